Source: an optimization exercise on an open RTL-to-GDS flow (aim: small area, a short achievable clock period and few clock cycles per item). Production flows keep margins and buffers that such runs may drop.
In this exercise RTL edits were held to simulation tests only and were not proved equivalent to the original.
The runs stand in the order in which they began. Some may have run side by side, so a run need not build on the results above it, and the first need not be the original design.
Some runs may be left out. An edit can pass the tests and still lose a function that they never use.
Power and IR drop assume default switching activity.

===== design/flow/config.mk =====
export PLATFORM = sky130hd
export DESIGN_NAME = container_pool_allocator
export DESIGN_NICKNAME = container_pool_allocator
export VERILOG_FILES = /design/flow/design.v
export SDC_FILE = /design/flow/constraint.sdc
export NUM_CORES = 4
export LEC_CHECK = 0
export CAP_MARGIN = 20
export CORE_MARGIN = 2
export CORE_UTILIZATION = 40
export SLEW_MARGIN = 20

===== design/flow/constraint.sdc =====
create_clock -name core_clock -period 8.0 [get_ports {clock}]
set_input_delay 1.6000 -clock core_clock [delete_from_list [all_inputs] [get_ports {clock}]]
set_output_delay 1.6000 -clock core_clock [all_outputs]
set_load 0.01 [all_outputs]

===== design/flow/design.v =====
`timescale 1ns / 1ps
`default_nettype none
package cpa_pkg;
   localparam int MAX_CONTAINERS = 16;
   localparam int BUFFER_BYTES   = 4096;
   localparam int HEADER_BYTES   = 16;
   localparam int ID_W  = $clog2(MAX_CONTAINERS);
   localparam int OFF_W = 12;
   localparam int BYT_W = 13;
   localparam logic [1:0] ST_CREATED = 2'd0;
   localparam logic [1:0] ST_FREED   = 2'd1;
   localparam logic [1:0] ST_REJECT  = 2'd2;
   localparam logic ACT_CREATE = 1'b0;
   localparam logic ACT_FREE   = 1'b1;
   typedef struct packed {
      logic [OFF_W-1:0] offset;
      logic [BYT_W-1:0] bytes;
   } entry_type;
endpackage
`default_nettype wire
`timescale 1ns / 1ps
`default_nettype none
module container_pool_allocator (
   input  wire logic                      clock,
   input  wire logic                      reset,
   input  wire logic                      req_valid,
   output logic                           req_ready,
   input  wire logic                      req_action,
   input  wire logic [15:0]               req_elem_count,
   input  wire logic [15:0]               req_elem_size,
   input  wire logic [3:0]                req_container_id,
   output logic                           rsp_valid,
   input  wire logic                      rsp_ready,
   output logic [1:0]                     rsp_status,
   output logic [3:0]                     rsp_result_id,
   output logic [11:0]                    rsp_region_offset
);
   localparam int NC = cpa_pkg::MAX_CONTAINERS;
   localparam int CW = cpa_pkg::ID_W + 1;
   localparam logic [cpa_pkg::BYT_W:0] LIMIT = (cpa_pkg::BYT_W+1)'(cpa_pkg::BUFFER_BYTES - cpa_pkg::HEADER_BYTES);
   localparam logic [cpa_pkg::BYT_W:0] HDR   = (cpa_pkg::BYT_W+1)'(cpa_pkg::HEADER_BYTES);
   localparam logic [cpa_pkg::BYT_W:0] BUF   = (cpa_pkg::BYT_W+1)'(cpa_pkg::BUFFER_BYTES);
   localparam logic [3:0] S_IDLE  = 4'd0;
   localparam logic [3:0] S_MUL   = 4'd1;
   localparam logic [3:0] S_SCAN  = 4'd2;   
   localparam logic [3:0] S_SCHK  = 4'd3;   
   localparam logic [3:0] S_SPLIT = 4'd4;   
   localparam logic [3:0] S_MSRCH = 4'd5;   
   localparam logic [3:0] S_MCHK  = 4'd6;
   localparam logic [3:0] S_MWB   = 4'd7;   
   localparam logic [3:0] S_FRD   = 4'd8;
   localparam logic [3:0] S_FCHK  = 4'd9;
   localparam logic [3:0] S_TOP   = 4'd10;
   localparam logic [3:0] S_TAKE  = 4'd11;  
   localparam logic [3:0] S_RSP   = 4'd12;
   logic [cpa_pkg::OFF_W+cpa_pkg::BYT_W-1:0] mem [0:NC-1];
   cpa_pkg::entry_type rd_ff;
   logic [cpa_pkg::ID_W-1:0] ra;
   logic            we;
   logic [cpa_pkg::ID_W-1:0] wa;
   cpa_pkg::entry_type       wd;
   always_ff @(posedge clock) begin
      if (we) mem[wa] <= wd;
      rd_ff <= mem[ra];
   end
   logic [NC-1:0] pres_ff, pres_in, free_ff, free_in;
   logic [cpa_pkg::BYT_W-1:0] top_ff, top_in;
   logic [3:0] st_ff, st_in;
   logic [15:0] cnt_ff, cnt_in, sz_ff, sz_in;
   logic [cpa_pkg::ID_W-1:0] cid_ff, cid_in;
   logic [cpa_pkg::BYT_W:0] need_ff, need_in;
   logic [CW-1:0] scan_ff, scan_in, k_ff, k_in;
   logic [cpa_pkg::ID_W-1:0] head_ff, head_in, reuse_ff, reuse_in;
   logic [cpa_pkg::BYT_W:0] hbytes_ff, hbytes_in, nxt_ff, nxt_in;
   logic [cpa_pkg::OFF_W-1:0] hoff_ff, hoff_in;
   logic       mret_ff, mret_in;  
   logic [1:0] stat_ff, stat_in;
   logic [3:0] rid_ff, rid_in;
   logic [11:0] roff_ff, roff_in;
   logic [31:0] prod_ff, prod_in;
   logic [cpa_pkg::ID_W-1:0] spare;
   logic            spare_ok;
   always_comb begin
      spare = '0;
      spare_ok = 1'b0;
      for (int i = NC-1; i >= 0; i--) begin
         if (!pres_ff[i]) begin
            spare = cpa_pkg::ID_W'(i);
            spare_ok = 1'b1;
         end
      end
   end
   assign req_ready = (st_ff == S_IDLE);
   assign rsp_valid = (st_ff == S_RSP);
   assign rsp_status = stat_ff;
   assign rsp_result_id = rid_ff;
   assign rsp_region_offset = roff_ff;
   always_comb begin
      logic [cpa_pkg::BYT_W:0] ebytes, tail;
      logic [cpa_pkg::BYT_W:0] eend;
      st_in = st_ff; cnt_in = cnt_ff; sz_in = sz_ff; cid_in = cid_ff;
      need_in = need_ff; scan_in = scan_ff; k_in = k_ff; head_in = head_ff;
      reuse_in = reuse_ff; hbytes_in = hbytes_ff; nxt_in = nxt_ff; hoff_in = hoff_ff;
      mret_in = mret_ff; stat_in = stat_ff; rid_in = rid_ff; roff_in = roff_ff;
      pres_in = pres_ff; free_in = free_ff; top_in = top_ff; prod_in = prod_ff;
      ra = scan_ff[cpa_pkg::ID_W-1:0]; we = 1'b0; wa = '0; wd = '0;
      ebytes = {1'b0, rd_ff.bytes};
      tail = ebytes - HDR - need_ff;
      eend = (cpa_pkg::BYT_W+1)'(rd_ff.offset) + HDR + ebytes;
      unique case (st_ff)
         S_IDLE: if (req_valid) begin
            cnt_in = req_elem_count; sz_in = req_elem_size;
            cid_in = req_container_id;
            stat_in = cpa_pkg::ST_REJECT; rid_in = '0; roff_in = '0;
            if (req_action == cpa_pkg::ACT_FREE) begin
               if (pres_ff[req_container_id]) st_in = S_FRD;
               else st_in = S_RSP;
            end else st_in = S_MUL;
         end
         S_MUL: begin
            prod_in = cnt_ff * sz_ff;
            scan_in = '0;
            if (cnt_ff == 16'd0 || sz_ff == 16'd0) st_in = S_RSP;
            else st_in = S_SCAN;
         end
         S_SCAN: begin
            if (scan_ff == CW'(NC)) st_in = S_TOP;
            else if (scan_ff == '0 && prod_ff > 32'(LIMIT)) st_in = S_RSP;
            else begin
               need_in = prod_ff[cpa_pkg::BYT_W:0];
               if (pres_ff[scan_ff[cpa_pkg::ID_W-1:0]] && free_ff[scan_ff[cpa_pkg::ID_W-1:0]]) begin
                  ra = scan_ff[cpa_pkg::ID_W-1:0];
                  st_in = S_SCHK;
               end else scan_in = scan_ff + 1'b1;
            end
         end
         S_SCHK: begin
            reuse_in = scan_ff[cpa_pkg::ID_W-1:0];
            if (ebytes == need_ff) begin
               hoff_in = rd_ff.offset;
               st_in = S_TAKE;
            end else if (ebytes >= need_ff + HDR + 1'b1 && spare_ok) begin
               hoff_in = rd_ff.offset;
               head_in = spare;
               hbytes_in = tail;
               nxt_in = eend;  
               st_in = S_SPLIT;
            end else begin
               scan_in = scan_ff + 1'b1;
               st_in = S_SCAN;
            end
         end
         S_SPLIT: begin
            we = 1'b1; wa = head_ff;
            wd.offset = cpa_pkg::OFF_W'((cpa_pkg::BYT_W+1)'(hoff_ff) + HDR + need_ff);
            wd.bytes = hbytes_ff[cpa_pkg::BYT_W-1:0];
            hoff_in = wd.offset;  
            pres_in[head_ff] = 1'b1; free_in[head_ff] = 1'b1;
            mret_in = 1'b1; k_in = '0;
            st_in = S_MSRCH;
         end
         S_MSRCH: begin
            if (nxt_ff >= {1'b0, top_ff} || k_ff == CW'(NC)) st_in = S_MWB;
            else if (pres_ff[k_ff[cpa_pkg::ID_W-1:0]] && free_ff[k_ff[cpa_pkg::ID_W-1:0]]) begin
               ra = k_ff[cpa_pkg::ID_W-1:0];
               st_in = S_MCHK;
            end else k_in = k_ff + 1'b1;
         end
         S_MCHK: begin
            if ((cpa_pkg::BYT_W+1)'(rd_ff.offset) == nxt_ff) begin
               hbytes_in = hbytes_ff + ebytes + HDR;
               nxt_in = nxt_ff + HDR + ebytes;
               if (k_ff[cpa_pkg::ID_W-1:0] != head_ff) pres_in[k_ff[cpa_pkg::ID_W-1:0]] = 1'b0;
               k_in = '0;
            end else k_in = k_ff + 1'b1;
            st_in = S_MSRCH;
         end
         S_MWB: begin
            we = 1'b1; wa = head_ff;
            wd.offset = hoff_ff; wd.bytes = hbytes_ff[cpa_pkg::BYT_W-1:0];
            if (mret_ff) begin
               ra = reuse_ff;
               st_in = S_TAKE;
            end else begin
               stat_in = cpa_pkg::ST_FREED;
               st_in = S_RSP;
            end
         end
         S_FRD: begin
            ra = cid_ff; st_in = S_FCHK;
         end
         S_FCHK: begin
            if (eend == {1'b0, top_ff}) begin
               top_in = cpa_pkg::BYT_W'(rd_ff.offset);
               pres_in[cid_ff] = 1'b0; free_in[cid_ff] = 1'b0;
               stat_in = cpa_pkg::ST_FREED;
               st_in = S_RSP;
            end else begin
               free_in[cid_ff] = 1'b1;
               head_in = cid_ff; hoff_in = rd_ff.offset; hbytes_in = ebytes;
               nxt_in = eend; mret_in = 1'b0; k_in = '0;
               st_in = S_MSRCH;
            end
         end
         S_TOP: begin
            if (BUF - {1'b0, top_ff} >= HDR + need_ff && spare_ok) begin
               we = 1'b1; wa = spare;
               wd.offset = top_ff[cpa_pkg::OFF_W-1:0]; wd.bytes = need_ff[cpa_pkg::BYT_W-1:0];
               pres_in[spare] = 1'b1; free_in[spare] = 1'b0;
               top_in = cpa_pkg::BYT_W'({1'b0, top_ff} + HDR + need_ff);
               stat_in = cpa_pkg::ST_CREATED; rid_in = 4'(spare); roff_in = top_ff[11:0];
            end
            st_in = S_RSP;
         end
         S_TAKE: begin
            we = 1'b1; wa = reuse_ff;
            wd.offset = rd_ff.offset;
            wd.bytes = need_ff[cpa_pkg::BYT_W-1:0];
            free_in[reuse_ff] = 1'b0;
            stat_in = cpa_pkg::ST_CREATED; rid_in = 4'(reuse_ff);
            roff_in = rd_ff.offset;
            st_in = S_RSP;
         end
         S_RSP: if (rsp_ready) st_in = S_IDLE;
         default: st_in = S_IDLE;
      endcase
   end
   always_ff @(posedge clock) begin
      if (reset) begin
         st_ff <= S_IDLE; pres_ff <= '0; free_ff <= '0; top_ff <= '0;
      end else begin
         st_ff <= st_in; pres_ff <= pres_in; free_ff <= free_in; top_ff <= top_in;
      end
      cnt_ff <= cnt_in; sz_ff <= sz_in; cid_ff <= cid_in;
      need_ff <= need_in; scan_ff <= scan_in; k_ff <= k_in; head_ff <= head_in;
      reuse_ff <= reuse_in; hbytes_ff <= hbytes_in; nxt_ff <= nxt_in;
      hoff_ff <= hoff_in; mret_ff <= mret_in; stat_ff <= stat_in; rid_ff <= rid_in;
      roff_ff <= roff_in; prod_ff <= prod_in;
   end
endmodule
`default_nettype wire

===== design/flow/run.sh =====
#!/bin/bash
# synth_recipe.tcl (not shown) runs the flow's synth.tcl, then flattens the netlist and writes it again
# the make line also repeats each setting of config.mk as NAME=value (left out here)
make -C /OpenROAD-flow-scripts/flow DESIGN_CONFIG=/design/flow/config.mk WORK_HOME=/design/flow/orfs CLKGATE_MAP_FILE= SYNTH_SCRIPT=/design/flow/synth_recipe.tcl finish

==> reports/results.ini, run 1 <==
[layout]
finish.utilization_pct = 44.97
final_layout_size_suffix_gt1_share_pct = 7.250
multi_input_area_um2 = 21680
fin_area_um2 = 46540
fin_nets = 4353
antenna_cells = 0
final_common_cell = edfxtp_1
area_growth_pct = 11.49
register_area_um2 = 18240
nFillCells = 9566
instances_no_fill = 5242
layout_common_cells = edfxtp_1, nand2_1, inv_1, ha_1, mux2i_1

[grt]
met1_usage_pct = 29.70
grtUsageTotal_pct = 21.25
grt_pass1_wl_mm = 175.1
grt-ovfl-total = 0
grt_max_degree = 147
grt-busiest-layer = met2
met3_usage_pct = 3.046
grt_util_met2_pct = 34.14
antenna_found_initial = 1
grt_pass1_vias = 28891

[floorplanning]
dieArea_um2 = 107000
dieWidth_um = 327.1
core_area_um2 = 103500
boundaryPins = 61
initial_core_util_pct = 40.34
die_h_um = 327.1
num_rows = 118

[detailed_routing]
routed_via_density = 5.598
drt_iter0_drc = 2683
totalWireLength_mm = 114.2
drtPass1Iterations = 6
vias = 29345
postRouteAntennaNets = 0
wl_per_cell_um = 21.79
drc = 0

[critical_path]
cp.depth = 22
critical_path_class = reg -> reg
reg2reg_depth = 22
critical_path.max_stage_delay_ns = 0.64
path_cells = and2_1 -> fa_1 -> inv_1 -> fa_1 -> fa_1 -> inv_1 -> fa_1 -> fa_1 -> inv_1 -> fa_1 -> inv_1 -> ha_1 -> a21o_1 -> a21o_1 -> a21oi_1 -> o21ai_0 -> o211ai_1 -> a311oi_1 -> o31a_1 -> a21o_1 -> a21oi_1 -> xnor2_1
crit_family = adder cells
r2r-end = prod_ff[31]$_DFFE_PP_
crit_fanout = 17
arrival_ns = 7.07
path_common_cell = fa_1
end_kind = register
path_buf_inv = 4
r2r_slack_ns = 1.30
startpoint_type = register
worst_ep_required_time_ns = 8.37
critPathSlowestCell = edfxtp_1
regToRegStartpoint = sz_ff[4]$_DFFE_PP_

[yosys]
yosysSeqAreaShare_pct = 43.69
avgSynthCellArea_um2 = 11.06
synth_edf_count = 558
async_flop_share_pct = 0
ys_ff_latch = 632
syn_nets = 4324
synth_cell_type_count = 78
syn-cell-area_um2 = 41750
synth_cells = 3774
ys.flop_type = edfxtp_1
ys_warn_count = 1

[timing]
finalMaxSlewViolations = 0
fin_crit_sh_pct = 83.78
setup-tns-final_ns = 0
setup_viol = 0
finalHoldViolations = 0
tightest_slew_ns = 1.158
fin_skew_ns = 0.05374
slew_headroom_pct = 22.80
min_period_ns = 6.703
clock.fmax_ghz = 0.1492
rsz0062_at_grt = false

[clocking]
cts_setup_buffers = 0
cts_hold_buf = 0
clkTransAtPathRegs_ns = 0.06
root_buffer = clkbuf_16
numCtsBuffers = 72
ctsResizeCount = 0
clk_latency_ns = 0.66
cts_tree = done
htreeDepth = 3
clk_path_buf_depth = 3
clock_sinks = 632

[place]
dp_cells = 5107
gp_congestion = 0.9626
place_area_um2 = 44030
portBuffers = 60
hpwlAfterDp_mm = 79.68

[flow_run]
maxCapViolations = 0

[worst_hold_path]
hp-start = prod_ff[1]$_DFFE_PP_
worstHoldPathType = reg -> reg
min_path_cells = 0
hold_path_end = need_ff[1]$_DFFE_PP_

[outcome]
status = finished clean

[cells in the mapped netlist, drive strengths merged (29+ instances only)]
cell / count / share of area [%]
buf: 47 / 0.55
fa: 200 / 9.6
ha: 309 / 9.3
and2: 127 / 1.9
nor4: 33 / 0.53
dfxtp: 74 / 3.5
mux2: 51 / 1.4
a21o: 44 / 0.79
xnor2: 102 / 2.1
xor2: 52 / 1.1
o221ai: 29 / 0.62
mux2i: 206 / 4.9
edfxtp: 558 / 40
nand2: 398 / 3.6
nor3: 45 / 0.54
nor2: 179 / 1.6
nand3: 64 / 0.77
a21oi: 153 / 1.8
nor2b: 29 / 0.45
o21ai: 172 / 2.1
clkbuf: 116 / 1.1
a22oi: 43 / 0.77
inv: 358 / 3.2
[routing by layer]
metal / vias up / share of wire (%)
met5: - / 0.011
met3: 209 / 5.9
met4: 2 / 3.1
met1: 14630 / 44
met2: 960 / 46
li1: 13544 / -
[state kept, by name, indices dropped and copies added (netlist names), 12 cells and up]
name and count:
hbytes_ff 13, cnt_ff 16, pres_ff 16, nxt_ff 14, need_ff 14, top_ff 13, hoff_ff 12, mem 400
prod_ff 32, free_ff 16, sz_ff 16, roff_ff 12, rd_ff 25
[area by class of cell]
| cell class | count | share of cell area (%) |
|---|---|---|
| clock buffers | 104 | 4.304 |
| multi-input cells | 2621 | 46.57 |
| repair buffers | 118 | 2.363 |
| flip-flops and latches | 632 | 39.18 |
| well taps | 1380 | 3.710 |
| clock inverters | 29 | 0.9839 |
| inverters | 358 | 2.887 |
[metrics by stage]
stage | setup slack [ns] | hold WS, ns
after floorplan | 1.926 | 0.4260
after global placement | 1.334 | 0.4447
after detailed placement | 1.279 | 0.4381
after CTS | 1.267 | 0.4548
after global routing | 0.9037 | 0.4589
final | 1.297 | 0.4512
[cell families (layout without fill, tap and decap cells)]
logic type / count (synthesis) / in the layout / share of synthesized area, %
fa+ha+maj: 509 / 509 / 18.85
buf+inv: 521 / 609 / 4.822
xor+xnor: 155 / 155 / 3.285
simple gates: 997 / 997 / 11.36
flops: 632 / 632 / 43.69
compound gates: 689 / 689 / 10.92
mux: 271 / 271 / 7.070
[worst max path at each step]
stage | endpoint | slack [ns] | from
detailed placement | prod_ff[31]$_DFFE_PP_ | 1.28 | sz_ff[4]$_DFFE_PP_
global route | prod_ff[30]$_DFFE_PP_ | 0.90 | cnt_ff[9]$_DFFE_PP_
CTS | prod_ff[31]$_DFFE_PP_ | 1.27 | sz_ff[4]$_DFFE_PP_
global placement | prod_ff[31]$_DFFE_PP_ | 1.33 | sz_ff[4]$_DFFE_PP_
finish | prod_ff[31]$_DFFE_PP_ | 1.30 | sz_ff[4]$_DFFE_PP_
floorplan | prod_ff[31]$_DFFE_PP_ | 1.93 | sz_ff[1]$_DFFE_PP_
Testbench counts, summed over its fixed seeds: cycles 76,837, requests 3,200.
Power of run 1 is not shown: default switching activity piles up to over one toggle a cycle in this logic, so the estimate is an artifact.
==> inputs of run 2 (changes only) <==
==> design/flow/design.v (replaced) <==
`timescale 1ns / 1ps
`default_nettype none
package cpa_pkg;
   localparam int MAX_CONTAINERS = 16;
   localparam int BUFFER_BYTES   = 4096;
   localparam int HEADER_BYTES   = 16;
   localparam int ID_W  = $clog2(MAX_CONTAINERS);
   localparam int OFF_W = 12;
   localparam int BYT_W = 13;
   localparam logic [1:0] ST_CREATED = 2'd0;
   localparam logic [1:0] ST_FREED   = 2'd1;
   localparam logic [1:0] ST_REJECT  = 2'd2;
   localparam logic ACT_CREATE = 1'b0;
   localparam logic ACT_FREE   = 1'b1;
   typedef struct packed {
      logic [OFF_W-1:0] offset;
      logic [BYT_W-1:0] bytes;
   } entry_type;
endpackage
`default_nettype wire
`timescale 1ns / 1ps
`default_nettype none
module container_pool_allocator (
   input  wire logic                      clock,
   input  wire logic                      reset,
   input  wire logic                      req_valid,
   output logic                           req_ready,
   input  wire logic                      req_action,
   input  wire logic [15:0]               req_elem_count,
   input  wire logic [15:0]               req_elem_size,
   input  wire logic [3:0]                req_container_id,
   output logic                           rsp_valid,
   input  wire logic                      rsp_ready,
   output logic [1:0]                     rsp_status,
   output logic [3:0]                     rsp_result_id,
   output logic [11:0]                    rsp_region_offset
);
   localparam int NC = cpa_pkg::MAX_CONTAINERS;
   logic        q_v, q_act, q_bad;
   logic [3:0]  q_cid;
   logic [11:0] q_need;
   logic [NC-1:0][11:0] off, byt;
   logic [NC-1:0][3:0]  nx;
   logic [NC-1:0]       pres, fre;
   logic [12:0]         top;
   logic [3:0]          last;
   logic                mrg;
   logic [3:0]          mh;
   logic        r_v;
   logic [1:0]  r_st;
   logic [3:0]  r_id;
   logic [11:0] r_off;
   assign rsp_valid = r_v;
   assign rsp_status = r_st;
   assign rsp_result_id = r_id;
   assign rsp_region_offset = r_off;
   logic go, acc;
   assign go = q_v && !mrg && (!r_v || rsp_ready);
   assign req_ready = !q_v || go;
   assign acc = req_valid && req_ready;
   logic        m_zero, m_ovf, m_bad;
   logic [12:0] m_prod;
   always_comb begin
      m_zero = (req_elem_count == 16'd0) || (req_elem_size == 16'd0);
      m_ovf = 1'b0;
      for (int k = 0; k < 16; k++)
         m_ovf = m_ovf | (req_elem_count[k] & (|(req_elem_size >> ((k >= 12) ? 0 : (12 - k)))));
      m_prod = 13'(req_elem_count[11:0] * req_elem_size[11:0]);
      m_bad = m_zero || m_ovf || (m_prod > 13'd4080);
   end
   always_ff @(posedge clock) begin
      if (reset) q_v <= 1'b0;
      else if (acc) q_v <= 1'b1;
      else if (go) q_v <= 1'b0;
      if (acc) begin
         q_act <= req_action;
         q_cid <= req_container_id;
         q_need <= m_prod[11:0];
         q_bad <= m_bad;
      end
   end
   logic [NC-1:0] pf;
   assign pf = pres & fre;
   logic [NC-1:0] sp1h;
   logic [3:0]    sp;
   logic          sp_ok;
   always_comb begin
      sp = '0; sp_ok = 1'b0; sp1h = '0;
      for (int i = NC-1; i >= 0; i--)
         if (!pres[i]) begin sp = 4'(i); sp_ok = 1'b1; end
      sp1h[sp] = sp_ok;
   end
   function automatic logic ge13(input logic [12:0] a, input logic [12:0] b);
      logic gt, eqv;
      gt = 1'b0; eqv = 1'b1;
      for (int k = 12; k >= 0; k--) begin
         gt = gt | (eqv & a[k] & ~b[k]);
         eqv = eqv & ~(a[k] ^ b[k]);
      end
      ge13 = gt | eqv;
   endfunction
   logic [NC-1:0] l1h;
   always_comb begin
      l1h = '0; l1h[last] = 1'b1;
   end
   logic [12:0]   n17;
   logic [NC-1:0] eq, cand, first;
   logic          hit, f_eq, f_last;
   logic [11:0]   f_off, f_byt;
   logic [3:0]    f_id, f_nx;
   always_comb begin
      n17 = {1'b0, q_need} + 13'd17;
      for (int i = 0; i < NC; i++) begin
         eq[i] = (byt[i] == q_need);
         cand[i] = pf[i] && (eq[i] || (sp_ok && ge13({1'b0, byt[i]}, n17)));
      end
      first = cand & ~(cand - 1'b1);
      hit = |cand;
      f_off = '0; f_byt = '0; f_nx = '0; f_id = '0; f_eq = 1'b0; f_last = 1'b0;
      for (int i = 0; i < NC; i++) begin
         f_off = f_off | (off[i] & {12{first[i]}});
         f_byt = f_byt | (byt[i] & {12{first[i]}});
         f_nx = f_nx | (nx[i] & {4{first[i]}});
         f_id = f_id | (4'(i) & {4{first[i]}});
         f_eq = f_eq | (eq[i] & first[i]);
         f_last = f_last | (l1h[i] & first[i]);
      end
   end
   logic [13:0] top_sum;
   logic        top_fit;
   assign top_sum = {1'b0, top} + 14'd16 + {2'b0, q_need};
   assign top_fit = (top_sum <= 14'd4096);
   logic [3:0]  h, s, s2;
   logic        h_last, s_last, s_pf, s2_pf;
   logic [11:0] m_sum;
   always_comb begin
      h = mrg ? mh : q_cid;
      s = nx[h];
      s2 = nx[s];
      h_last = (h == last);
      s_last = (s == last);
      s_pf = pf[s];
      s2_pf = pf[s2];
      m_sum = byt[h] + 12'd16 + byt[s];
   end
   logic [3:0] pred;
   always_comb begin
      pred = '0;
      for (int j = 0; j < NC; j++)
         if (pres[j] && nx[j] == q_cid && 4'(j) != q_cid) pred = pred | 4'(j);
   end
   logic do_c, do_split, do_topc, do_f, do_ftop, do_fmid, do_abs;
   always_comb begin
      do_c = go && q_act == cpa_pkg::ACT_CREATE && !q_bad;
      do_split = do_c && hit && !f_eq;
      do_topc = do_c && !hit && top_fit && sp_ok;
      do_f = go && q_act == cpa_pkg::ACT_FREE && pres[q_cid];
      do_ftop = do_f && h_last;
      do_fmid = do_f && !h_last;
      do_abs = mrg || (do_fmid && s_pf);
   end
   logic [NC-1:0] h1h, s1h, c1h;
   always_comb begin
      h1h = '0; h1h[h] = 1'b1;
      s1h = '0; s1h[s] = 1'b1;
      c1h = '0; c1h[q_cid] = 1'b1;
   end
   logic [11:0] bus_off, bus_ba, bus_bb;
   logic [3:0]  bus_nx;
   assign bus_off = do_split ? (f_off + 12'd16 + q_need) : top[11:0];
   assign bus_ba = q_need;
   assign bus_bb = do_split ? (f_byt - 12'd16 - q_need) : m_sum;
   assign bus_nx = do_split ? f_nx : nx[s];
   logic [NC-1:0] we_off, we_ba, we_bb, we_nx, we_nsp, pres_set, pres_clr, fre_set, fre_clr;
   always_comb begin
      we_off = (do_split || do_topc) ? sp1h : '0;
      we_ba = ({NC{do_split}} & first) | ({NC{do_topc}} & sp1h);
      we_bb = ({NC{do_split}} & sp1h) | ({NC{do_abs}} & h1h);
      we_nx = ({NC{do_split}} & sp1h) | ({NC{do_abs}} & h1h);
      we_nsp = ({NC{do_split}} & first) | ({NC{do_topc && top != 13'd0}} & l1h);
      pres_set = (do_split || do_topc) ? sp1h : '0;
      pres_clr = ({NC{do_ftop}} & c1h) | ({NC{do_abs}} & s1h);
      fre_set = ({NC{do_split}} & sp1h) | ({NC{do_fmid}} & c1h);
      fre_clr = ({NC{do_c && hit}} & first) | ({NC{do_topc}} & sp1h);
   end
   logic [12:0] top_n;
   logic [3:0]  last_n, mh_n;
   logic        mrg_n;
   logic [1:0]  st_n;
   logic [3:0]  id_n;
   logic [11:0] roff_n;
   always_comb begin
      top_n = top; last_n = last; mrg_n = mrg; mh_n = mh;
      if (do_topc) begin top_n = top_sum[12:0]; last_n = sp; end
      if (do_ftop) begin top_n = top - 13'd16 - {1'b0, byt[h]}; last_n = pred; end
      if (do_split && f_last) last_n = sp;
      if (do_abs && s_last) last_n = h;
      if (mrg) mrg_n = !s_last && s2_pf;
      if (do_split && !f_last && pf[f_nx]) begin mrg_n = 1'b1; mh_n = sp; end
      if (do_fmid && s_pf && !s_last && s2_pf) begin mrg_n = 1'b1; mh_n = q_cid; end
      st_n = cpa_pkg::ST_REJECT; id_n = '0; roff_n = '0;
      if (do_c && hit) begin st_n = cpa_pkg::ST_CREATED; id_n = f_id; roff_n = f_off; end
      else if (do_topc) begin st_n = cpa_pkg::ST_CREATED; id_n = sp; roff_n = top[11:0]; end
      else if (do_f) st_n = cpa_pkg::ST_FREED;
   end
   always_ff @(posedge clock) begin
      for (int i = 0; i < NC; i++) begin
         if (we_off[i]) off[i] <= bus_off;
         if (we_bb[i]) byt[i] <= bus_bb;
         else if (we_ba[i]) byt[i] <= bus_ba;
         if (we_nx[i]) nx[i] <= bus_nx;
         else if (we_nsp[i]) nx[i] <= sp;
         if (reset) pres[i] <= 1'b0;
         else if (pres_set[i]) pres[i] <= 1'b1;
         else if (pres_clr[i]) pres[i] <= 1'b0;
         if (fre_set[i]) fre[i] <= 1'b1;
         else if (fre_clr[i]) fre[i] <= 1'b0;
      end
      if (reset) begin
         top <= '0; mrg <= 1'b0;
      end else begin
         top <= top_n; mrg <= mrg_n;
      end
      last <= last_n; mh <= mh_n;
      if (reset) r_v <= 1'b0;
      else if (go) r_v <= 1'b1;
      else if (rsp_ready) r_v <= 1'b0;
      if (go) begin
         r_st <= st_n; r_id <= id_n; r_off <= roff_n;
      end
   end
endmodule
`default_nettype wire
--- a/design/flow/config.mk
+++ b/design/flow/config.mk
@@ -7,2 +7,3 @@
 export LEC_CHECK = 0
+export ABC_AREA = 1
 export CAP_MARGIN = 20
==> run 2 against run 1 <==
Clock skew is 0.019 ns lower. Cell count rose by 39%. Core utilization down 0.093 points. First-iteration DRC count up 130%. Fmax down 13%. Wire length up 81%. Still clean. Synthesized cell count up 53%. Register-to-register slack got worse by 1.0 ns. Sequential cell count is 92 lower.
==> reports/results.ini, run 2 <==
[place]
place_area_um2 = 46340
portBuffers = 60
gp_congestion = 1.029
hpwlAfterDp_mm = 156.4

[critical_path]
reg2reg_depth = 34
crit_family = simple AND/OR/NAND/NOR gates
end_kind = register
critical_path.max_stage_delay_ns = 0.73
critical_path_class = reg -> reg
critPathSlowestCell = a221oi_1
worst_ep_required_time_ns = 8.38
regToRegStartpoint = q_need[1]$_DFFE_PP_
startpoint_type = register
path_common_cell = nand2_1
r2r-end = byt[131]$_DFFE_PP_
r2r_slack_ns = 0.27
arrival_ns = 8.11
path_buf_inv = 7
crit_fanout = 25

[power_and_ir_drop]
peakVddDrop_mv = 0.1723
powerDensity_nw_per_um2 = 229.6
p_leak_uw = 0.02061
power.total_uw = 11180

[floorplanning]
initial_core_util_pct = 40.25
core_area_um2 = 108600
dieWidth_um = 334.5
boundaryPins = 61
dieArea_um2 = 111900
die_h_um = 334.5
num_rows = 121

[grt]
antenna_found_initial = 2
grtUsageTotal_pct = 36.23
grt-busiest-layer = met2
grt_pass1_vias = 41246
grt_util_met2_pct = 54.34
grt_max_degree = 78
grt-ovfl-total = 0
met3_usage_pct = 8.784
met1_usage_pct = 49.43
grt_pass1_wl_mm = 294.9

[timing]
whs_ns = 0.5144
clock.fmax_ghz = 0.1294
fin_skew_ns = 0.03426
finalHoldViolations = 0
tightest_slew_ns = 1.185
slew_headroom_pct = 20.17
min_period_ns = 7.726
fin_crit_sh_pct = 96.58
finalMaxSlewViolations = 0
rsz0062_at_grt = false
setup_viol = 0
setup-tns-final_ns = 0

[clocking]
root_buffer = clkbuf_16
clock_sinks = 540
cts_tree = done
clk_latency_ns = 0.67
clkTransAtPathRegs_ns = 0.06
numCtsBuffers = 67
clk_path_buf_depth = 3
htreeDepth = 3
cts_hold_buf = 0

[worst_hold_path]
min_path_cells = 2
worstHoldPathType = reg -> reg
hold_path_end = top[0]$_SDFFE_PP0P_
hp-start = top[0]$_SDFFE_PP0P_

[yosys]
ys_top_cells_by_count = nand2_1, inv_1, edfxtp_1
synth_edf_count = 492
synth_cell_type_count = 67
synth_top_area_share_pct = 33.81
synth.top_cells.by_area = edfxtp_1, nand2_1, inv_1
yosysSeqAreaShare_pct = 36.01
yosys.area.top_type = edfxtp_1
syn_nets = 6039
ys.flop_type = edfxtp_1
ys_warn_count = 1
avgSynthCellArea_um2 = 7.555
syn-cell-area_um2 = 43690
synth_most_common_cell = nand2_1
async_flop_share_pct = 0
synth_cells = 5783
ys_ff_latch = 540

[layout]
top_regs = byt: 192 flops, off: 192 flops, nx: 64 flops
fin_area_um2 = 48720
final_layout_size_suffix_gt1_share_pct = 8.669
fin_nets = 6065
final_common_cell = nand2_1
area_growth_pct = 11.50
layout_common_cells = nand2_1, inv_1, edfxtp_1, o21ai_0, nor2_1
antenna_cells = 0

[detailed_routing]
drtPass1Iterations = 6
vias = 44507
routed_via_density = 6.119
drt_iter0_drc = 6110
drc = 0
wl_per_cell_um = 28.41
totalWireLength_mm = 206.7
postRouteAntennaNets = 0

[flow_run]
maxCapViolations = 0

[outcome]
status = finished clean

run 2: changes by cell type after synthesis, moves of 113 or more:
| cell | before | now |
|---|---|---|
| inv_1 | 355 | 641 |
| xor2_1 | 52 | 166 |
| fa_1 | 200 | 54 |
| and2_1 | 127 | 1 |
| o21ai_1 | 1 | 262 |
| nor2_1 | 179 | 292 |
| ha_1 | 309 | 161 |
| o21ai_0 | 171 | 327 |
| mux2i_1 | 206 | 0 |
| nand2_1 | 398 | 1570 |
| nand3_1 | 64 | 231 |
run 2: worst reg2reg max path, delay by kind of cell, from the launching register on:
kind	cells	cell delay, ns
AO/OA/AOI/OAI	8	2.32
buffers and inverters	7	1.49
AND/OR/NAND/NOR	16	2.54
XOR/XNOR	1	0.11
flip-flops	1	0.45
adder cells (fa/ha/maj)	2	0.55
run 2: repair_timing:
item	in CTS	in global routing
resized for setup	0	11
setup buffers	0	11
setup endpoints to repair	0	47
run 2: worst max path at each step:
stage	endpoint	slack (ns)	cells after the start	start
global route	off[155]$_DFFE_PP_	0.01	44	q_need[1]$_DFFE_PP_
floorplan	off[107]$_DFFE_PP_	1.39	49	q_need[0]$_DFFE_PP_
finish	byt[131]$_DFFE_PP_	0.27	34	q_need[1]$_DFFE_PP_
CTS	off[118]$_DFFE_PP_	0.27	31	q_need[1]$_DFFE_PP_
global placement	off[10]$_DFFE_PP_	0.19	42	q_need[0]$_DFFE_PP_
detailed placement	off[10]$_DFFE_PP_	0.34	31	q_need[1]$_DFFE_PP_
run 2: area by class of cell:
cell class / count / area [um^2]
clock inverters: 40 / 434.2
clock buffers: 80 / 1735
repair buffers: 309 / 2651
fillers: 10818 / 59830
multi-input cells: 4215 / 23840
well taps: 1414 / 1769
inverters: 676 / 2556
flip-flops and latches: 540 / 15740
run 2: metal layers:
layer | wire [um] | share of wire (%)
met1 | 84410 | 41
met2 | 87760 | 42
met3 | 24330 | 12
met4 | 10150 | 4.9
met5 | 29 | 0.014
run 2: power breakdown:
| part | leakage, uW | internal [uW] | switching (uW) |
|---|---|---|---|
| clock | 0.00106 | 1760 | 1340 |
| combinational | 0.0147 | 1430 | 3370 |
| sequential | 0.00483 | 3230 | 41.7 |
| total | 0.0206 | 6430 | 4750 |
run 2: kinds of logic (layout without fill, tap and decap cells):
group / after synthesis / in the layout / synth area share (%)
fa+ha+maj: 215 / 215 / 7.085
flops: 540 / 540 / 36.01
compound gates: 1375 / 1375 / 19.55
simple gates: 2418 / 2418 / 23.39
xor+xnor: 207 / 207 / 4.149
buf+inv: 1028 / 1105 / 9.814
run 2: metrics by stage:
| step | setup slack, ns | instances | utilization, % |
|---|---|---|---|
| after floorplan | 1.388 | 5783 | - |
| after global placement | 0.1927 | 7140 | 42.67 |
| after detailed placement | 0.3382 | 7141 | 42.69 |
| after CTS | 0.2703 | 7261 | 44.69 |
| after global routing | 0.01189 | 7274 | 44.88 |
| final | 0.2738 | 7274 | 44.88 |
Testbench counts for the RTL of run 2, summed over its fixed seeds: cycles 3,454, requests 3,200.
==> inputs of run 3 (changes only) <==
==> design/flow/design.v (replaced) <==
`timescale 1ns / 1ps
`default_nettype none
package cpa_pkg;
   localparam int MAX_CONTAINERS = 16;
   localparam int BUFFER_BYTES   = 4096;
   localparam int HEADER_BYTES   = 16;
   localparam int ID_W  = $clog2(MAX_CONTAINERS);
   localparam int OFF_W = 12;
   localparam int BYT_W = 13;
   localparam logic [1:0] ST_CREATED = 2'd0;
   localparam logic [1:0] ST_FREED   = 2'd1;
   localparam logic [1:0] ST_REJECT  = 2'd2;
   localparam logic ACT_CREATE = 1'b0;
   localparam logic ACT_FREE   = 1'b1;
   typedef struct packed {
      logic [OFF_W-1:0] offset;
      logic [BYT_W-1:0] bytes;
   } entry_type;
endpackage
`default_nettype wire
`timescale 1ns / 1ps
`default_nettype none
module container_pool_allocator (
   input  wire logic                      clock,
   input  wire logic                      reset,
   input  wire logic                      req_valid,
   output logic                           req_ready,
   input  wire logic                      req_action,
   input  wire logic [15:0]               req_elem_count,
   input  wire logic [15:0]               req_elem_size,
   input  wire logic [3:0]                req_container_id,
   output logic                           rsp_valid,
   input  wire logic                      rsp_ready,
   output logic [1:0]                     rsp_status,
   output logic [3:0]                     rsp_result_id,
   output logic [11:0]                    rsp_region_offset
);
   localparam int NC = cpa_pkg::MAX_CONTAINERS;
   logic        a_v, a_act, a_oz;
   logic [3:0]  a_cid;
   logic [11:0] a_cnt, a_sz;
   logic        q_v, q_act, q_bad;
   logic [3:0]  q_cid;
   logic [15:0] q_c1h;     
   logic [11:0] q_nm1;     
   logic [12:0] q_n16;     
   logic [NC-1:0][11:0] off, bm;    
   logic [NC-1:0][3:0]  nx;
   logic [NC-1:0]       pres, fre;
   logic [12:0]         top;
   logic [3:0]          last;
   logic                mrg;      
   logic [3:0]          mh;       
   logic [NC-1:0]       m1h;      
   logic                pv;       
   logic [3:0]          pid;
   logic [11:0]         pb, pn;
   logic        r_v;
   logic [1:0]  r_st;
   logic [3:0]  r_id;
   logic [11:0] r_off;
   assign rsp_valid = r_v;
   assign rsp_status = r_st;
   assign rsp_result_id = r_id;
   assign rsp_region_offset = r_off;
   logic go, q_free, a_mv, acc;
   assign go = q_v && !mrg && (!r_v || rsp_ready);
   assign q_free = !q_v || go;
   assign a_mv = a_v && q_free;
   assign req_ready = !a_v || q_free;
   assign acc = req_valid && req_ready;
   logic        m_ovf, m_bad;
   logic [12:0] m_prod;
   always_comb begin
      m_ovf = 1'b0;
      for (int k = 0; k < 16; k++)
         m_ovf = m_ovf | (req_elem_count[k] & (|(req_elem_size >> ((k >= 12) ? 0 : (12 - k)))));
      m_prod = 13'(a_cnt * a_sz);
      m_bad = a_oz || (m_prod > 13'd4080);
   end
   always_ff @(posedge clock) begin
      if (reset) a_v <= 1'b0;
      else if (acc) a_v <= 1'b1;
      else if (a_mv) a_v <= 1'b0;
      if (acc) begin
         a_act <= req_action;
         a_cid <= req_container_id;
         a_cnt <= req_elem_count[11:0];
         a_sz <= req_elem_size[11:0];
         a_oz <= (req_elem_count == 16'd0) || (req_elem_size == 16'd0) || m_ovf;
      end
      if (reset) q_v <= 1'b0;
      else if (a_mv) q_v <= 1'b1;
      else if (go) q_v <= 1'b0;
      if (a_mv) begin
         q_act <= a_act;
         q_cid <= a_cid;
         for (int i = 0; i < NC; i++) q_c1h[i] <= (a_cid == 4'(i));
         q_nm1 <= m_prod[11:0] - 12'd1;
         q_n16 <= {1'b0, m_prod[11:0]} + 13'd16;
         q_bad <= m_bad;
      end
   end
   logic [NC-1:0] pf;
   assign pf = pres & fre;
   function automatic logic [11:0] add12(input logic [11:0] a, input logic [11:0] b);
      logic [11:0] g, p, gg, pp, g2, p2;
      g = a & b; p = a ^ b;
      gg = g; pp = p;
      for (int d = 1; d < 12; d = d * 2) begin
         g2 = gg; p2 = pp;
         for (int k = 0; k < 12; k++)
            if (k >= d) begin
               g2[k] = gg[k] | (pp[k] & gg[k-d]);
               p2[k] = pp[k] & pp[k-d];
            end
         gg = g2; pp = p2;
      end
      add12 = p ^ {gg[10:0], 1'b0};
   endfunction
   logic [NC-1:0] sp1h;
   logic [3:0]    sp;
   logic          sp_ok;
   always_comb begin
      sp = '0;
      for (int i = NC-1; i >= 0; i--)
         if (!pres[i]) sp = 4'(i);
      sp_ok = ~&pres;
      for (int i = 0; i < NC; i++)
         sp1h[i] = !pres[i] && !(|(~pres & ((16'd1 << i) - 16'd1)));
   end
   logic [NC-1:0] l1h, c1h, p1h;
   always_comb begin
      l1h = '0; l1h[last] = 1'b1;
      c1h = q_c1h;
      p1h = '0; p1h[pid] = pv;
   end
   logic [NC-1:0][12:0] dif;
   logic [NC-1:0] eq, cand, first;
   logic          hit;
   always_comb begin
      for (int i = 0; i < NC; i++) begin
         dif[i] = {1'b0, bm[i]} - q_n16;
         eq[i] = (bm[i] == q_nm1);
         cand[i] = pf[i] && (eq[i] || (sp_ok && !dif[i][12]));
      end
      for (int i = 0; i < NC; i++)
         first[i] = cand[i] && !(|(cand & ((16'd1 << i) - 16'd1)));
      hit = |cand;
   end
   logic [11:0]   a_off, a_dif, pval;
   logic [3:0]    a_nx, a_id;
   logic          a_eq, a_last, a_pend, a_nxpf;
   always_comb begin
      pval = pb + pn;
      a_off = '0; a_dif = '0; a_nx = '0; a_id = '0;
      a_eq = 1'b0; a_last = 1'b0; a_pend = 1'b0;
      for (int i = 0; i < NC; i++) begin
         a_off = a_off | (off[i] & {12{first[i] & !p1h[i]}});
         a_dif = a_dif | (dif[i][11:0] & {12{first[i]}});
         a_nx = a_nx | (nx[i] & {4{first[i]}});
         a_id = a_id | (4'(i) & {4{first[i]}});
         a_eq = a_eq | (eq[i] & first[i]);
         a_last = a_last | (l1h[i] & first[i]);
         a_pend = a_pend | (p1h[i] & first[i]);
      end
      if (a_pend) a_off = pval;
      a_nxpf = pf[a_nx];
   end
   logic [NC-1:0] hsel, s1h;
   logic [11:0]   h_bm, b_bm;
   logic [3:0]    h, h_nx, s2;
   logic          h_last, h_pres, s_pf, s_last, s2_pf;
   always_comb begin
      hsel = mrg ? m1h : c1h;
      h = mrg ? mh : q_cid;
      h_bm = '0; h_nx = '0; h_last = 1'b0; h_pres = 1'b0;
      for (int i = 0; i < NC; i++) begin
         h_bm = h_bm | (bm[i] & {12{hsel[i]}});
         h_nx = h_nx | (nx[i] & {4{hsel[i]}});
         h_last = h_last | (l1h[i] & hsel[i]);
         h_pres = h_pres | (pres[i] & hsel[i]);
      end
      s1h = '0; s1h[h_nx] = 1'b1;
      b_bm = '0; s2 = '0; s_pf = 1'b0; s_last = 1'b0;
      for (int i = 0; i < NC; i++) begin
         b_bm = b_bm | (bm[i] & {12{s1h[i]}});
         s2 = s2 | (nx[i] & {4{s1h[i]}});
         s_pf = s_pf | (pf[i] & s1h[i]);
         s_last = s_last | (l1h[i] & s1h[i]);
      end
      s2_pf = pf[s2];
   end
   logic [13:0] top_sum;
   logic        top_fit;
   assign top_sum = {1'b0, top} + {1'b0, q_n16};
   assign top_fit = (top_sum <= 14'd4096);
   logic [3:0] pred;
   always_comb begin
      pred = '0;
      for (int j = 0; j < NC; j++)
         if (pres[j] && nx[j] == q_cid && 4'(j) != q_cid) pred = pred | 4'(j);
   end
   logic wr, do_c, do_split, do_topc, do_f, do_ftop, do_fmid, do_abs;
   always_comb begin
      wr = go || mrg;
      do_c = !mrg && q_act == cpa_pkg::ACT_CREATE && !q_bad;
      do_split = do_c && hit && !a_eq;
      do_topc = do_c && !hit && top_fit && sp_ok;
      do_f = !mrg && q_act == cpa_pkg::ACT_FREE && h_pres;
      do_ftop = do_f && h_last;
      do_fmid = do_f && !h_last;
      do_abs = mrg || (do_fmid && s_pf);
   end
   logic [11:0] bus_ba, bus_bb;
   logic [3:0]  bus_nx;
   assign bus_ba = q_nm1;
   logic cr;
   assign cr = !mrg && q_act == cpa_pkg::ACT_CREATE;
   logic [11:0] h_bm17;
   assign h_bm17 = h_bm + 12'd17;
   assign bus_bb = cr ? a_dif : add12(h_bm17, b_bm);
   assign bus_nx = cr ? a_nx : s2;
   logic [NC-1:0] we_ba, we_bb, we_nx, we_nsp, pres_set, pres_clr, fre_set, fre_clr;
   always_comb begin
      we_ba = ({NC{do_split}} & first) | ({NC{do_topc}} & sp1h);
      we_bb = ({NC{do_split}} & sp1h) | ({NC{do_abs}} & hsel);
      we_nx = ({NC{do_split}} & sp1h) | ({NC{do_abs}} & hsel);
      we_nsp = ({NC{do_split}} & first) | ({NC{do_topc && top != 13'd0}} & l1h);
      pres_set = (do_split || do_topc) ? sp1h : '0;
      pres_clr = ({NC{do_ftop}} & c1h) | ({NC{do_abs}} & s1h);
      fre_set = ({NC{do_split}} & sp1h) | ({NC{do_fmid}} & c1h);
      fre_clr = ({NC{do_c && hit}} & first) | ({NC{do_topc}} & sp1h);
   end
   logic [12:0] top_n;
   logic [3:0]  last_n, mh_n;
   logic [NC-1:0] m1h_n;
   logic        mrg_n;
   logic [1:0]  st_n;
   logic [3:0]  id_n;
   logic [11:0] roff_n;
   always_comb begin
      top_n = top; last_n = last; mrg_n = mrg; mh_n = mh;
      if (do_topc) begin top_n = top_sum[12:0]; last_n = sp; end
      if (do_ftop) begin top_n = top - 13'd17 - {1'b0, h_bm}; last_n = pred; end
      if (do_split && a_last) last_n = sp;
      if (do_abs && s_last) last_n = h;
      if (mrg) mrg_n = !s_last && s2_pf;
      m1h_n = m1h;
      if (do_split && !a_last && a_nxpf) begin mrg_n = 1'b1; mh_n = sp; m1h_n = sp1h; end
      if (do_fmid && s_pf && !s_last && s2_pf) begin mrg_n = 1'b1; mh_n = q_cid; m1h_n = c1h; end
      st_n = cpa_pkg::ST_REJECT; id_n = '0; roff_n = '0;
      if (do_c && hit) begin st_n = cpa_pkg::ST_CREATED; id_n = a_id; roff_n = a_off; end
      else if (do_topc) begin st_n = cpa_pkg::ST_CREATED; id_n = sp; roff_n = top[11:0]; end
      else if (do_f) st_n = cpa_pkg::ST_FREED;
   end
   always_ff @(posedge clock) begin
      for (int i = 0; i < NC; i++)
         if (p1h[i]) off[i] <= pval;
      if (reset) pv <= 1'b0;
      else pv <= wr && (do_split || do_topc);
      if (do_split) begin
         pb <= a_off; pn <= q_n16[11:0];
      end else begin
         pb <= top[11:0]; pn <= '0;
      end
      pid <= sp;
      if (wr) for (int i = 0; i < NC; i++) begin
         if (we_bb[i]) bm[i] <= bus_bb;
         else if (we_ba[i]) bm[i] <= bus_ba;
         if (we_nx[i]) nx[i] <= bus_nx;
         else if (we_nsp[i]) nx[i] <= sp;
         if (pres_set[i]) pres[i] <= 1'b1;
         else if (pres_clr[i]) pres[i] <= 1'b0;
         if (fre_set[i]) fre[i] <= 1'b1;
         else if (fre_clr[i]) fre[i] <= 1'b0;
      end
      if (reset) for (int i = 0; i < NC; i++) pres[i] <= 1'b0;
      if (reset) begin
         top <= '0; mrg <= 1'b0;
      end else if (wr) begin
         top <= top_n; mrg <= mrg_n;
      end
      if (wr) begin
         last <= last_n; mh <= mh_n; m1h <= m1h_n;
      end
      if (reset) r_v <= 1'b0;
      else if (go) r_v <= 1'b1;
      else if (rsp_ready) r_v <= 1'b0;
      if (go) begin
         r_st <= st_n; r_id <= id_n; r_off <= roff_n;
      end
   end
endmodule
`default_nettype wire
==> run 3 against run 2 <==
Still clean on timing, DRC and antenna. Hold slack worse by 0.051 ns. Core utilization up 1.3 points. Synthesized cell count up 9.4%. Global-route usage up 11 points. Critical path depth up 2. Combinational power down 4%. Cell area up 17%. Clock skew up 0.017 ns. Power up 9.9%. Via count up 17%. Sequential share of layout area up 0.56 points. Largest cell class unchanged. Highest routed layer unchanged.
==> reports/results.ini, run 3 <==
[place]
portBuffers = 60
dp_slack_ns = 1.142
place_area_um2 = 54440
gp_congestion = 1.134
hpwlAfterDp_mm = 247.6

[layout]
fin_nets = 6965
final_common_cell = nand2_1
final_layout_size_suffix_gt1_share_pct = 10.16
layout_common_cells = nand2_1, inv_1, edfxtp_1, nor2_1, o21ai_0
area_growth_pct = 14.50
fin_area_um2 = 57060
nFillCells = 12147
top_regs = bm: 192 flops, off: 192 flops, nx: 64 flops
multi_input_area_um2 = 27120
register_area_um2 = 18750
finish.utilization_pct = 46.15

[floorplanning]
die_h_um = 357.0
dieArea_um2 = 127400
boundaryPins = 61
core_area_um2 = 123600
initial_core_util_pct = 40.31
num_rows = 129
dieWidth_um = 357.0

[outcome]
status = finished clean

[critical_path]
critPathSlowestCell = dfxtp_1
path_common_cell = nand2_1
crit_family = simple AND/OR/NAND/NOR gates
critical_path.max_stage_delay_ns = 0.61
regToRegStartpoint = mrg$_SDFFE_PP0P_
crit_fanout = 16
arrival_ns = 7.57
critical_path_class = reg -> reg
worst_ep_required_time_ns = 8.44
path_buf_inv = 5
startpoint_type = register
cp-startpoint = mrg$_SDFFE_PP0P_
end_kind = register

[power_and_ir_drop]
clockPowerShare_pct = 29.8
peakVddDrop_mv = 0.1938
powerDensity_nw_per_um2 = 215.5
comb_power_share_pct = 37.7
power.total_uw = 12290
internal_power_uw = 7451
p_sw_uw = 4844
p_leak_uw = 0.02382
seqPwrFrac_pct = 32.5
switching_share_pct = 39.40

[detailed_routing]
drc = 0
totalWireLength_mm = 307.5
vias = 52224
postRouteAntennaNets = 0
wl_per_cell_um = 37.17
drt_iter0_drc = 8807
routed_via_density = 6.313
drtPass1Iterations = 9

[grt]
antenna_found_initial = 31
grt-ovfl-total = 0
grt_pass1_vias = 47491
grt_pass1_wl_mm = 407.7
grt_max_degree = 43
grtUsageTotal_pct = 47.30

[yosys]
avgSynthCellArea_um2 = 7.874
syn-cell-area_um2 = 49830
yosys.area.top_type = edfxtp_1
syn_nets = 6730
synth_most_common_cell = nand2_1
synth.top_cells.by_area = edfxtp_1, nand2_1, ha_1
ys_top_cells_by_count = nand2_1, inv_1, edfxtp_1
synth_edf_count = 583
ys_ff_latch = 645
ys.flop_type = edfxtp_1
synth_cell_type_count = 77
ys_warn_count = 1
synth_cells = 6329
async_flop_share_pct = 0
yosysSeqAreaShare_pct = 37.62
synth_top_area_share_pct = 35.13

[clocking]
clock_sinks = 645
htreeDepth = 3
cts_setup_buffers = 0
ctsResizeCount = 0
clk_path_buf_depth = 3
root_buffer = clkbuf_16
clkTransAtPathRegs_ns = 0.07
cts_hold_buf = 0
cts_tree = done
clk_latency_ns = 0.74
numCtsBuffers = 75

[timing]
rsz0062_at_grt = false
slew_headroom_pct = 10.93
setup_ws_ns = 0.8681
fin_crit_sh_pct = 89.15
clock.fmax_ghz = 0.1402
setup_viol = 0
finalHoldViolations = 0
setup-tns-final_ns = 0
tightest_slew_ns = 1.336
finalMaxSlewViolations = 0
min_period_ns = 7.132
fin_skew_ns = 0.05174

[worst_hold_path]
hp-start = a_act$_DFFE_PP_
worstHoldPathType = reg -> reg

[flow_run]
maxCapViolations = 0

-- run 3: cell types whose count changed in the layout (fill, tap and decap cells not counted), moves of 58 or more --
cell and delta:
o21ai_1 -199, nor2_1 +195, a21oi_1 +146, ha_1 +131
o21ai_0 +124, buf_4 +91, edfxtp_1 +91, inv_1 +88
nand2_1 -84, o211ai_1 -74, xor2_1 +64, o221ai_1 -62
nand3_1 +58
-- run 3: area by class of cell --
type | instances | share of cell area (%)
multi-input cells | 4658 | 47.53
flip-flops and latches | 645 | 32.86
clock inverters | 47 | 1.039
well taps | 1637 | 3.590
clock buffers | 92 | 3.517
diodes | 10 | 0.04385
inverters | 770 | 5.083
repair buffers | 414 | 6.346
-- run 3: worst paths after layout --
| kind | end | slack [ns] | cells past startpoint |
|---|---|---|---|
| hold reg to reg | q_act$_DFFE_PP_ | 0.46 | 0 |
| setup reg to reg | bm[59]$_DFFE_PP_ | 0.87 | 36 |
| hold / removal | q_act$_DFFE_PP_ | 0.46 | 0 |
| setup / recovery | bm[59]$_DFFE_PP_ | 0.87 | 36 |
-- run 3: power by group through the flow --
| stage | Clock, uW | Sequential (uW) | Combinational (uW) |
|---|---|---|---|
| detailed placement | 0 | 4060 | 4430 |
| global placement | 0 | 4060 | 4350 |
| CTS | 3670 | 3990 | 4460 |
| finish | 3670 | 4000 | 4630 |
| global route | 3790 | 3990 | 5000 |
| floorplan | 0 | 3970 | 3110 |
-- run 3: per-layer routing --
metal	track usage, %	wire length [um]
met5	0	574
met4	27.55	21980
met3	17.95	42940
met2	64.25	118700
met1	63.55	123300
-- run 3: logic make-up after synthesis --
family,after synthesis,share of synthesized area (%)
and+or+nand+nor,2697,23.35
AOI/OAI and AO/OA,1294,15.29
buffers and inverters,1026,8.205
DFF,645,37.62
adders and majority gates,360,10.08
xor gates and xnor gates,306,5.431
muxes,1,0.02009
-- run 3: stage by stage --
stage,cells,hold WS (ns)
after floorplan,6329,0.4003
after global placement,8124,0.4105
after detailed placement,8124,0.4522
after CTS,8263,0.4646
after global routing,8263,0.4781
final,8273,0.4631
-- run 3: worst reg2reg max path: cells and delay by family, from the launching register on --
| family | cells | cell delay, ns |
|---|---|---|
| AND/OR/NAND/NOR | 16 | 2.57 |
| AO/OA/AOI/OAI | 11 | 1.62 |
| buffers and inverters | 5 | 1.02 |
| adder cells (fa/ha/maj) | 2 | 0.73 |
| flip-flops | 1 | 0.61 |
| XOR/XNOR | 2 | 0.35 |
Testbench counts for the RTL of run 3, summed over its fixed seeds: cycles 3,462, requests 3,200.
==> inputs of run 4 (changes only) <==
--- a/design/flow/design.v
+++ b/design/flow/design.v
@@ -38,11 +38,8 @@
    localparam int NC = cpa_pkg::MAX_CONTAINERS;
-   logic        a_v, a_act, a_oz;
-   logic [3:0]  a_cid;
-   logic [11:0] a_cnt, a_sz;
-   logic        q_v, q_act, q_bad;
+   logic        q_v, q_act, q_oz, q_bad;
    logic [3:0]  q_cid;
    logic [15:0] q_c1h;     
-   logic [11:0] q_nm1;     
+   logic [11:0] q_need;
    logic [12:0] q_n16;     
-   logic [NC-1:0][11:0] off, bm;    
+   logic [NC-1:0][11:0] off, byt;
    logic [NC-1:0][3:0]  nx;
@@ -52,7 +49,3 @@
    logic                mrg;      
-   logic [3:0]          mh;       
-   logic [NC-1:0]       m1h;      
-   logic                pv;       
-   logic [3:0]          pid;
-   logic [11:0]         pb, pn;
+   logic [NC-1:0]       hs;       
    logic        r_v;
@@ -65,9 +58,7 @@
    assign rsp_region_offset = r_off;
-   logic go, q_free, a_mv, acc;
+   logic go, acc;
    assign go = q_v && !mrg && (!r_v || rsp_ready);
-   assign q_free = !q_v || go;
-   assign a_mv = a_v && q_free;
-   assign req_ready = !a_v || q_free;
+   assign req_ready = !q_v || go;
    assign acc = req_valid && req_ready;
-   logic        m_ovf, m_bad;
+   logic        m_ovf;
    logic [12:0] m_prod;
@@ -77,26 +68,15 @@
          m_ovf = m_ovf | (req_elem_count[k] & (|(req_elem_size >> ((k >= 12) ? 0 : (12 - k)))));
-      m_prod = 13'(a_cnt * a_sz);
-      m_bad = a_oz || (m_prod > 13'd4080);
+      m_prod = 13'(req_elem_count[11:0] * req_elem_size[11:0]);
    end
    always_ff @(posedge clock) begin
-      if (reset) a_v <= 1'b0;
-      else if (acc) a_v <= 1'b1;
-      else if (a_mv) a_v <= 1'b0;
+      if (reset) q_v <= 1'b0;
+      else if (acc) q_v <= 1'b1;
+      else if (go) q_v <= 1'b0;
       if (acc) begin
-         a_act <= req_action;
-         a_cid <= req_container_id;
-         a_cnt <= req_elem_count[11:0];
-         a_sz <= req_elem_size[11:0];
-         a_oz <= (req_elem_count == 16'd0) || (req_elem_size == 16'd0) || m_ovf;
-      end
-      if (reset) q_v <= 1'b0;
-      else if (a_mv) q_v <= 1'b1;
-      else if (go) q_v <= 1'b0;
-      if (a_mv) begin
-         q_act <= a_act;
-         q_cid <= a_cid;
-         for (int i = 0; i < NC; i++) q_c1h[i] <= (a_cid == 4'(i));
-         q_nm1 <= m_prod[11:0] - 12'd1;
+         q_act <= req_action;
+         q_cid <= req_container_id;
+         for (int i = 0; i < NC; i++) q_c1h[i] <= (req_container_id == 4'(i));
+         q_need <= m_prod[11:0];
          q_n16 <= {1'b0, m_prod[11:0]} + 13'd16;
-         q_bad <= m_bad;
+         q_oz <= (req_elem_count == 16'd0) || (req_elem_size == 16'd0) || m_ovf || m_prod[12];
       end
@@ -105,5 +85,17 @@
    assign pf = pres & fre;
-   function automatic logic [11:0] add12(input logic [11:0] a, input logic [11:0] b);
+   assign q_bad = q_oz || (&q_need[11:4] && |q_need[3:0]);
+   function automatic logic gt13(input logic [12:0] a, input logic [12:0] b);
+      logic g, e;
+      g = 1'b0; e = 1'b1;
+      for (int k = 12; k >= 0; k--) begin
+         g = g | (e & a[k] & ~b[k]);
+         e = e & ~(a[k] ^ b[k]);
+      end
+      gt13 = g;
+   endfunction
+   function automatic logic [11:0] add12(input logic [11:0] a, input logic [11:0] b,
+                                         input logic ci);
       logic [11:0] g, p, gg, pp, g2, p2;
       g = a & b; p = a ^ b;
+      g[0] = g[0] | (p[0] & ci);
       gg = g; pp = p;
@@ -118,3 +110,3 @@
       end
-      add12 = p ^ {gg[10:0], 1'b0};
+      add12 = p ^ {gg[10:0], ci};
    endfunction
@@ -131,9 +123,6 @@
    end
-   logic [NC-1:0] l1h, c1h, p1h;
+   logic [NC-1:0] l1h;
    always_comb begin
       l1h = '0; l1h[last] = 1'b1;
-      c1h = q_c1h;
-      p1h = '0; p1h[pid] = pv;
-   end
-   logic [NC-1:0][12:0] dif;
+   end
    logic [NC-1:0] eq, cand, first;
@@ -142,5 +131,4 @@
       for (int i = 0; i < NC; i++) begin
-         dif[i] = {1'b0, bm[i]} - q_n16;
-         eq[i] = (bm[i] == q_nm1);
-         cand[i] = pf[i] && (eq[i] || (sp_ok && !dif[i][12]));
+         eq[i] = (byt[i] == q_need);
+         cand[i] = pf[i] && (eq[i] || (sp_ok && gt13({1'b0, byt[i]}, q_n16)));
       end
@@ -150,12 +138,11 @@
    end
-   logic [11:0]   a_off, a_dif, pval;
+   logic [11:0]   a_off, a_byt, a_dif, a_toff;
    logic [3:0]    a_nx, a_id;
-   logic          a_eq, a_last, a_pend, a_nxpf;
-   always_comb begin
-      pval = pb + pn;
-      a_off = '0; a_dif = '0; a_nx = '0; a_id = '0;
-      a_eq = 1'b0; a_last = 1'b0; a_pend = 1'b0;
-      for (int i = 0; i < NC; i++) begin
-         a_off = a_off | (off[i] & {12{first[i] & !p1h[i]}});
-         a_dif = a_dif | (dif[i][11:0] & {12{first[i]}});
+   logic          a_eq, a_last, a_nxpf;
+   always_comb begin
+      a_off = '0; a_byt = '0; a_nx = '0; a_id = '0;
+      a_eq = 1'b0; a_last = 1'b0;
+      for (int i = 0; i < NC; i++) begin
+         a_off = a_off | (off[i] & {12{first[i]}});
+         a_byt = a_byt | (byt[i] & {12{first[i]}});
          a_nx = a_nx | (nx[i] & {4{first[i]}});
@@ -164,5 +151,5 @@
          a_last = a_last | (l1h[i] & first[i]);
-         a_pend = a_pend | (p1h[i] & first[i]);
-      end
-      if (a_pend) a_off = pval;
+      end
+      a_toff = add12(a_off, q_n16[11:0], 1'b0);
+      a_dif = add12(a_byt, ~q_n16[11:0], 1'b1);
       a_nxpf = pf[a_nx];
@@ -170,3 +157,3 @@
    logic [NC-1:0] hsel, s1h;
-   logic [11:0]   h_bm, b_bm;
+   logic [11:0]   h_byt, b_byt;
    logic [3:0]    h, h_nx, s2;
@@ -174,7 +161,8 @@
    always_comb begin
-      hsel = mrg ? m1h : c1h;
-      h = mrg ? mh : q_cid;
-      h_bm = '0; h_nx = '0; h_last = 1'b0; h_pres = 1'b0;
-      for (int i = 0; i < NC; i++) begin
-         h_bm = h_bm | (bm[i] & {12{hsel[i]}});
+      hsel = hs;
+      h = '0;
+      for (int i = 0; i < NC; i++) h = h | (4'(i) & {4{hs[i]}});
+      h_byt = '0; h_nx = '0; h_last = 1'b0; h_pres = 1'b0;
+      for (int i = 0; i < NC; i++) begin
+         h_byt = h_byt | (byt[i] & {12{hsel[i]}});
          h_nx = h_nx | (nx[i] & {4{hsel[i]}});
@@ -184,5 +172,5 @@
       s1h = '0; s1h[h_nx] = 1'b1;
-      b_bm = '0; s2 = '0; s_pf = 1'b0; s_last = 1'b0;
-      for (int i = 0; i < NC; i++) begin
-         b_bm = b_bm | (bm[i] & {12{s1h[i]}});
+      b_byt = '0; s2 = '0; s_pf = 1'b0; s_last = 1'b0;
+      for (int i = 0; i < NC; i++) begin
+         b_byt = b_byt | (byt[i] & {12{s1h[i]}});
          s2 = s2 | (nx[i] & {4{s1h[i]}});
@@ -214,13 +202,15 @@
    end
-   logic [11:0] bus_ba, bus_bb;
+   logic [11:0] bus_off, bus_ba, bus_bb;
    logic [3:0]  bus_nx;
-   assign bus_ba = q_nm1;
+   assign bus_ba = q_need;
    logic cr;
    assign cr = !mrg && q_act == cpa_pkg::ACT_CREATE;
-   logic [11:0] h_bm17;
-   assign h_bm17 = h_bm + 12'd17;
-   assign bus_bb = cr ? a_dif : add12(h_bm17, b_bm);
+   logic [11:0] h_byt16;
+   assign h_byt16 = h_byt + 12'd16;
+   assign bus_bb = cr ? a_dif : add12(h_byt16, b_byt, 1'b0);
    assign bus_nx = cr ? a_nx : s2;
-   logic [NC-1:0] we_ba, we_bb, we_nx, we_nsp, pres_set, pres_clr, fre_set, fre_clr;
-   always_comb begin
+   assign bus_off = (hit && !q_bad) ? a_toff : top[11:0];
+   logic [NC-1:0] we_off, we_ba, we_bb, we_nx, we_nsp, pres_set, pres_clr, fre_set, fre_clr;
+   always_comb begin
+      we_off = (do_split || do_topc) ? sp1h : '0;
       we_ba = ({NC{do_split}} & first) | ({NC{do_topc}} & sp1h);
@@ -230,4 +220,4 @@
       pres_set = (do_split || do_topc) ? sp1h : '0;
-      pres_clr = ({NC{do_ftop}} & c1h) | ({NC{do_abs}} & s1h);
-      fre_set = ({NC{do_split}} & sp1h) | ({NC{do_fmid}} & c1h);
+      pres_clr = ({NC{do_ftop}} & hsel) | ({NC{do_abs}} & s1h);
+      fre_set = ({NC{do_split}} & sp1h) | ({NC{do_fmid}} & hsel);
       fre_clr = ({NC{do_c && hit}} & first) | ({NC{do_topc}} & sp1h);
@@ -235,3 +225,3 @@
    logic [12:0] top_n;
-   logic [3:0]  last_n, mh_n;
+   logic [3:0]  last_n;
    logic [NC-1:0] m1h_n;
@@ -242,5 +232,5 @@
    always_comb begin
-      top_n = top; last_n = last; mrg_n = mrg; mh_n = mh;
+      top_n = top; last_n = last; mrg_n = mrg;
       if (do_topc) begin top_n = top_sum[12:0]; last_n = sp; end
-      if (do_ftop) begin top_n = top - 13'd17 - {1'b0, h_bm}; last_n = pred; end
+      if (do_ftop) begin top_n = top - 13'd16 - {1'b0, h_byt}; last_n = pred; end
       if (do_split && a_last) last_n = sp;
@@ -248,5 +238,5 @@
       if (mrg) mrg_n = !s_last && s2_pf;
-      m1h_n = m1h;
-      if (do_split && !a_last && a_nxpf) begin mrg_n = 1'b1; mh_n = sp; m1h_n = sp1h; end
-      if (do_fmid && s_pf && !s_last && s2_pf) begin mrg_n = 1'b1; mh_n = q_cid; m1h_n = c1h; end
+      m1h_n = hs;
+      if (do_split && !a_last && a_nxpf) begin mrg_n = 1'b1; m1h_n = sp1h; end
+      if (do_fmid && s_pf && !s_last && s2_pf) mrg_n = 1'b1;
       st_n = cpa_pkg::ST_REJECT; id_n = '0; roff_n = '0;
@@ -257,15 +247,6 @@
    always_ff @(posedge clock) begin
-      for (int i = 0; i < NC; i++)
-         if (p1h[i]) off[i] <= pval;
-      if (reset) pv <= 1'b0;
-      else pv <= wr && (do_split || do_topc);
-      if (do_split) begin
-         pb <= a_off; pn <= q_n16[11:0];
-      end else begin
-         pb <= top[11:0]; pn <= '0;
-      end
-      pid <= sp;
       if (wr) for (int i = 0; i < NC; i++) begin
-         if (we_bb[i]) bm[i] <= bus_bb;
-         else if (we_ba[i]) bm[i] <= bus_ba;
+         if (we_off[i]) off[i] <= bus_off;
+         if (we_bb[i]) byt[i] <= bus_bb;
+         else if (we_ba[i]) byt[i] <= bus_ba;
          if (we_nx[i]) nx[i] <= bus_nx;
@@ -284,4 +265,7 @@
       if (wr) begin
-         last <= last_n; mh <= mh_n; m1h <= m1h_n;
-      end
+         last <= last_n;
+      end
+      if (!reset && (wr ? mrg_n : mrg)) hs <= m1h_n;
+      else if (acc) for (int i = 0; i < NC; i++) hs[i] <= (req_container_id == 4'(i));
+      else hs <= q_c1h;
       if (reset) r_v <= 1'b0;
--- a/design/flow/config.mk
+++ b/design/flow/config.mk
@@ -10,3 +10,5 @@
 export CORE_MARGIN = 2
-export CORE_UTILIZATION = 40
+export CORE_UTILIZATION = 65
+export SETUP_SLACK_MARGIN = 3.0
 export SLEW_MARGIN = 20
+export TNS_END_PERCENT = 10
==> run 4 against run 3 <==
Synthesized cell count is 14% lower. Area after synthesis is 15% lower. The flow now stops in global routing.
==> reports/results.ini, run 4 <==
[floorplanning]
num_rows = 93
die_h_um = 259.7
initial_core_util_pct = 65.83
boundaryPins = 61
dieWidth_um = 259.7

[yosys]
synth_most_common_cell = nand2_1
avgSynthCellArea_um2 = 7.842
synth_cell_type_count = 84
yosysSeqAreaShare_pct = 39.63
synth_top_area_share_pct = 37.37
async_flop_share_pct = 0
syn-cell-area_um2 = 42510
ys_ff_latch = 577
ys_top_cells_by_count = nand2_1, inv_1, edfxtp_1
synth_edf_count = 529
synth.top_cells.by_area = edfxtp_1, nand2_1, inv_1
syn_nets = 5622
yosys.area.top_type = edfxtp_1
ys.flop_type = edfxtp_1
ys_warn_count = 1
synth_cells = 5421

[outcome]
tool.error = [ERROR GRT-0116] Global routing finished with congestion. Check the congestion regions in the DRC Viewer.
status = did not finish
lastStage = global routing

[place]
dp_cells = 6216
dp_slack_ns = 0.8065
hpwlAfterDp_mm = 159.5
portBuffers = 60
gp_congestion = 1.267

[clocking]
clk_path_buf_depth = 3
root_buffer = clkbuf_16
numCtsBuffers = 59
clock_sinks = 577
htreeDepth = 2

[grt]
grtUsageTotal_pct = 84.73
grt-ovfl-total = 291
grt_max_degree = 60
grt_pass1_vias = 55989
grt_pass1_wl_mm = 415.2

-- run 4: through the flow --
step | cell area [um^2] | util [%] | hold slack [ns]
after floorplan | 42910 | - | 0.4627
after global placement | 44300 | 68.60 | 0.4755
after detailed placement | 44310 | 68.61 | 0.4849
after CTS | 49500 | 76.64 | 0.5009
-- run 4: how the worst max path moves through the flow --
stage	slack (ns)	cells past startpoint	start	endpoint
4_1_cts	1.86	22	q_n16[2]$_DFFE_PP_	nx[17]$_DFFE_PP_
3_5_place_dp	0.81	34	q_n16[4]$_DFFE_PP_	off[106]$_DFFE_PP_
3_3_place_gp	1.11	45	q_n16[4]$_DFFE_PP_	byt[23]$_DFFE_PP_
2_1_floorplan	2.52	19	req_elem_size[5]	q_n16[11]$_DFFE_PP_
-- run 4: timing repair --
| item | 4_1_cts |
|---|---|
| setup buffers | 178 |
| gates cloned | 12 |
| pin swaps | 117 |
| setup endpoints to repair | 1018 |
| hold buffers | 0 |
| resized for setup | 393 |
-- run 4: kinds of logic after synthesis --
| group | synth area share, % |
|---|---|
| xor gates and xnor gates | 3.296 |
| AOI/OAI and AO/OA | 19.47 |
| DFF | 39.63 |
| buffers and inverters | 9.704 |
| and+or+nand+nor | 22.21 |
| adders and majority gates | 5.663 |
| muxes | 0.02355 |
-- run 4: routing by layer --
layer	global-route usage, %	GRT overflow
met1	87.71	18
met2	94.34	127
met3	76.18	20
met4	78.05	125
met5	51.64	1
Testbench counts for the RTL of run 4, summed over its fixed seeds: cycles 3,454, requests 3,200.
==> inputs of run 5 (changes only) <==
--- a/design/flow/design.v
+++ b/design/flow/design.v
@@ -38,7 +38,8 @@
    localparam int NC = cpa_pkg::MAX_CONTAINERS;
-   logic        q_v, q_act, q_oz, q_bad;
+   logic        q_v, q_act, q_oz, q_p12, q_bad;
    logic [3:0]  q_cid;
-   logic [15:0] q_c1h;     
    logic [11:0] q_need;
+   logic [8:0]  q_n16h;
    logic [12:0] q_n16;     
+   assign q_n16 = {q_n16h, q_need[3:0]};
    logic [NC-1:0][11:0] off, byt;
@@ -77,6 +78,6 @@
          q_cid <= req_container_id;
-         for (int i = 0; i < NC; i++) q_c1h[i] <= (req_container_id == 4'(i));
          q_need <= m_prod[11:0];
-         q_n16 <= {1'b0, m_prod[11:0]} + 13'd16;
-         q_oz <= (req_elem_count == 16'd0) || (req_elem_size == 16'd0) || m_ovf || m_prod[12];
+         q_n16h <= {1'b0, m_prod[11:4]} + 9'd1;
+         q_oz <= (req_elem_count == 16'd0) || (req_elem_size == 16'd0) || m_ovf;
+         q_p12 <= m_prod[12];
       end
@@ -85,3 +86,3 @@
    assign pf = pres & fre;
-   assign q_bad = q_oz || (&q_need[11:4] && |q_need[3:0]);
+   assign q_bad = q_oz || q_p12 || (&q_need[11:4] && |q_need[3:0]);
    function automatic logic gt13(input logic [12:0] a, input logic [12:0] b);
@@ -269,3 +270,3 @@
       else if (acc) for (int i = 0; i < NC; i++) hs[i] <= (req_container_id == 4'(i));
-      else hs <= q_c1h;
+      else for (int i = 0; i < NC; i++) hs[i] <= (q_cid == 4'(i));
       if (reset) r_v <= 1'b0;
--- a/design/flow/config.mk
+++ b/design/flow/config.mk
@@ -10,5 +10,6 @@
 export CORE_MARGIN = 2
-export CORE_UTILIZATION = 65
-export SETUP_SLACK_MARGIN = 3.0
+export CORE_UTILIZATION = 42
+export CTS_CLUSTER_SIZE = 30
+export SETUP_SLACK_MARGIN = 1.5
 export SLEW_MARGIN = 20
-export TNS_END_PERCENT = 10
+export TNS_END_PERCENT = 5
==> run 5 against run 4 <==
Synthesized cell count grew 1.5%. Area after synthesis is 0.69% lower. The run now finishes clean.
==> reports/results.ini, run 5 <==
[outcome]
status = finished clean

[grt]
grt-ovfl-total = 0
grtUsageTotal_pct = 49.46
grt_max_degree = 40
grt_pass1_vias = 42594
grt_pass1_wl_mm = 351.3
antenna_found_initial = 18

[flow_run]
maxCapViolations = 0

[critical_path]
path_cells = inv_1 -> buf_4 -> nor4_1 -> a311o_1 -> nor4_1 -> o221a_2 -> nand2_1 -> buf_4 -> a41oi_2 -> nand3_1 -> a21oi_1
startpoint_type = register
r2r_slack_ns = 1.39
crit_fanout = 14
worst_ep_required_time_ns = 8.30
r2r-end = nx[6]$_DFFE_PP_
end_kind = register
critical_path_class = reg -> reg
critPathSlowestCell = nor4_1
endpoint = nx[6]$_DFFE_PP_
regToRegStartpoint = q_need[8]$_DFFE_PP_
cp-startpoint = q_need[8]$_DFFE_PP_
reg2reg_depth = 11
arrival_ns = 6.91
critical_path.max_stage_delay_ns = 1.03

[floorplanning]
core_area_um2 = 99860
dieWidth_um = 321.0
dieArea_um2 = 103100
die_h_um = 321.0
initial_core_util_pct = 42.28
num_rows = 116
boundaryPins = 61

[yosys]
synth_cell_type_count = 80
syn-cell-area_um2 = 42220
ys.flop_type = edfxtp_1
synth_edf_count = 530
yosys.area.top_type = edfxtp_1
synth_most_common_cell = nand2_1
async_flop_share_pct = 0
yosysSeqAreaShare_pct = 39.22
synth_cells = 5500
avgSynthCellArea_um2 = 7.676
synth.top_cells.by_area = edfxtp_1, nand2_1, inv_1
syn_nets = 5701
ys_warn_count = 1
synth_top_area_share_pct = 37.70
ys_top_cells_by_count = nand2_1, inv_1, edfxtp_1
ys_ff_latch = 562

[power_and_ir_drop]
clockPowerShare_pct = 24.9
p_leak_uw = 0.02091
peakVddDrop_mv = 0.2535
seqPwrFrac_pct = 26.7
powerDensity_nw_per_um2 = 257.2
internal_power_uw = 7177
switching_share_pct = 44.95
comb_power_share_pct = 48.4
p_sw_uw = 5861

[clocking]
clk_path_buf_depth = 3
clkTransAtPathRegs_ns = 0.06
numCtsBuffers = 67
cts_hold_buf = 0
cts_tree = done
clock_sinks = 562
htreeDepth = 3
root_buffer = clkbuf_16
clk_latency_ns = 0.72

[detailed_routing]
totalWireLength_mm = 264.0
drt_iter0_drc = 9322
drc = 0
wl_per_cell_um = 36.96
routed_via_density = 6.675
drtPass1Iterations = 14
vias = 47687
postRouteAntennaNets = 0

[layout]
multi_input_area_um2 = 22780
top_regs = byt: 192 flops, off: 192 flops, nx: 64 flops
final_layout_size_suffix_gt1_share_pct = 15.56
layout_common_cells = nand2_1, inv_1, edfxtp_1, buf_4, nor2_1
final_common_cell = nand2_1
register_area_um2 = 16560
area_growth_pct = 20.06
nFillCells = 9668
fin_nets = 5985

[timing]
setup-tns-final_ns = 0
rsz0062_at_grt = true
setup_viol = 0
clock.fmax_ghz = 0.1513
tightest_slew_ns = 1.238
finalHoldViolations = 0
finalMaxSlewViolations = 0
slew_headroom_pct = 16.70
fin_crit_sh_pct = 82.62
whs_ns = 0.5187
fin_skew_ns = 0.05263
min_period_ns = 6.610

[place]
portBuffers = 60
hpwlAfterDp_mm = 200.5
gp_congestion = 1.203

[worst_hold_path]
worstHoldPathType = reg -> reg

## run 5: changes by cell type after synthesis, sizes merged, moves of 9 or more
cell	previous run	this run
nand4	85	98
or2	21	37
xor2	102	118
o2111ai	50	77
a21oi	257	248
nand2	1335	1458
a221oi	80	66
o21bai	7	16
o22ai	234	160
nor2	363	405
inv	705	681
dfxtp	48	32
o221ai	41	32
xnor2	55	35
## run 5: worst max-delay path: cells and delay by family, from the launching register on
family,cells,cell delay (ns)
AOI/OAI and AO/OA,4,2.38
buffers and inverters,3,1.23
DFF,1,0.50
and+or+nand+nor,4,2.08
## run 5: power by group through the flow
stage | clock, uW | combinational (uW) | sequential (uW)
floorplan | 0 | 2980 | 3500
global placement | 0 | 5160 | 3610
detailed placement | 0 | 5180 | 3610
CTS | 3230 | 5430 | 3490
global route | 3330 | 6450 | 3480
finish | 3240 | 6320 | 3480
## run 5: logic make-up (layout without fill, tap and decap cells)
family	count (synthesis)	in the layout	synth area share [%]
AO/OA/AOI/OAI	1269	1269	18.43
XOR/XNOR	153	153	3.219
adder cells (fa/ha/maj)	160	160	5.702
buffers and inverters	987	1321	9.469
flip-flops	562	562	39.22
multiplexers	1	1	0.02371
other	0	11	0
AND/OR/NAND/NOR	2368	2369	23.95
## run 5: worst min-delay path by stage
stage | cells after the start | end | startpoint
5_1_grt | 2 | pres[11]$_SDFFE_PP0P_ | pres[11]$_SDFFE_PP0P_
3_3_place_gp | 2 | pres[11]$_SDFFE_PP0P_ | pres[11]$_SDFFE_PP0P_
2_1_floorplan | 2 | pres[11]$_SDFFE_PP0P_ | pres[11]$_SDFFE_PP0P_
4_1_cts | 2 | pres[11]$_SDFFE_PP0P_ | pres[11]$_SDFFE_PP0P_
6_report | 2 | pres[11]$_SDFFE_PP0P_ | pres[11]$_SDFFE_PP0P_
3_5_place_dp | 2 | pres[11]$_SDFFE_PP0P_ | pres[11]$_SDFFE_PP0P_
## run 5: timing repair
item	4_1_cts	5_1_grt
setup buffers	49	90
resized for setup	77	289
gates cloned	1	3
pin swaps	13	86
endpoints found under the setup margin	113	165
## run 5: final cells by class
type                            count  area share, %
Tap cell                         1298          3.204
Multi-Input combinational cell   3952          44.95
Clock buffer                       87          3.456
Inverter                          689          5.315
Sequential cell                   562          32.67
Timing Repair Buffer              512          9.371
Antenna cell                       11        0.05431
Clock inverter                     33         0.9776
## run 5: metal layers
layer  up-vias  routed length, um  global-route usage (%)
li1      19504                  -                       -
met1     22676              98350                   64.83
met2      4317             101500                   67.61
met3      1176              41040                   19.10
met4        14              22980                   31.47
met5         -                141                  0.3783
## run 5: per-stage QoR
step / util (%) / instance area (um^2) / worst slack (ns) / power (uW) / cells
after floorplan: - / 42220 / 2.137 / 6484 / 5500
final: 50.76 / 50680 / 1.390 / 13040 / 7144
after global routing: 50.73 / 50660 / 1.400 / 13260 / 7134
after detailed placement: 45.72 / 45650 / 0.6108 / 8794 / 6869
after global placement: 45.72 / 45650 / 0.6976 / 8767 / 6869
after CTS: 48.71 / 48640 / 1.496 / 12150 / 7039
Testbench counts for the RTL of run 5, summed over its fixed seeds: cycles 3,454, requests 3,200.
==> inputs of run 6 (changes only) <==
--- a/design/flow/design.v
+++ b/design/flow/design.v
@@ -192,2 +192,3 @@
    end
+   logic sp_new;
    logic wr, do_c, do_split, do_topc, do_f, do_ftop, do_fmid, do_abs;
@@ -198,2 +199,3 @@
       do_topc = do_c && !hit && top_fit && sp_ok;
+      sp_new = hit ? !a_eq : (top_fit && sp_ok);
       do_f = !mrg && q_act == cpa_pkg::ACT_FREE && h_pres;
@@ -210,16 +212,15 @@
    assign h_byt16 = h_byt + 12'd16;
-   assign bus_bb = cr ? a_dif : add12(h_byt16, b_byt, 1'b0);
+   assign bus_bb = cr ? (hit ? a_dif : q_need) : add12(h_byt16, b_byt, 1'b0);
    assign bus_nx = cr ? a_nx : s2;
-   assign bus_off = (hit && !q_bad) ? a_toff : top[11:0];
-   logic [NC-1:0] we_off, we_ba, we_bb, we_nx, we_nsp, pres_set, pres_clr, fre_set, fre_clr;
-   always_comb begin
-      we_off = (do_split || do_topc) ? sp1h : '0;
-      we_ba = ({NC{do_split}} & first) | ({NC{do_topc}} & sp1h);
-      we_bb = ({NC{do_split}} & sp1h) | ({NC{do_abs}} & hsel);
-      we_nx = ({NC{do_split}} & sp1h) | ({NC{do_abs}} & hsel);
-      we_nsp = ({NC{do_split}} & first) | ({NC{do_topc && top != 13'd0}} & l1h);
-      pres_set = (do_split || do_topc) ? sp1h : '0;
+   assign bus_off = hit ? a_toff : top[11:0];
+   logic [NC-1:0] we_sp, we_ba, we_bb, we_nx, we_nsp, pres_clr, fre_set, fre_clr;
+   always_comb begin
+      we_sp = do_c ? sp1h : '0;
+      we_ba = do_c ? first : '0;
+      we_bb = we_sp | ({NC{do_abs}} & hsel);
+      we_nx = we_sp | ({NC{do_abs}} & hsel);
+      we_nsp = ({NC{do_c}} & first & ~eq) | ({NC{do_topc && top != 13'd0}} & l1h);
       pres_clr = ({NC{do_ftop}} & hsel) | ({NC{do_abs}} & s1h);
-      fre_set = ({NC{do_split}} & sp1h) | ({NC{do_fmid}} & hsel);
-      fre_clr = ({NC{do_c && hit}} & first) | ({NC{do_topc}} & sp1h);
+      fre_set = {NC{do_fmid}} & hsel;
+      fre_clr = we_ba;
    end
@@ -249,3 +250,3 @@
       if (wr) for (int i = 0; i < NC; i++) begin
-         if (we_off[i]) off[i] <= bus_off;
+         if (we_sp[i]) off[i] <= bus_off;
          if (we_bb[i]) byt[i] <= bus_bb;
@@ -254,5 +255,6 @@
          else if (we_nsp[i]) nx[i] <= sp;
-         if (pres_set[i]) pres[i] <= 1'b1;
+         if (we_sp[i]) pres[i] <= sp_new;
          else if (pres_clr[i]) pres[i] <= 1'b0;
-         if (fre_set[i]) fre[i] <= 1'b1;
+         if (we_sp[i]) fre[i] <= hit;
+         else if (fre_set[i]) fre[i] <= 1'b1;
          else if (fre_clr[i]) fre[i] <= 1'b0;
==> run 6 against run 5 <==
Die area grew 0.19%. Via count down 4.3%. First-iteration DRC count decreased by 21%. Combinational power decreased by 8.5%. Hold slack better by 0.040 ns. Sequential power hardly changed. Clock skew down 0.0046 ns. Critical path type unchanged. Highest routed layer unchanged.
==> reports/results.ini, run 6 <==
[layout]
nFillCells = 9772
area_growth_pct = 17.09
final_common_cell = nand2_1
fin_area_um2 = 49530
layout_common_cells = nand2_1, inv_1, edfxtp_1, o21ai_0, nor2_1
fin_nets = 5848
final_layout_size_suffix_gt1_share_pct = 13.95
top_regs = byt: 192 flops, off: 192 flops, nx: 64 flops

[detailed_routing]
drc = 0
drtPass1Iterations = 9
drt_iter0_drc = 7328
wl_per_cell_um = 35.43
vias = 45639
routed_via_density = 6.526
totalWireLength_mm = 247.7
postRouteAntennaNets = 0

[grt]
grt_pass1_wl_mm = 332.9
grt-ovfl-total = 0
grt_max_degree = 55
grtUsageTotal_pct = 46.46
antenna_found_initial = 12
grt_pass1_vias = 41627

[power_and_ir_drop]
powerDensity_nw_per_um2 = 253.2
p_leak_uw = 0.02055
peakVddDrop_mv = 0.2230

[yosys]
async_flop_share_pct = 0
yosys.area.top_type = edfxtp_1
syn_nets = 5654
synth_cells = 5453
synth_most_common_cell = nand2_1
ys_warn_count = 1
syn-cell-area_um2 = 42300
ys_top_cells_by_count = nand2_1, inv_1, edfxtp_1
synth_cell_type_count = 83
synth_top_area_share_pct = 37.63
yosysSeqAreaShare_pct = 39.14
synth_edf_count = 530
avgSynthCellArea_um2 = 7.757
ys_ff_latch = 562
ys.flop_type = edfxtp_1
synth.top_cells.by_area = edfxtp_1, nand2_1, inv_1

[place]
dp_slack_ns = 0.7158
hpwlAfterDp_mm = 190.8
place_area_um2 = 45400
gp_congestion = 1.093
portBuffers = 60

[timing]
rsz0062_at_grt = true
fin_crit_sh_pct = 80.42
clock.fmax_ghz = 0.1554
fin_skew_ns = 0.04802
setup-tns-final_ns = 0
slew_headroom_pct = 13.29
finalMaxSlewViolations = 0
setup_viol = 0
min_period_ns = 6.434
finalHoldViolations = 0
setup_ws_ns = 1.566
tightest_slew_ns = 1.301

[critical_path]
critical_path.max_stage_delay_ns = 0.55
path_common_cell = nand2_1
startpoint_type = register
critical_path_class = reg -> reg
critPathSlowestCell = edfxtp_1
end_kind = register
arrival_ns = 6.82
worst_ep_required_time_ns = 8.39
reg2reg_depth = 36
crit_fanout = 16

[clocking]
clock_sinks = 562
root_buffer = clkbuf_16
clkTransAtPathRegs_ns = 0.06
clk_latency_ns = 0.69
numCtsBuffers = 66
clk_path_buf_depth = 3
cts_tree = done
htreeDepth = 3

[floorplanning]
initial_core_util_pct = 42.30
boundaryPins = 61
dieArea_um2 = 103300
num_rows = 116
die_h_um = 321.4
dieWidth_um = 321.4
core_area_um2 = 100000

[worst_hold_path]
min_path_cells = 2
worstHoldPathType = reg -> reg

[flow_run]
maxCapViolations = 0

[outcome]
status = finished clean

## run 6: worst max-delay path, delay by kind of cell (launching register included)
kind | cells | cell delay, ns
XOR/XNOR | 1 | 0.19
adder cells (fa/ha/maj) | 1 | 0.37
AND/OR/NAND/NOR | 14 | 1.64
buffers and inverters | 8 | 1.24
flip-flops | 1 | 0.55
AO/OA/AOI/OAI | 12 | 2.14
## run 6: kinds of logic (layout without fill, tap and decap cells)
kind of cell,count (synthesis),after routing,share of synthesized area [%]
compound gates,1307,1308,19.05
xor+xnor,194,194,4.079
fa+ha+maj,160,160,5.691
buf+inv,973,1212,9.318
flops,562,562,39.14
other cells,0,2,0
simple gates,2257,2257,22.73
## run 6: path summary, 6_finish.rpt
check | startpoint | end | slack [ns]
min reg2reg | pres[4]$_SDFFE_PP0P_ | pres[4]$_SDFFE_PP0P_ | 0.56
min | pres[4]$_SDFFE_PP0P_ | pres[4]$_SDFFE_PP0P_ | 0.56
max reg2reg | q_need[10]$_DFFE_PP_ | byt[119]$_DFFE_PP_ | 1.57
max | q_need[10]$_DFFE_PP_ | byt[119]$_DFFE_PP_ | 1.57
## run 6: layout make-up
cell class              instances  area, um^2  share of cell area, %
repair buffers                409        3608                  7.285
diodes                          2       5.005                0.01010
inverters                     687        2665                  5.381
multi-input cells            3919       22770                  45.97
flip-flops and latches        562       16560                  33.44
well taps                    1298        1624                  3.279
repair inverters                2       13.76                0.02779
clock inverters                34       576.8                  1.165
clock buffers                  80        1704                  3.441
## run 6: per-stage QoR
stage / total power [uW] / util [%] / instances / hold slack, ns
after floorplan: 6450 / - / 5453 / 0.4819
after global placement: 8640 / 45.35 / 6786 / 0.5407
after detailed placement: 8653 / 45.40 / 6789 / 0.5527
after CTS: 12030 / 48.22 / 6933 / 0.5602
after global routing: 12840 / 49.52 / 6991 / 0.5642
final: 12540 / 49.53 / 6993 / 0.5586
## run 6: power by group
part           internal [uW]  total (uW)  switching, uW
Clock                   1840        3260           1420
Sequential              3410        3500           89.2
Combinational           1710        5780           4060
Total                   6970       12500           5570
## run 6: what timing repair did
item / in CTS / in global routing
setup buffers: 30 / 53
resized for setup: 72 / 185
endpoints found under the hold margin: 0 / 0
pin swaps: 4 / 47
gates cloned: 0 / 5
hold buffers: 0 / 0
endpoints found under the setup margin: 143 / 181
## run 6: per-layer routing
layer	vias up	part of all wire, %	routed length (um)	global-route usage, %
met3	951	13	33260	14.45
met1	21802	38	94000	60.24
met4	16	7.7	19120	28.56
met2	3693	41	101200	67.38
li1	19177	-	-	-
met5	-	0.051	126	0.4255
Testbench counts for the RTL of run 6, summed over its fixed seeds: cycles 3,454, requests 3,200.
==> inputs of run 7 (changes only) <==
--- a/design/flow/config.mk
+++ b/design/flow/config.mk
@@ -11,4 +11,3 @@
 export CORE_UTILIZATION = 42
-export CTS_CLUSTER_SIZE = 30
-export SETUP_SLACK_MARGIN = 1.5
+export SETUP_SLACK_MARGIN = 2.0
 export SLEW_MARGIN = 20
==> run 7 against run 6 <==
Count of clock-buffer cells in the layout unchanged. Register-to-register slack improved by 0.07 ns. Hold slack lost 0.035 ns. Sequential share of layout area is 0.63 points lower. Cell area rose by 1.9%. Critical path type unchanged.
==> reports/results.ini, run 7 <==
[outcome]
status = finished clean

[timing]
rsz0062_at_grt = true
finalMaxSlewViolations = 0
clock.fmax_ghz = 0.1572
fin_skew_ns = 0.04465
slew_headroom_pct = 14.78
fin_crit_sh_pct = 79.52
finalHoldViolations = 0
tightest_slew_ns = 1.269
min_period_ns = 6.362
setup-tns-final_ns = 0
setup_viol = 0

[yosys]
syn_nets = 5654
syn-cell-area_um2 = 42300
synth_edf_count = 530
ys.flop_type = edfxtp_1
async_flop_share_pct = 0
synth_cells = 5453
synth_most_common_cell = nand2_1
synth.top_cells.by_area = edfxtp_1, nand2_1, inv_1
ys_top_cells_by_count = nand2_1, inv_1, edfxtp_1
ys_warn_count = 1
ys_ff_latch = 562
yosysSeqAreaShare_pct = 39.14
synth_cell_type_count = 83
yosys.area.top_type = edfxtp_1
avgSynthCellArea_um2 = 7.757
synth_top_area_share_pct = 37.63

[layout]
top_regs = byt: 192 flops, off: 192 flops, nx: 64 flops
fin_nets = 5884
fin_area_um2 = 50490
multi_input_area_um2 = 23220
final_common_cell = nand2_1
layout_common_cells = nand2_1, inv_1, edfxtp_1, o21ai_0, nor2_1
area_growth_pct = 19.37
final_layout_size_suffix_gt1_share_pct = 16.01
instances_no_fill = 7038
nFillCells = 9672
register_area_um2 = 16570

[clocking]
root_buffer = clkbuf_16
clock_sinks = 562
cts_tree = done
numCtsBuffers = 66
clkTransAtPathRegs_ns = 0.07
htreeDepth = 3
cts_hold_buf = 0
clk_latency_ns = 0.69
clk_path_buf_depth = 3

[power_and_ir_drop]
p_leak_uw = 0.02093
p_sw_uw = 5719
seqPwrFrac_pct = 27.1
switching_share_pct = 44.56
internal_power_uw = 7114
clockPowerShare_pct = 25.4
peakVddDrop_mv = 0.2223
powerDensity_nw_per_um2 = 254.1
comb_power_share_pct = 47.4

[critical_path]
r2r_slack_ns = 1.64
cp.depth = 14
path_buf_inv = 5
end_kind = register
worst_ep_required_time_ns = 8.38
crit_fanout = 23
startpoint_type = register
path_common_cell = inv_1
r2r-end = last[3]$_DFFE_PP_
critPathSlowestCell = inv_1
critical_path_class = reg -> reg
critical_path.max_stage_delay_ns = 1.04
path_cells = inv_2 -> nand3_1 -> xor2_1 -> inv_1 -> nor3_1 -> inv_1 -> o22ai_1 -> or4_1 -> nor2_1 -> inv_1 -> nand2_1 -> inv_1 -> o21ai_0 -> o22ai_1
endpoint = last[3]$_DFFE_PP_
cp-startpoint = last[0]$_DFFE_PP_
crit_family = simple AND/OR/NAND/NOR gates
reg2reg_depth = 14
arrival_ns = 6.74
regToRegStartpoint = last[0]$_DFFE_PP_

[grt]
grt-busiest-layer = met2
met3_usage_pct = 16.30
grt_pass1_wl_mm = 337.3
antenna_found_initial = 13
grtUsageTotal_pct = 47.12
grt_pass1_vias = 42206
grt_max_degree = 56
grt_util_met2_pct = 67.58
met1_usage_pct = 60.11
grt-ovfl-total = 0

[detailed_routing]
totalWireLength_mm = 249.7
drc = 0
drtPass1Iterations = 7
postRouteAntennaNets = 0
routed_via_density = 6.555
drt_iter0_drc = 7393
wl_per_cell_um = 35.47
vias = 46135

[worst_hold_path]
worstHoldPathType = reg -> reg

[place]
portBuffers = 60
dp_cells = 6789
hpwlAfterDp_mm = 190.8
gp_congestion = 1.093
place_area_um2 = 45400

[floorplanning]
die_h_um = 321.4
initial_core_util_pct = 42.30
boundaryPins = 61
core_area_um2 = 100000
num_rows = 116
dieWidth_um = 321.4
dieArea_um2 = 103300

[flow_run]
maxCapViolations = 0

## run 7: final cells by class
class / instances / share of cell area [%]
multi-input cells: 3919 / 46.00
flip-flops and latches: 562 / 32.81
repair buffers: 445 / 7.996
inverters: 687 / 5.380
clock buffers: 80 / 3.375
well taps: 1298 / 3.216
clock inverters: 34 / 1.142
diodes: 11 / 0.05451
repair inverters: 2 / 0.02974
## run 7: metrics by stage
stage                     setup WS [ns]  hold slack (ns)  utilization, %  total power (uW)
after floorplan                   2.167           0.4819               -              6450
after global placement           0.5729           0.5407           45.35              8640
after detailed placement         0.7158           0.5527           45.40              8653
after CTS                         1.900           0.5310           49.44             12280
after global routing              1.565           0.5606           50.47             13120
final                             1.638           0.5235           50.49             12830
## run 7: how the worst min path moves through the flow
stage | from | to | slack [ns] | cells after the start
3_3_place_gp | pres[10]$_SDFFE_PP0P_ | pres[10]$_SDFFE_PP0P_ | 0.54 | 2
5_1_grt | pres[10]$_SDFFE_PP0P_ | pres[10]$_SDFFE_PP0P_ | 0.56 | 2
2_1_floorplan | pres[5]$_SDFFE_PP0P_ | pres[5]$_SDFFE_PP0P_ | 0.48 | 2
6_report | pres[10]$_SDFFE_PP0P_ | pres[10]$_SDFFE_PP0P_ | 0.52 | 2
3_5_place_dp | pres[10]$_SDFFE_PP0P_ | pres[10]$_SDFFE_PP0P_ | 0.55 | 2
4_1_cts | pres[5]$_SDFFE_PP0P_ | pres[5]$_SDFFE_PP0P_ | 0.53 | 2
## run 7: routing by layer
metal | vias to the layer above | wire length, um
li1 | 19270 | -
met1 | 21955 | 93350
met2 | 3838 | 101400
met3 | 1058 | 34490
met4 | 14 | 20320
met5 | - | 66
## run 7: power by group through the flow
stage               Clock, uW  Sequential [uW]  Combinational [uW]
floorplan                   0             3500                2950
global placement            0             3570                5070
detailed placement          0             3580                5070
CTS                      3270             3490                5520
global route             3350             3480                6280
finish                   3270             3480                6090
## run 7: repair_timing
item,in CTS,in global routing
setup buffers,84,33
endpoints found under the setup margin,414,263
pin swaps,40,84
gates cloned,5,2
resized for setup,237,165
## run 7: worst reg2reg max path, delay by kind of cell, from the launching register on
kind	cells	cell delay, ns
buffers and inverters	5	1.81
AOI/OAI and AO/OA	3	1.23
xor gates and xnor gates	1	0.63
and+or+nand+nor	5	1.90
DFF	1	0.50
## run 7: cell families after synthesis
kind of cell	share of synthesized area (%)
simple gates	22.73
compound gates	19.05
buf+inv	9.318
flops	39.14
xor+xnor	4.079
fa+ha+maj	5.691
==> inputs of run 8 (changes only) <==
--- a/design/flow/config.mk
+++ b/design/flow/config.mk
@@ -8,7 +8,7 @@
 export ABC_AREA = 1
-export CAP_MARGIN = 20
+export CAP_MARGIN = 10
 export CORE_MARGIN = 2
 export CORE_UTILIZATION = 42
-export SETUP_SLACK_MARGIN = 2.0
-export SLEW_MARGIN = 20
+export SETUP_SLACK_MARGIN = 1.5
+export SLEW_MARGIN = 10
 export TNS_END_PERCENT = 5
==> run 8 against run 7 <==
Clock skew is 0.017 ns higher. Power shrank 3.2%. Core utilization fell by 1.5 points. Global-route usage fell by 0.96 points. Register-to-register slack got worse by 0.20 ns. Non-clock buffer count is 54 lower. Still clean on timing, DRC and antenna. Area after synthesis is the same. Count of clock-buffer cells in the layout is 5 lower.
==> reports/results.ini, run 8 <==
[detailed_routing]
drtPass1Iterations = 7
drt_iter0_drc = 7298
totalWireLength_mm = 245.8
vias = 45495
drc = 0
postRouteAntennaNets = 0
routed_via_density = 6.515
wl_per_cell_um = 35.21

[yosys]
ys_ff_latch = 562
yosysSeqAreaShare_pct = 39.14
synth_top_area_share_pct = 37.63
yosys.area.top_type = edfxtp_1
async_flop_share_pct = 0
syn_nets = 5654
syn-cell-area_um2 = 42300
synth_edf_count = 530
synth_most_common_cell = nand2_1
ys_top_cells_by_count = nand2_1, inv_1, edfxtp_1
synth_cells = 5453
ys.flop_type = edfxtp_1
synth.top_cells.by_area = edfxtp_1, nand2_1, inv_1
avgSynthCellArea_um2 = 7.757
ys_warn_count = 1
synth_cell_type_count = 83

[clocking]
cts_hold_buf = 0
numCtsBuffers = 68
htreeDepth = 3
cts_tree = done
root_buffer = clkbuf_16
clk_path_buf_depth = 3
clock_sinks = 562
clk_latency_ns = 0.69
clkTransAtPathRegs_ns = 0.06

[layout]
register_area_um2 = 16560
fin_area_um2 = 48980
final_layout_size_suffix_gt1_share_pct = 13.08
top_regs = byt: 192 flops, off: 192 flops, nx: 64 flops
area_growth_pct = 15.79
instances_no_fill = 6983
fin_nets = 5831
multi_input_area_um2 = 22490
nFillCells = 9915
layout_common_cells = nand2_1, inv_1, edfxtp_1, o21ai_0, nor2_1
final_common_cell = nand2_1

[timing]
fin_crit_sh_pct = 81.97
finalHoldViolations = 0
setup-tns-final_ns = 0
setup_viol = 0
fin_skew_ns = 0.06138
slew_headroom_pct = 13.26
whs_ns = 0.5618
rsz0062_at_grt = true
finalMaxSlewViolations = 0
tightest_slew_ns = 1.291
min_period_ns = 6.557
clock.fmax_ghz = 0.1525

[grt]
grt_pass1_wl_mm = 331.2
antenna_found_initial = 16
grt_pass1_vias = 41607
grt-ovfl-total = 0
grt_max_degree = 55
grtUsageTotal_pct = 46.15

[floorplanning]
die_h_um = 321.4
dieArea_um2 = 103300
dieWidth_um = 321.4
boundaryPins = 61
initial_core_util_pct = 42.30
core_area_um2 = 100000
num_rows = 116

[outcome]
status = finished clean

[critical_path]
critical_path_class = reg -> reg
end_kind = register
path_common_cell = nand2_1
worst_ep_required_time_ns = 8.40
critPathSlowestCell = a21oi_1
startpoint_type = register
crit_fanout = 16
arrival_ns = 6.96
critical_path.max_stage_delay_ns = 0.47

[worst_hold_path]
worstHoldPathType = reg -> reg

[flow_run]
maxCapViolations = 0

[place]
portBuffers = 60
gp_congestion = 1.093
hpwlAfterDp_mm = 190.8
place_area_um2 = 45350
dp_cells = 6786

[power_and_ir_drop]
powerDensity_nw_per_um2 = 253.6
p_leak_uw = 0.02036
peakVddDrop_mv = 0.2836

-- run 8: cell counts after synthesis --
No cell type changed its count.
-- run 8: repair_timing --
| item | 4_1_cts | 5_1_grt |
|---|---|---|
| setup endpoints to repair | 143 | 177 |
| gates cloned | 0 | 3 |
| setup buffers | 19 | 48 |
| pin swaps | 6 | 40 |
| resized for setup | 64 | 114 |
-- run 8: area by class of cell --
type | count | share of cell area (%)
Antenna cell | 4 | 0.02044
Clock buffer | 75 | 3.528
Clock inverter | 46 | 1.152
Inverter | 687 | 5.439
Multi-Input combinational cell | 3919 | 45.93
Sequential cell | 562 | 33.81
Tap cell | 1298 | 3.316
Timing Repair Buffer | 391 | 6.795
Timing Repair inverter | 1 | 0.01277
-- run 8: logic make-up (layout without fill, tap and decap cells) --
family	Yosys count	after routing	share of synthesized area (%)
flip-flops	562	562	39.14
AND/OR/NAND/NOR	2257	2257	22.73
other	0	4	0
AO/OA/AOI/OAI	1307	1308	19.05
buffers and inverters	973	1200	9.318
adder cells (fa/ha/maj)	160	160	5.691
XOR/XNOR	194	194	4.079
-- run 8: per-layer routing --
layer  track usage [%]  vias up  routed length, um
met2             66.58     3706             100300
met5                 0        -                120
li1                  -    19185                  -
met1             59.06    21646              92620
met4             29.23       18              19330
met3             15.60      940              33430
-- run 8: worst max-delay path: cells and delay by family (launching register included) --
| kind | cells | cell delay [ns] |
|---|---|---|
| XOR/XNOR | 1 | 0.19 |
| adder cells (fa/ha/maj) | 1 | 0.33 |
| AND/OR/NAND/NOR | 16 | 1.64 |
| flip-flops | 1 | 0.46 |
| buffers and inverters | 7 | 1.05 |
| AO/OA/AOI/OAI | 13 | 2.58 |
-- run 8: metrics by stage --
step,total power [uW],worst slack (ns),util [%]
2_1_floorplan,6450,2.167,-
6_report,12420,1.443,48.98
3_5_place_dp,8655,0.6844,45.35
5_1_grt,12740,1.216,48.97
4_1_cts,11950,1.250,48.06
3_3_place_gp,8640,0.5729,45.35
-- run 8: power breakdown --
group | leakage (uW) | internal [uW] | switching (uW)
Sequential | 0.00523 | 3410 | 66.6
Combinational | 0.0140 | 1680 | 4030
Clock | 0.00110 | 1790 | 1430
Total | 0.0204 | 6890 | 5530
-- run 8: path summary, 6_finish.rpt --
check	startpoint	endpoint	slack, ns	cells past startpoint
worst min-delay path	pres[10]$_SDFFE_PP0P_	pres[10]$_SDFFE_PP0P_	0.56	2
worst max-delay path	q_n16h[7]$_DFFE_PP_	byt[35]$_DFFE_PP_	1.44	38
worst max register to register	q_n16h[7]$_DFFE_PP_	byt[35]$_DFFE_PP_	1.44	38
worst min register to register	pres[10]$_SDFFE_PP0P_	pres[10]$_SDFFE_PP0P_	0.56	2
==> inputs of run 9 (changes only) <==
--- a/design/flow/config.mk
+++ b/design/flow/config.mk
@@ -8,7 +8,7 @@
 export ABC_AREA = 1
-export CAP_MARGIN = 10
+export CAP_MARGIN = 20
 export CORE_MARGIN = 2
-export CORE_UTILIZATION = 42
-export SETUP_SLACK_MARGIN = 1.5
-export SLEW_MARGIN = 10
+export CORE_UTILIZATION = 38
+export SETUP_SLACK_MARGIN = 1.75
+export SLEW_MARGIN = 20
 export TNS_END_PERCENT = 5
==> run 9 against run 8 <==
Sequential cell count unchanged. Sequential share of layout area decreased by 1.1 points. Still clean. Fmax decreased by 3.8%. Area after synthesis unchanged. Critical endpoint is now nx[47]$_DFFE_PP_. Worst setup slack got worse by 0.26 ns. First-iteration DRC count decreased by 7.4%. Critical path depth decreased by 20. Global-route usage decreased by 2.0 points. Via count about the same. Power increased by 4.6%. Clock power increased by 9.3%.
==> reports/results.ini, run 9 <==
[power_and_ir_drop]
comb_power_share_pct = 46.0
switching_share_pct = 44.07
p_sw_uw = 5726
powerDensity_nw_per_um2 = 256.9
peakVddDrop_mv = 0.2144
internal_power_uw = 7268
clockPowerShare_pct = 27.2
p_leak_uw = 0.02104
seqPwrFrac_pct = 26.8

[yosys]
ys_ff_latch = 562
synth_most_common_cell = nand2_1
synth.top_cells.by_area = edfxtp_1, nand2_1, inv_1
yosysSeqAreaShare_pct = 39.14
synth_cell_type_count = 83
ys_warn_count = 1
syn-cell-area_um2 = 42300
ys_top_cells_by_count = nand2_1, inv_1, edfxtp_1
synth_cells = 5453
async_flop_share_pct = 0
synth_edf_count = 530
ys.flop_type = edfxtp_1
yosys.area.top_type = edfxtp_1
syn_nets = 5654
synth_top_area_share_pct = 37.63
avgSynthCellArea_um2 = 7.757

[timing]
setup_viol = 0
fin_skew_ns = 0.04903
finalMaxSlewViolations = 0
finalHoldViolations = 0
clock.fmax_ghz = 0.1468
tightest_slew_ns = 1.263
slew_headroom_pct = 15.83
whs_ns = 0.5535
setup_ws_ns = 1.186
setup-tns-final_ns = 0
fin_crit_sh_pct = 85.17
min_period_ns = 6.814
rsz0062_at_grt = true

[layout]
top_regs = byt: 192 flops, off: 192 flops, nx: 64 flops
nFillCells = 11184
final_layout_size_suffix_gt1_share_pct = 15.51
layout_common_cells = nand2_1, inv_1, edfxtp_1, o21ai_0, nor2_1
fin_nets = 5904
area_growth_pct = 19.59
final_common_cell = nand2_1

[critical_path]
crit_fanout = 19
regToRegStartpoint = last[0]$_DFFE_PP_
startpoint_type = register
r2r_slack_ns = 1.19
worst_ep_required_time_ns = 8.43
critical_path_class = reg -> reg
arrival_ns = 7.25
r2r-end = nx[47]$_DFFE_PP_
end_kind = register
reg2reg_depth = 18

[detailed_routing]
vias = 45515
routed_via_density = 6.275
drtPass1Iterations = 6
drc = 0
drt_iter0_drc = 6760
totalWireLength_mm = 256.2
wl_per_cell_um = 35.32
postRouteAntennaNets = 0

[worst_hold_path]
min_path_cells = 2
worstHoldPathType = reg -> reg
hold_path_end = pres[1]$_SDFFE_PP0P_
hp-start = pres[1]$_SDFFE_PP0P_

[grt]
grt_pass1_vias = 42271
grt-ovfl-total = 0
antenna_found_initial = 17
grt_pass1_wl_mm = 345.9
grtUsageTotal_pct = 44.17
grt_max_degree = 55

[place]
hpwlAfterDp_mm = 199.1
dp_slack_ns = 0.5601
portBuffers = 60
gp_congestion = 1.062

[outcome]
status = finished clean

[clocking]
root_buffer = clkbuf_16
clock_sinks = 562
clk_path_buf_depth = 3
clk_latency_ns = 0.71
clkTransAtPathRegs_ns = 0.06
cts_tree = done
cts_hold_buf = 0
numCtsBuffers = 73
htreeDepth = 3

[floorplanning]
dieWidth_um = 337.6
initial_core_util_pct = 38.27
core_area_um2 = 110500
num_rows = 122
dieArea_um2 = 114000
die_h_um = 337.6
boundaryPins = 61

[flow_run]
maxCapViolations = 0

## run 9: cell types whose count changed in the layout (fill, tap and decap cells not counted), sizes merged
cell           before  now
buf               330  398
clkdlybuf4s50      60   58
clkinv             52   49
bufinv              6    8
diode               4    2
inv               661  664
dlygate4sd2         0    2
clkinvlp           15   13
clkbuf             76   91
o21ai             524  523
## run 9: cells by family after synthesis
family	Yosys count	synth area share (%)
simple gates	2257	22.73
compound gates	1307	19.05
buf+inv	973	9.318
flops	562	39.14
xor+xnor	194	4.079
fa+ha+maj	160	5.691
## run 9: power groups by stage
stage	combinational [uW]	clock [uW]	sequential, uW
2_1_floorplan	2950	0	3500
3_3_place_gp	5220	0	3570
3_5_place_dp	5240	0	3570
4_1_cts	5570	3550	3480
5_1_grt	6200	3660	3480
6_report	5980	3530	3480
## run 9: worst max-delay path by stage
stage	slack, ns	end	startpoint	cells past startpoint
2_1_floorplan	2.17	q_n16h[7]$_DFFE_PP_	req_elem_size[3]	19
3_3_place_gp	0.60	byt[59]$_DFFE_PP_	nx[36]$_DFFE_PP_	32
3_5_place_dp	0.56	byt[59]$_DFFE_PP_	nx[36]$_DFFE_PP_	32
4_1_cts	1.72	byt[59]$_DFFE_PP_	q_n16h[7]$_DFFE_PP_	48
5_1_grt	1.29	byt[35]$_DFFE_PP_	q_need[2]$_DFFE_PP_	39
6_report	1.19	nx[47]$_DFFE_PP_	last[0]$_DFFE_PP_	18
## run 9: area by class of cell
class                           count  area (um^2)  area share (%)
Timing Repair Buffer              460         4053           8.012
Multi-Input combinational cell   3918        22890           45.25
Inverter                          687         2666           5.271
Tap cell                         1488         1862           3.681
Clock buffer                       89         1947           3.849
Timing Repair inverter              1        8.758         0.01731
Antenna cell                        2        5.005        0.009894
Clock inverter                     46        591.8           1.170
Sequential cell                   562        16560           32.74
## run 9: what timing repair did
| action | 4_1_cts | 5_1_grt |
|---|---|---|
| cloned | 2 | 2 |
| gates resized for setup | 200 | 117 |
| setup endpoints to repair | 495 | 478 |
| setup buffers | 60 | 24 |
| pin swaps | 43 | 45 |
## run 9: critical path: stages (launching register included)
cell and delay, ns:
edfxtp_1 0.50, inv_2 0.12, nand3_1 0.09, xor2_1 0.67, inv_1 0.30, nor3_1 0.93, inv_1 0.24, o21ai_0 0.65
or4_1 0.23, nor2_1 0.09, nand2_1 0.07, buf_4 0.27, inv_1 0.31, o21ai_2 0.27, nand2_4 0.41, a21oi_2 0.81
nand3_1 0.19, nand2_1 0.23, inv_1 0.15
## run 9: metrics by stage
step	cells	utilization, %	power, uW	cell area (um^2)
6_report	7253	45.77	12990	50580
5_1_grt	7251	45.77	13350	50580
4_1_cts	7225	45.10	12600	49840
3_5_place_dp	7028	41.63	8814	46000
3_3_place_gp	7028	41.63	8797	46000
2_1_floorplan	5453	-	6450	42300
## run 9: metal layers
metal	share of wire, %	global-route usage, %	vias to the layer above
met1	39	58.55	22028
met4	6.8	23.78	10
met5	0.021	0	-
met3	12	12.26	820
met2	42	65.10	3341
li1	-	-	19316

==> separate check: timing with driven ports <==
How much do the figures lean on ideal ports? The routed layouts below were timed once more, with nothing changed but the port constraints. Step 1 sets driving cells, clkbuf_16 on the clock port and buf_2 on the other inputs (assumed; they add their load-dependent delay and slew). Step 2 moves the port delays by t, midway between the first and last clock arrival at a register: inputs arrive t later, outputs are due t later. That takes back most of the time a late clock gives input paths. Slacks: ideal ports / drivers / drivers and shift; pairs: ideal ports / drivers.
run | shift t [ns] | setup WS [ns] | clock arrival spread, ns | worst register clock-pin slew, ns | worst slew at a driven data input, ns
run 1 | 0.700 | 1.297 / 1.297 / 1.297 | 0.055 / 0.055 | 0.06 / 0.06 | 0.07
run 2 | 0.732 | 0.274 / 0.274 / 0.274 | 0.034 / 0.034 | 0.07 / 0.07 | 0.04
run 3 | 0.803 | 0.868 / 0.868 / 0.868 | 0.053 / 0.053 | 0.07 / 0.07 | 0.04
run 5 | 0.772 | 1.390 / 1.390 / 1.116 | 0.052 / 0.052 | 0.07 / 0.07 | 0.04
run 6 | 0.753 | 1.566 / 1.566 / 0.957 | 0.048 / 0.048 | 0.07 / 0.07 | 0.04
run 7 | 0.753 | 1.638 / 1.638 / 1.133 | 0.044 / 0.044 | 0.07 / 0.07 | 0.04
run 8 | 0.742 | 1.443 / 1.443 / 0.916 | 0.061 / 0.061 | 0.07 / 0.07 | 0.05
run 9 | 0.768 | 1.186 / 1.186 / 1.097 | 0.049 / 0.049 | 0.07 / 0.07 | 0.16
After both steps every run listed still meets setup and hold. The setup slack of run 6, which loses most, moves by 0.000 ns with the drivers and by -0.609 ns with both steps.
